Source: an optimization exercise on an open RTL-to-GDS flow (aim: small area, a short achievable clock period and few clock cycles per item). Production flows keep margins and buffers that such runs may drop.
RTL that was checked went through simulation tests only; none was proved equivalent to the original.
Runs are listed by start time; runs that overlapped did not see each other's results, and the first one shown may already differ from the original design.
Not every run is shown, and edits may drop behaviour that the tests do not exercise.
For runs 2 and 3, only the layout was checked, not whether the RTL still works.

==> flow/design.v <==
module lfe_line_buffer #(
    parameter int LINE_BITS     = 512,
    parameter int WORD_BITS     = 32,
    parameter int BEAT_IDX_BITS = 4
) (
    input  logic                 clk,
    input  logic                 rst_n,
    input  logic                 wr_en,
    input  logic [WORD_BITS-1:0] wr_word,
    output logic                 wr_last,    
    output logic [LINE_BITS-1:0] line
);
    localparam int BEATS = LINE_BITS / WORD_BITS;
    logic [BEAT_IDX_BITS-1:0]        wr_idx;
    logic                            empty;      
    logic [BEATS-1:0][WORD_BITS-1:0] words_n;
    assign wr_last = wr_en && (wr_idx == BEAT_IDX_BITS'(BEATS-1));
    always_ff @(posedge clk or negedge rst_n) begin
        if (!rst_n) begin
            wr_idx  <= '0;
            empty   <= 1'b1;
        end else if (wr_en) begin
            wr_idx  <= wr_idx + BEAT_IDX_BITS'(1);
            empty   <= 1'b0;
        end
    end
    for (genvar k = 0; k < BEATS; k++) begin : g_word
        always_ff @(posedge clk) begin
            if (wr_en && wr_idx == BEAT_IDX_BITS'(k))
                words_n[k] <= ~wr_word;
        end
    end
    assign line = ~(words_n | {LINE_BITS{empty}});
endmodule
module line_fill_engine #(
    parameter int LINE_BITS = 512,
    parameter int WORD_BITS = 32,
    parameter int ADDR_BITS = 32
) (
    input  logic                 clk,
    input  logic                 rst_n,
    input  logic                 req_valid,
    output logic                 req_ready,
    input  logic                 req_write,
    input  logic [ADDR_BITS-1:0] req_addr,
    input  logic [LINE_BITS-1:0] req_wdata,
    output logic                 resp_valid,
    output logic [LINE_BITS-1:0] resp_rdata,
    output logic                 mem_valid,
    input  logic                 mem_ready,
    output logic                 mem_we,
    output logic [ADDR_BITS-1:0] mem_addr,
    output logic [WORD_BITS-1:0] mem_wdata,
    input  logic                 mem_rvalid,
    input  logic [WORD_BITS-1:0] mem_rdata
);
    localparam int OFFSET_BITS   = 6;
    localparam int BEATS         = LINE_BITS / WORD_BITS;
    localparam int BEAT_IDX_BITS = 4;
    localparam int LBASE_BITS    = ADDR_BITS - OFFSET_BITS;
    localparam int QP_BITS       = 3;    
    logic                     src_v, src_wr;
    logic [LBASE_BITS-1:0]    src_base;
    logic [BEAT_IDX_BITS-1:0] src_cnt;               
    logic [BEATS-1:0][WORD_BITS-1:0] wbuf;           
    logic                     d_v, d_we, d_last;
    logic [LBASE_BITS-1:0]    d_base;
    logic [BEAT_IDX_BITS-1:0] d_idx;
    logic [WORD_BITS-1:0]     d_data;
    logic [3:0]               q_wr;                  
    logic [QP_BITS-1:0]       q_hd, q_tl;
    logic [QP_BITS-1:0]       n_un;                  
    logic [2:0]               n_uw;                  
    logic [2:0]               n_cw, n_cf;            
    logic [LINE_BITS-1:0]     line;
    logic accept, pop, src_ok, byp_ok, src_ld, byp_ld, fill_ok, n_old_le1;
    logic wb_done, fill_done, resp_wb;
    logic unused_addr_bits;
    assign unused_addr_bits = ^req_addr[OFFSET_BITS-1:0];
    assign req_ready = !src_v && (n_un != QP_BITS'(4));
    assign accept    = req_valid && req_ready;
    assign pop       = !d_v || mem_ready;
    assign n_old_le1 = src_v ? (n_un <= QP_BITS'(2)) : (n_un <= QP_BITS'(1));
    assign fill_ok   = (n_uw == 3'd0) || n_old_le1;
    assign src_ok = src_v && (src_wr || src_cnt != '0 || fill_ok);
    assign byp_ok = !src_v && accept && (req_write || fill_ok);
    assign src_ld = pop && src_ok;
    assign byp_ld = pop && byp_ok;
    always_ff @(posedge clk or negedge rst_n) begin
        if (!rst_n) begin
            src_v   <= 1'b0;
            src_cnt <= '0;
        end else if (accept) begin
            src_v   <= 1'b1;
            src_cnt <= byp_ld ? BEAT_IDX_BITS'(1) : '0;
        end else if (src_ld) begin
            src_cnt <= src_cnt + BEAT_IDX_BITS'(1);
            if (src_cnt == BEAT_IDX_BITS'(BEATS-1)) src_v <= 1'b0;
        end
    end
    always_ff @(posedge clk) begin
        if (accept) begin
            src_wr   <= req_write;
            src_base <= req_addr[ADDR_BITS-1:OFFSET_BITS];
            wbuf     <= req_wdata;
        end
    end
    always_ff @(posedge clk or negedge rst_n) begin
        if (!rst_n)
            d_v <= 1'b0;
        else if (pop)
            d_v <= src_ok || byp_ok;
    end
    always_ff @(posedge clk) begin
        if (src_ld) begin
            d_we   <= src_wr;
            d_base <= src_base;
            d_idx  <= src_cnt;
            d_last <= (src_cnt == BEAT_IDX_BITS'(BEATS-1));
            d_data <= wbuf[src_cnt];
        end else if (byp_ld) begin
            d_we   <= req_write;
            d_base <= req_addr[ADDR_BITS-1:OFFSET_BITS];
            d_idx  <= '0;
            d_last <= 1'b0;
            d_data <= req_wdata[WORD_BITS-1:0];
        end
    end
    assign mem_valid = d_v;
    assign mem_we    = d_we;
    assign mem_addr  = {d_base, d_idx, 2'b00};
    assign mem_wdata = d_data;
    assign wb_done    = d_v && d_we && d_last && mem_ready;
    assign resp_wb    = q_wr[q_hd[1:0]];
    assign resp_valid = (n_un != '0) && (resp_wb ? (n_cw != '0) : (n_cf != '0));
    assign n_un       = q_tl - q_hd;
    always_ff @(posedge clk) begin
        if (accept) q_wr[q_tl[1:0]] <= req_write;
    end
    always_ff @(posedge clk or negedge rst_n) begin
        if (!rst_n) begin
            q_hd <= '0;
            q_tl <= '0;
            n_uw <= '0;
            n_cw <= '0;
            n_cf <= '0;
        end else begin
            if (accept) q_tl <= q_tl + QP_BITS'(1);
            if (resp_valid) q_hd <= q_hd + QP_BITS'(1);
            n_uw <= n_uw + 3'(accept && req_write) - 3'(resp_valid && resp_wb);
            n_cw <= n_cw + 3'(wb_done) - 3'(resp_valid && resp_wb);
            n_cf <= n_cf + 3'(fill_done) - 3'(resp_valid && !resp_wb);
        end
    end
    lfe_line_buffer u_line (
        .clk     (clk),
        .rst_n   (rst_n),
        .wr_en   (mem_rvalid),
        .wr_word (mem_rdata),
        .wr_last (fill_done),
        .line    (line)
    );
    assign resp_rdata = line;
endmodule
==> flow/run.sh <==
#!/bin/bash
# synth_recipe.tcl (not shown) runs the flow's synth.tcl, then flattens the netlist and writes it again
# the make line also repeats each setting of config.mk as NAME=value (left out here)
make -C /OpenROAD-flow-scripts/flow DESIGN_CONFIG=/design/flow/config.mk WORK_HOME=/design/flow/orfs CLKGATE_MAP_FILE= SYNTH_SCRIPT=/design/flow/synth_recipe.tcl finish
==> flow/config.mk <==
export PLATFORM = sky130hd
export DESIGN_NAME = line_fill_engine
export DESIGN_NICKNAME = line_fill_engine
export VERILOG_FILES = /design/flow/design.v
export SDC_FILE = /design/flow/constraint.sdc
export NUM_CORES = 4
export LEC_CHECK = 0
export CAP_MARGIN = 20
export CORE_MARGIN = 2
export CORE_UTILIZATION = 40
export SLEW_MARGIN = 20
==> flow/constraint.sdc <==
create_clock -name core_clock -period 4.2 [get_ports {clk}]
set_input_delay 0.8400 -clock core_clock [delete_from_list [all_inputs] [get_ports {clk}]]
set_output_delay 0.8400 -clock core_clock [all_outputs]
set_load 0.01 [all_outputs]
==> results.cfg, run 1 <==
[outcome]
status = finished clean

[die]
initial_core_util_pct = 40.2
placement_rows = 119
chipHeight_um = 328
fp.coreArea_um2 = 105000
die_w_um = 328
io_pins = 1162
fp.dieArea_um2 = 108000

[yosys]
synth_warnings = 2
post_synthesis_cell_area_um2 = 42100
synth_ff_type = sky130_fd_sc_hd__edfxtp_1
synthesized_instance_count = 2237
postSynth.asyncResetShare_pct = 2.27
synth_edf_count = 1119
sequential_to_total_area_share_from_yosys_stat_pct = 81.3
synth_area_per_cell_um2 = 18.8
yosys_register_bits = 1145
synthDistinctLibCells = 47

[drt]
ant_nets = 0
met3_wirelength_um = 10500
met2_wirelength_um = 77000
sum_of_routed_wire_segments_on_met1_um = 50800
routed_wirelength_um = 145000
routed-via-count = 25521
highest-signal-layer = met5
first_drt_pass_iteration_count = 7
drt_drc_violations_left = 0
wl_per_cell_um = 29.1
drt-vias-per-instance = 5.14
drt_iter0_markers = 2311

[finish]
multi_input_logic_area_um2 = 7270
finalNonFillerCells = 4961
area_delta_synth_final_pct = 41.7
fillers = 8100
final_layout_size_suffix_gt1_share_pct = 12.7
regArea_um2 = 34300
mostFrequentLayoutCell = sky130_fd_sc_hd__clkdlybuf4s50_1
layout.cells.most_common_list = sky130_fd_sc_hd__clkdlybuf4s50_1, sky130_fd_sc_hd__edfxtp_1, sky130_fd_sc_hd__nor2_1
fin_nets = 4049

[critical_path]
critical_path_arrival_ps = 3210
timing.critical_path.buf_inv = 4
cp_startpoint_kind = flip-flop
worst-path-max-fanout = 6
worst_path_max_delay_cell = sky130_fd_sc_hd__clkdlybuf4s50_1
critical_path.cell_chain = inv_2 -> ha_4 -> inv_2 -> fa_2 -> nor2b_1 -> nor2b_2 -> or2_4 -> inv_1 -> clkdlybuf4s50_1
crit_path_end_kind = output port
critical-path-top-delay-family = simple AND/OR/NAND/NOR gates
critical_path.max_stage_delay_ps = 510
critPathKind = reg -> out
reg2reg_slack_ps = 820
cp.required_ps = 3360
timing.critical_path.mode_cell = sky130_fd_sc_hd__inv_2

[global_route]
grt_start_max_net_pins = 122
grt_util_all_layers_pct = 26.0
via_count_of_the_first_global_routing_pass = 25838
grt_pass1_wl_um = 196000
grt_remaining_overflow = 0
antenna_found_initial = 63

[clock_tree]
clock_tree.root_cell = sky130_fd_sc_hd__clkbuf_16
tritoncts.num_buffers = 116
h_tree_depth = 3
tritoncts = done
clock_path_buffers = 3
clkSinkCount = 1145
worst_setup_hold_path_clk_slew_ps = 60
clock_latency_ps = 700

[sta]
setup_viol_count_final = 0
rsz0062_at_grt = no
hold_viol_final = 0
max_freq_ghz = 0.247
finClkSkew_ps = 21.2
final_period_minus_worst_setup_slack_ps = 4050
final_period_util_pct = 96.4
slew-limit-headroom_pct = 28.0
drv_slew = 0
holdWs_ps = 479
tightest_slew_ps = 1080

[placement]
globalplace.congestion = 0.865
buffers_added_on_ports = 1153
numPlacedInstances = 4718
hpwl_after_dpl_um = 107000

[run]
max_cap_viol_count = 0

[min_path]
worst_hold_path_type = reg -> reg
## registers in the layout (all words and copies together), names as in the netlist
| signal | cells |
|---|---|
| q_wr | 4 |
| u_line.empty | 1 |
| q_tl | 3 |
| q_hd | 3 |
| d_we | 1 |
| wbuf | 512 |
| u_line.wr_idx | 4 |
| src_cnt | 4 |
| d_data | 32 |
| n_cf | 3 |
| src_base | 26 |
| n_uw | 3 |
| src_wr | 1 |
| d_idx | 4 |
| d_last | 1 |
| src_v | 1 |
| n_cw | 3 |
| d_v | 1 |
| d_base | 26 |
| u_line.words_n | 512 |
## per-layer routing
| layer | vias up | GRT usage (%) |
|---|---|---|
| met1 | 13097 | 29.0 |
| met4 | 36 | 10.7 |
| li1 | 10924 | - |
| met2 | 1182 | 47.1 |
| met5 | - | 0 |
| met3 | 282 | 6.74 |
## final timing paths
path / from / end / cells past startpoint
max: q_tl[0]$_DFFE_PN0N_ / resp_valid / 9
min: q_tl[2]$_DFFE_PN0N_ / q_tl[2]$_DFFE_PN0N_ / 1
max reg2reg: q_tl[0]$_DFFE_PN0N_ / d_base[8]$_DFFE_PP_ / 8
min reg2reg: q_tl[2]$_DFFE_PN0N_ / q_tl[2]$_DFFE_PN0N_ / 1
max in group asynchronous: rst_n / u_line.empty$_DFFE_PN1P_ / 2
min in group asynchronous: rst_n / src_cnt[0]$_DFFE_PN0P_ / 2
## cell families (layout without fill, tap and decap cells)
logic type      count (synthesis)  count (layout)  share of synthesized area, %
flops                        1145            1145                          81.3
simple gates                  612             612                          5.69
mux                           191             191                          8.63
buf+inv                       171            1477                          1.83
compound gates                 80              80                          1.43
fa+ha+maj                      22              22                         0.725
xor+xnor                       15              15                         0.348
other cells                     1              28                       0.00890
## worst reg2reg max path: cells and delay by family (launching register included)
kind | cells | cell delay, ps
flip-flops | 1 | 440
AO/OA/AOI/OAI | 3 | 1010
buffers and inverters | 2 | 190
AND/OR/NAND/NOR | 1 | 520
adder cells (fa/ha/maj) | 2 | 680
## area by class of cell
type | count | area share [%]
Antenna cell | 26 | 0.109
Clock buffer | 140 | 5.16
Clock inverter | 77 | 1.52
Inverter | 57 | 0.359
Multi-Input combinational cell | 922 | 12.2
Sequential cell | 1145 | 57.4
Tap cell | 1391 | 2.92
Timing Repair Buffer | 1203 | 20.3
## synthesized netlist by cell type (all sizes together) (5+ instances only)
cell type,n,area share (%)
dfrtp,25,1.5
nor3,7,0.083
edfxtp,1119,80
nor2,528,4.7
buf,26,0.53
nand2,42,0.37
xnor2,10,0.21
a22oi,64,1.1
nand3,5,0.059
ha,18,0.53
clkbuf,88,0.78
nor2b,6,0.089
mux2,61,1.7
mux4,129,6.9
and2,5,0.080
inv,57,0.51
nand2b,7,0.10
## metrics by stage
step / setup TNS (ps) / setup slack [ps] / util [%] / area, um2
2_1_floorplan: -6460 / -101 / - / 42200
3_3_place_gp: 0 / 829 / 53.1 / 55600
3_5_place_dp: 0 / 784 / 53.1 / 55600
4_1_cts: 0 / 64.6 / 56.9 / 59600
5_1_grt: 0 / 16.7 / 56.9 / 59600
6_report: 0 / 153 / 56.9 / 59700
## repair_timing
action / in CTS / in global routing
setup buffers: 0 / 0
hold buffers: 0 / 0
gates resized for setup: 1 / 0
endpoints found under the setup margin: 1 / 0
hold endpoints to repair: 0 / 0
Testbench counts, summed over its fixed seeds: cycles 58,737, items 3,200.
Power of run 1 is not shown: the default activity estimate is doubtful for this run.
==> inputs of run 2 (changes only) <==
--- a/flow/design.v
+++ b/flow/design.v
@@ -60,4 +60,4 @@
     localparam int LBASE_BITS    = ADDR_BITS - OFFSET_BITS;
-    localparam int QP_BITS       = 3;    
-    logic                     src_v, src_wr;
+    localparam int QDEPTH        = 4;    
+    logic                     src_v, src_v_nxt, src_wr;
     logic [LBASE_BITS-1:0]    src_base;
@@ -69,16 +69,18 @@
     logic [WORD_BITS-1:0]     d_data;
-    logic [3:0]               q_wr;                  
-    logic [QP_BITS-1:0]       q_hd, q_tl;
-    logic [QP_BITS-1:0]       n_un;                  
+    logic [QDEPTH-1:0]        q_wr;                  
+    logic [1:0]               q_hd, q_tl, q_hd_nxt;
+    logic [2:0]               n_un, n_un_nxt;        
     logic [2:0]               n_uw;                  
     logic [2:0]               n_cw, n_cf;            
+    logic [2:0]               n_cw_nxt, n_cf_nxt;
+    logic                     resp_q, rdy_q;
     logic [LINE_BITS-1:0]     line;
     logic accept, pop, src_ok, byp_ok, src_ld, byp_ld, fill_ok, n_old_le1;
-    logic wb_done, fill_done, resp_wb;
+    logic wb_done, fill_done, resp_wb, head_wb_nxt;
     logic unused_addr_bits;
     assign unused_addr_bits = ^req_addr[OFFSET_BITS-1:0];
-    assign req_ready = !src_v && (n_un != QP_BITS'(4));
-    assign accept    = req_valid && req_ready;
+    assign req_ready = rdy_q;
+    assign accept    = req_valid && rdy_q;
     assign pop       = !d_v || mem_ready;
-    assign n_old_le1 = src_v ? (n_un <= QP_BITS'(2)) : (n_un <= QP_BITS'(1));
+    assign n_old_le1 = src_v ? (n_un <= 3'd2) : (n_un <= 3'd1);
     assign fill_ok   = (n_uw == 3'd0) || n_old_le1;
@@ -88,2 +90,9 @@
     assign byp_ld = pop && byp_ok;
+    always_comb begin
+        src_v_nxt = src_v;
+        if (accept)
+            src_v_nxt = 1'b1;
+        else if (src_ld && src_cnt == BEAT_IDX_BITS'(BEATS-1))
+            src_v_nxt = 1'b0;
+    end
     always_ff @(posedge clk or negedge rst_n) begin
@@ -92,8 +101,8 @@
             src_cnt <= '0;
-        end else if (accept) begin
-            src_v   <= 1'b1;
-            src_cnt <= byp_ld ? BEAT_IDX_BITS'(1) : '0;
-        end else if (src_ld) begin
-            src_cnt <= src_cnt + BEAT_IDX_BITS'(1);
-            if (src_cnt == BEAT_IDX_BITS'(BEATS-1)) src_v <= 1'b0;
+        end else begin
+            src_v <= src_v_nxt;
+            if (accept)
+                src_cnt <= byp_ld ? BEAT_IDX_BITS'(1) : '0;
+            else if (src_ld)
+                src_cnt <= src_cnt + BEAT_IDX_BITS'(1);
         end
@@ -101,3 +110,3 @@
     always_ff @(posedge clk) begin
-        if (accept) begin
+        if (!src_v) begin
             src_wr   <= req_write;
@@ -133,7 +142,11 @@
     assign wb_done    = d_v && d_we && d_last && mem_ready;
-    assign resp_wb    = q_wr[q_hd[1:0]];
-    assign resp_valid = (n_un != '0) && (resp_wb ? (n_cw != '0) : (n_cf != '0));
-    assign n_un       = q_tl - q_hd;
+    assign resp_wb    = q_wr[q_hd];
+    assign resp_valid = resp_q;
+    assign q_hd_nxt = q_hd + 2'(resp_q);
+    assign n_un_nxt = n_un + 3'(accept) - 3'(resp_q);
+    assign n_cw_nxt = n_cw + 3'(wb_done) - 3'(resp_q && resp_wb);
+    assign n_cf_nxt = n_cf + 3'(fill_done) - 3'(resp_q && !resp_wb);
+    assign head_wb_nxt = q_wr[q_hd_nxt];
     always_ff @(posedge clk) begin
-        if (accept) q_wr[q_tl[1:0]] <= req_write;
+        if (accept) q_wr[q_tl] <= req_write;
     end
@@ -141,13 +154,19 @@
         if (!rst_n) begin
-            q_hd <= '0;
-            q_tl <= '0;
-            n_uw <= '0;
-            n_cw <= '0;
-            n_cf <= '0;
+            q_hd   <= '0;
+            q_tl   <= '0;
+            n_un   <= '0;
+            n_uw   <= '0;
+            n_cw   <= '0;
+            n_cf   <= '0;
+            resp_q <= 1'b0;
+            rdy_q  <= 1'b0;
         end else begin
-            if (accept) q_tl <= q_tl + QP_BITS'(1);
-            if (resp_valid) q_hd <= q_hd + QP_BITS'(1);
-            n_uw <= n_uw + 3'(accept && req_write) - 3'(resp_valid && resp_wb);
-            n_cw <= n_cw + 3'(wb_done) - 3'(resp_valid && resp_wb);
-            n_cf <= n_cf + 3'(fill_done) - 3'(resp_valid && !resp_wb);
+            q_hd   <= q_hd_nxt;
+            q_tl   <= q_tl + 2'(accept);
+            n_un   <= n_un_nxt;
+            n_uw   <= n_uw + 3'(accept && req_write) - 3'(resp_q && resp_wb);
+            n_cw   <= n_cw_nxt;
+            n_cf   <= n_cf_nxt;
+            resp_q <= head_wb_nxt ? (n_cw_nxt != '0) : (n_cf_nxt != '0);
+            rdy_q  <= !src_v_nxt && (n_un_nxt != 3'(QDEPTH));
         end
==> flow/flow/run.sh (new file) <==
#!/bin/bash
# Standard layout, with a plain buf_1 as each port's buffer.
set -euo pipefail
bash standard.sh "BUFFER_PORTS_ARGS=-buffer_cell sky130_fd_sc_hd__buf_1" finish > standard.log 2>&1
==> flow/standard.sh (new file) <==
#!/bin/bash
# synth_recipe.tcl (not shown) runs the flow's synth.tcl, then flattens the netlist and writes it again
# the make line also repeats each setting of config.mk as NAME=value (left out here)
make -C /OpenROAD-flow-scripts/flow DESIGN_CONFIG=/design/flow/config.mk WORK_HOME=/design/flow/orfs CLKGATE_MAP_FILE= SYNTH_SCRIPT=/design/flow/synth_recipe.tcl "${@:-finish}"
--- a/flow/config.mk
+++ b/flow/config.mk
@@ -10,2 +10,3 @@
 export CORE_UTILIZATION = 40
+export SETUP_SLACK_MARGIN = 2.2
 export SLEW_MARGIN = 20
removed: flow/run.sh
==> run 2 against run 1 <==
Still clean on timing, DRC and antenna. First-iteration DRC count is 9.3% higher. Clock-buffer cell count is 1 higher. Wire length is 9.5% higher. Sequential share of layout area is 1.2 points higher. Flip-flop and latch count is 3 higher. Maximum frequency is 36% higher. Area after synthesis hardly changed. Critical path depth is 3 lower. Synthesized cell count is 0.22% higher. Utilization is 1.1 points lower. Via count is 7.9% higher.
==> results.cfg, run 2 <==
[outcome]
status = finished clean

[yosys]
yosys.cell_count.top_type = sky130_fd_sc_hd__edfxtp_1
postSynth.asyncResetShare_pct = 2.53
synth_comb_area_leader = multiplexers
yosys.area_share.xor_xnor_pct = 0.270
synth_top_area_share_pct = 79.8
synth_area_per_cell_um2 = 18.8
top_cell_type_by_total_area_after_synthesis = sky130_fd_sc_hd__edfxtp_1
synthDistinctLibCells = 41
yosys-top-cells-count = sky130_fd_sc_hd__edfxtp_1, sky130_fd_sc_hd__nor2_1, sky130_fd_sc_hd__mux4_2
synth_edf_count = 1119
synth_area_leaders = sky130_fd_sc_hd__edfxtp_1, sky130_fd_sc_hd__mux4_2, sky130_fd_sc_hd__nor2_1
post_synth_and_or_nand_nor_area_fraction_pct = 5.63
compound_gate_fraction_of_synth_area_pct = 1.35
yosys_register_bits = 1148
synthesized_instance_count = 2242
synth_ff_type = sky130_fd_sc_hd__edfxtp_1
sequential_to_total_area_share_from_yosys_stat_pct = 81.5
synth_adder_area_share_pct = 0.843
synth.mux.area_fraction_pct = 8.60
post_synthesis_cell_area_um2 = 42100
synth_warnings = 2

[finish]
fin_nets = 4262
layout.cells.most_common_list = sky130_fd_sc_hd__edfxtp_1, sky130_fd_sc_hd__buf_1, sky130_fd_sc_hd__nor2_1
final_layout_size_suffix_gt1_share_pct = 30.0
top_regs = u_line.words_n x512, wbuf x512, d_data x32
area_delta_synth_final_pct = 39.0
mostFrequentLayoutCell = sky130_fd_sc_hd__edfxtp_1
finalNonFillerCells = 5177

[global_route]
grt_util_met1_pct = 31.7
grt_util_all_layers_pct = 27.5
antenna_found_initial = 63
via_count_of_the_first_global_routing_pass = 25934
grt_start_max_net_pins = 164
met2_resource_use_gr_pct = 47.7
grt_pass1_wl_um = 204000
grt_remaining_overflow = 0
gr-usage-met3_pct = 6.24
globalRoute.busiestLayer = met2

[sta]
setup_viol_count_final = 0
drv_slew = 0
hold_viol_final = 0
final_period_util_pct = 70.8
slew-limit-headroom_pct = 24.6
tightest_slew_ps = 1130
final_period_minus_worst_setup_slack_ps = 2980
rsz0062_at_grt = yes
finClkSkew_ps = 43.9
max_freq_ghz = 0.336

[drt]
drt_drc_violations_left = 0
routed-via-count = 27539
ant_nets = 0
drt_iter0_markers = 2525
routed_wirelength_um = 158000
drt-vias-per-instance = 5.32
first_drt_pass_iteration_count = 5
wl_per_cell_um = 30.6

[critical_path]
timing.critical_path.buf_inv = 5
critPathKind = reg -> out
critical_path.max_stage_delay_ps = 650
crit_path_end_kind = output port
reg2reg_to = resp_q$_DFF_PN0_
worst-path-max-fanout = 7
worst_path_max_delay_cell = sky130_fd_sc_hd__dfstp_4
reg2reg_slack_ps = 1630
critical_path_arrival_ps = 2140
path_depth_of_the_worst_reg2reg_path = 10
cp.required_ps = 3360
cp_startpoint_kind = flip-flop
timing.critical_path.mode_cell = sky130_fd_sc_hd__buf_12
critical_path.cell_chain = buf_12 -> buf_12 -> buf_12 -> buf_16 -> nor2_1 -> buf_2
r2r_start = q_hd[0]$_DFF_PN0_
critical-path-top-delay-family = buffers and inverters

[clock_tree]
worst_setup_hold_path_clk_slew_ps = 60
clock_latency_ps = 720
clkSinkCount = 1148
clock_tree.root_cell = sky130_fd_sc_hd__clkbuf_16
clock_path_buffers = 3
h_tree_depth = 3
tritoncts.num_buffers = 115
post_cts_hold_buffer_count = 0
tritoncts = done

[die]
chipHeight_um = 329
die_w_um = 329
placement_rows = 119
initial_core_util_pct = 40.2
io_pins = 1162
fp.coreArea_um2 = 105000
fp.dieArea_um2 = 108000

[placement]
globalplace.congestion = 0.874
numPlacedInstances = 4722
buffers_added_on_ports = 1153
hpwl_after_dpl_um = 102000

[min_path]
worst_hold_path_type = in -> async

[run]
max_cap_viol_count = 0
[run 2: cell types whose count changed after synthesis, moves of 3 or more]
| cell | change |
|---|---|
| sky130_fd_sc_hd__inv_1 | +5 |
| sky130_fd_sc_hd__buf_1 | +3 |
| sky130_fd_sc_hd__ha_1 | +4 |
| sky130_fd_sc_hd__buf_4 | -4 |
| sky130_fd_sc_hd__buf_12 | -3 |
| sky130_fd_sc_hd__a31oi_1 | +3 |
| sky130_fd_sc_hd__nand2b_1 | -3 |
| sky130_fd_sc_hd__clkbuf_1 | -4 |
| sky130_fd_sc_hd__dfrtp_1 | +3 |
| sky130_fd_sc_hd__nor2_1 | +3 |
| sky130_fd_sc_hd__buf_2 | +4 |
[run 2: worst max path at each step]
stage,start,end,depth (start not counted)
after global routing,u_line.empty$_DFFE_PN1P_,resp_rdata[236],6
after global placement,mem_rvalid,resp_q$_DFF_PN0_,12
final,u_line.empty$_DFFE_PN1P_,resp_rdata[305],6
after detailed placement,mem_rvalid,resp_q$_DFF_PN0_,12
after floorplan,src_v$_DFF_PN0_,src_base[0]$_DFFE_PN_,1
after CTS,u_line.empty$_DFFE_PN1P_,resp_rdata[241],5
[run 2: cell families after synthesis]
family | after synthesis
mux | 189
simple gates | 610
fa+ha+maj | 26
flops | 1148
buf+inv | 176
other cells | 1
xor+xnor | 13
compound gates | 79
[run 2: timing repair]
action | CTS | global route
resized for setup | 601 | 467
cloned | 54 | 17
pin swaps | 133 | 105
setup buffers | 109 | 25
setup endpoints to repair | 1361 | 1044
[run 2: per-stage QoR]
step | setup TNS [ps] | hold slack [ps] | util, % | instance area (um2) | worst slack, ps
3_5_place_dp | 0 | 461 | 46.2 | 48400 | 1210
5_1_grt | 0 | 129 | 55.8 | 58500 | 1170
4_1_cts | 0 | 63.6 | 53.8 | 56400 | 1190
3_3_place_gp | 0 | 463 | 46.2 | 48400 | 1210
2_1_floorplan | -2871930 | 444 | - | 42300 | -4750
6_report | 0 | 121 | 55.9 | 58500 | 1220
[run 2: area by class of cell]
type / instances / area [um2]
fillers: 8074 / 46300
diodes: 38 / 95.1
repair buffers: 1399 / 9810
inverters: 62 / 244
clock inverters: 70 / 587
flip-flops and latches: 1148 / 34300
clock buffers: 141 / 3020
well taps: 1391 / 1740
multi-input cells: 928 / 8710
[run 2: routing by layer]
| layer | wire length [um] | part of all wire, % | vias to the layer above |
|---|---|---|---|
| met5 | 172 | 0.11 | - |
| met4 | 10000 | 6.3 | 28 |
| met3 | 12800 | 8.1 | 438 |
| met2 | 81200 | 51 | 1718 |
| met1 | 54000 | 34 | 13956 |
| li1 | - | - | 11399 |
Power of run 2 is not shown: the default activity estimate is doubtful for this run.
==> inputs of run 3 (changes only) <==
--- a/flow/design.v
+++ b/flow/design.v
@@ -14,12 +14,15 @@
     logic [BEAT_IDX_BITS-1:0]        wr_idx;
-    logic                            empty;      
-    logic [BEATS-1:0][WORD_BITS-1:0] words_n;
+    logic                            clear;      
+    logic [WORD_BITS-1:0]            wr_data;
+    logic [BEATS-1:0][WORD_BITS-1:0] words;
     assign wr_last = wr_en && (wr_idx == BEAT_IDX_BITS'(BEATS-1));
+    assign wr_data = clear ? '0 : wr_word;
     always_ff @(posedge clk or negedge rst_n) begin
         if (!rst_n) begin
-            wr_idx  <= '0;
-            empty   <= 1'b1;
-        end else if (wr_en) begin
-            wr_idx  <= wr_idx + BEAT_IDX_BITS'(1);
-            empty   <= 1'b0;
+            wr_idx <= '0;
+            clear  <= 1'b1;
+        end else begin
+            clear  <= 1'b0;
+            if (wr_en)
+                wr_idx <= wr_idx + BEAT_IDX_BITS'(1);
         end
@@ -28,7 +31,7 @@
         always_ff @(posedge clk) begin
-            if (wr_en && wr_idx == BEAT_IDX_BITS'(k))
-                words_n[k] <= ~wr_word;
+            if (clear || (wr_en && wr_idx == BEAT_IDX_BITS'(k)))
+                words[k] <= wr_data;
         end
     end
-    assign line = ~(words_n | {LINE_BITS{empty}});
+    assign line = words;
 endmodule
@@ -70,9 +73,15 @@
     logic [QDEPTH-1:0]        q_wr;                  
-    logic [1:0]               q_hd, q_tl, q_hd_nxt;
-    logic [2:0]               n_un, n_un_nxt;        
-    logic [2:0]               n_uw;                  
-    logic [2:0]               n_cw, n_cf;            
-    logic [2:0]               n_cw_nxt, n_cf_nxt;
+    logic [1:0]               q_hd, q_tl;
+    logic [QDEPTH-1:0]        t_un, t_un_nxt;        
+    logic [QDEPTH-1:0]        t_uw;                  
+    logic [QDEPTH-1:0]        t_cw, t_cf;            
+    logic [QDEPTH-1:0]        t_cw_nxt, t_cf_nxt;
     logic                     resp_q, rdy_q;
     logic [LINE_BITS-1:0]     line;
+    function automatic logic [QDEPTH-1:0] therm(input logic [QDEPTH-1:0] t,
+                                                input logic inc, input logic dec);
+        therm = t;
+        if (inc && !dec) therm = {t[QDEPTH-2:0], 1'b1};
+        if (dec && !inc) therm = {1'b0, t[QDEPTH-1:1]};
+    endfunction
     logic accept, pop, src_ok, byp_ok, src_ld, byp_ld, fill_ok, n_old_le1;
@@ -84,4 +93,4 @@
     assign pop       = !d_v || mem_ready;
-    assign n_old_le1 = src_v ? (n_un <= 3'd2) : (n_un <= 3'd1);
-    assign fill_ok   = (n_uw == 3'd0) || n_old_le1;
+    assign n_old_le1 = src_v ? !t_un[2] : !t_un[1];
+    assign fill_ok   = !t_uw[0] || n_old_le1;
     assign src_ok = src_v && (src_wr || src_cnt != '0 || fill_ok);
@@ -144,7 +153,6 @@
     assign resp_valid = resp_q;
-    assign q_hd_nxt = q_hd + 2'(resp_q);
-    assign n_un_nxt = n_un + 3'(accept) - 3'(resp_q);
-    assign n_cw_nxt = n_cw + 3'(wb_done) - 3'(resp_q && resp_wb);
-    assign n_cf_nxt = n_cf + 3'(fill_done) - 3'(resp_q && !resp_wb);
-    assign head_wb_nxt = q_wr[q_hd_nxt];
+    assign t_un_nxt = therm(t_un, accept, resp_q);
+    assign t_cw_nxt = therm(t_cw, wb_done, resp_q && resp_wb);
+    assign t_cf_nxt = therm(t_cf, fill_done, resp_q && !resp_wb);
+    assign head_wb_nxt = resp_q ? q_wr[q_hd + 2'd1] : q_wr[q_hd];
     always_ff @(posedge clk) begin
@@ -156,6 +164,6 @@
             q_tl   <= '0;
-            n_un   <= '0;
-            n_uw   <= '0;
-            n_cw   <= '0;
-            n_cf   <= '0;
+            t_un   <= '0;
+            t_uw   <= '0;
+            t_cw   <= '0;
+            t_cf   <= '0;
             resp_q <= 1'b0;
@@ -163,10 +171,10 @@
         end else begin
-            q_hd   <= q_hd_nxt;
+            q_hd   <= q_hd + 2'(resp_q);
             q_tl   <= q_tl + 2'(accept);
-            n_un   <= n_un_nxt;
-            n_uw   <= n_uw + 3'(accept && req_write) - 3'(resp_q && resp_wb);
-            n_cw   <= n_cw_nxt;
-            n_cf   <= n_cf_nxt;
-            resp_q <= head_wb_nxt ? (n_cw_nxt != '0) : (n_cf_nxt != '0);
-            rdy_q  <= !src_v_nxt && (n_un_nxt != 3'(QDEPTH));
+            t_un   <= t_un_nxt;
+            t_uw   <= therm(t_uw, accept && req_write, resp_q && resp_wb);
+            t_cw   <= t_cw_nxt;
+            t_cf   <= t_cf_nxt;
+            resp_q <= head_wb_nxt ? t_cw_nxt[0] : t_cf_nxt[0];
+            rdy_q  <= !src_v_nxt && !t_un_nxt[QDEPTH-1];
         end
--- a/flow/config.mk
+++ b/flow/config.mk
@@ -10,3 +10,3 @@
 export CORE_UTILIZATION = 40
-export SETUP_SLACK_MARGIN = 2.2
+export SETUP_SLACK_MARGIN = 2.4
 export SLEW_MARGIN = 20
==> run 3 against run 2 <==
Cell count is 12% lower. Sequential share of layout area is 4.0 points higher. Utilization is 0.98 points lower. Critical endpoint is now d_base[17]$_DFFE_PP_. Largest cell class unchanged.
==> results.cfg, run 3 <==
[yosys]
synth_warnings = 2
synthDistinctLibCells = 44
synth.mux.area_fraction_pct = 9.68
post_synth_and_or_nand_nor_area_fraction_pct = 1.77
synth_edf_count = 1119
synth_area_per_cell_um2 = 23.5
yosys.area_share.xor_xnor_pct = 0.130
synth_area_leaders = sky130_fd_sc_hd__edfxtp_1, sky130_fd_sc_hd__mux4_2, sky130_fd_sc_hd__dfrtp_1
synth_top_area_share_pct = 83.2
yosys.cell_count.top_type = sky130_fd_sc_hd__edfxtp_1
top_cell_type_by_total_area_after_synthesis = sky130_fd_sc_hd__edfxtp_1
synth_adder_area_share_pct = 0.588
synth_comb_area_leader = multiplexers
sequential_to_total_area_share_from_yosys_stat_pct = 85.2
yosys_register_bits = 1152
compound_gate_fraction_of_synth_area_pct = 1.60
postSynth.asyncResetShare_pct = 2.86
synthesized_instance_count = 1719
synth_ff_type = sky130_fd_sc_hd__edfxtp_1
yosys-top-cells-count = sky130_fd_sc_hd__edfxtp_1, sky130_fd_sc_hd__mux4_2, sky130_fd_sc_hd__mux2i_1
post_synthesis_cell_area_um2 = 40400

[die]
io_pins = 1162
initial_core_util_pct = 40.3
fp.dieArea_um2 = 104000
fp.coreArea_um2 = 100000
placement_rows = 116
chipHeight_um = 322
die_w_um = 322

[outcome]
status = finished clean

[sta]
setup_slack_ps = 1960
drv_slew = 0
rsz0062_at_grt = yes
finClkSkew_ps = 33.5
hold_viol_final = 0
slew-limit-headroom_pct = 39.9
setup_viol_count_final = 0
tightest_slew_ps = 898
final_period_util_pct = 53.3
final_period_minus_worst_setup_slack_ps = 2240
final.setup.tns_ps = 0
max_freq_ghz = 0.447

[critical_path]
crit_path_end_kind = flip-flop
cp.required_ps = 4670
critical_path.cell_chain = buf_12 -> clkinv_8 -> ha_4 -> inv_4 -> o311ai_4 -> buf_6 -> buf_12 -> buf_12 -> buf_16 -> mux2_4
critical_path_arrival_ps = 2710
critical_path.max_stage_delay_ps = 500
timing.critical_path.buf_inv = 7
timing.critical_path.mode_cell = sky130_fd_sc_hd__buf_12
worst_path_max_delay_cell = sky130_fd_sc_hd__dfrtp_4
cp_startpoint_kind = flip-flop
worst-path-max-fanout = 8
critical-path-top-delay-family = buffers and inverters
critPathKind = reg -> reg

[finish]
layout.cells.most_common_list = sky130_fd_sc_hd__edfxtp_1, sky130_fd_sc_hd__buf_1, sky130_fd_sc_hd__clkbuf_2
area_delta_synth_final_pct = 36.0
fin_nets = 3719
regArea_um2 = 34500
fillers = 7812
mostFrequentLayoutCell = sky130_fd_sc_hd__edfxtp_1
fin_util_pct = 54.9
multi_input_logic_area_um2 = 6910
final_layout_size_suffix_gt1_share_pct = 37.7
top_regs = u_line.words x512, wbuf x512, d_data x32

[drt]
routed-via-count = 24393
wl_per_cell_um = 32.1
routed_wirelength_um = 146000
first_drt_pass_iteration_count = 5
drt-vias-per-instance = 5.36
ant_nets = 0
drt_iter0_markers = 2622
drt_drc_violations_left = 0

[placement]
buffers_added_on_ports = 1153
dp_slack_ps = 1090
globalplace.congestion = 0.887
hpwl_after_dpl_um = 97100

[global_route]
via_count_of_the_first_global_routing_pass = 23845
grt_start_max_net_pins = 85
grt_remaining_overflow = 0
antenna_found_initial = 64
grt_pass1_wl_um = 191000
grt_util_all_layers_pct = 27.0

[clock_tree]
clock_path_buffers = 3
clkSinkCount = 1152
worst_setup_hold_path_clk_slew_ps = 60
tritoncts.num_buffers = 113
clock_latency_ps = 710
clock_tree.root_cell = sky130_fd_sc_hd__clkbuf_16
h_tree_depth = 3
tritoncts = done

[min_path]
worst_hold_path_type = in -> async

[run]
max_cap_viol_count = 0
-- run 3: changes by cell type in the layout (fill, tap and decap cells not counted), moves of 53 or more --
cell	delta
sky130_fd_sc_hd__buf_2	+118
sky130_fd_sc_hd__buf_1	-271
sky130_fd_sc_hd__buf_6	-97
sky130_fd_sc_hd__clkbuf_2	+234
sky130_fd_sc_hd__nor2_4	-117
sky130_fd_sc_hd__nor2_1	-388
sky130_fd_sc_hd__a22oi_2	-53
-- run 3: repair_timing --
| item | 4_1_cts | 5_1_grt |
|---|---|---|
| setup endpoints to repair | 2144 | 1124 |
| setup buffers | 69 | 29 |
| gates resized for setup | 546 | 412 |
| gates cloned | 44 | 6 |
| hold buffers | 0 | 0 |
| pin swaps | 45 | 25 |
-- run 3: cell type report --
| cell class | count | area share [%] |
|---|---|---|
| inverters | 21 | 0.189 |
| multi-input cells | 500 | 12.6 |
| repair buffers | 1329 | 15.0 |
| diodes | 37 | 0.168 |
| clock buffers | 137 | 5.31 |
| flip-flops and latches | 1152 | 62.7 |
| clock inverters | 75 | 1.13 |
| well taps | 1298 | 2.96 |
| repair inverters | 1 | 0.00911 |
-- run 3: metrics by stage --
stage               hold WS (ps)  cell area, um2  instances
detailed placement           485           46900       4153
floorplan                    450           40900       1721
global placement             465           46900       4153
CTS                          207           53600       4478
global route                 260           54900       4537
finish                       245           55000       4550
-- run 3: metal layers --
| metal | GRT usage (%) | share of wire, % | vias up | routed length [um] |
|---|---|---|---|---|
| met5 | 0 | 0.15 | - | 218 |
| met4 | 11.6 | 4.3 | 30 | 6330 |
| met3 | 6.76 | 8.5 | 279 | 12400 |
| met2 | 47.4 | 53 | 1486 | 77000 |
| met1 | 31.2 | 34 | 12648 | 50300 |
| li1 | - | - | 9950 | - |
-- run 3: final timing paths --
kind	from	end	slack, ps	depth (start not counted)
min	rst_n	src_cnt[2]$_DFFE_PN0P_	240	1
max in group asynchronous	rst_n	src_cnt[3]$_DFFE_PN0P_	3290	1
max reg2reg	src_cnt[0]$_DFFE_PN0P_	d_base[17]$_DFFE_PP_	1960	10
max	src_cnt[0]$_DFFE_PN0P_	d_base[17]$_DFFE_PP_	1960	10
min reg2reg	t_cw[3]$_DFFE_PN0P_	t_cw[3]$_DFFE_PN0P_	510	2
min in group core_clock	req_wdata[441]	wbuf[441]$_DFFE_PN_	290	1
-- run 3: kinds of logic after synthesis --
kind of cell	after synthesis
AO/OA/AOI/OAI	88
other	1
flip-flops	1152
buffers and inverters	84
adder cells (fa/ha/maj)	19
AND/OR/NAND/NOR	142
multiplexers	227
XOR/XNOR	6
-- run 3: worst register-to-register path: stages (launching register included) --
cell and delay, ps:
sky130_fd_sc_hd__dfrtp_4 500, sky130_fd_sc_hd__buf_12 170, sky130_fd_sc_hd__clkinv_8 50, sky130_fd_sc_hd__ha_4 130, sky130_fd_sc_hd__inv_4 40, sky130_fd_sc_hd__o311ai_4 270
sky130_fd_sc_hd__buf_6 170, sky130_fd_sc_hd__buf_12 110, sky130_fd_sc_hd__buf_12 110, sky130_fd_sc_hd__buf_16 140, sky130_fd_sc_hd__mux2_4 320
Power of run 3 is not shown: the default activity estimate is doubtful for this run.
==> inputs of run 4 (changes only) <==
--- a/flow/design.v
+++ b/flow/design.v
@@ -67,2 +67,4 @@
     logic [BEAT_IDX_BITS-1:0] src_cnt;               
+    logic [BEATS-1:0]         src_sel;               
+    logic [WORD_BITS-1:0]     src_word, ld_word;
     logic [BEATS-1:0][WORD_BITS-1:0] wbuf;           
@@ -103,3 +105,3 @@
             src_v_nxt = 1'b1;
-        else if (src_ld && src_cnt == BEAT_IDX_BITS'(BEATS-1))
+        else if (src_ld && src_sel[BEATS-1])
             src_v_nxt = 1'b0;
@@ -110,10 +112,20 @@
             src_cnt <= '0;
+            src_sel <= BEATS'(1);
         end else begin
             src_v <= src_v_nxt;
-            if (accept)
+            if (accept) begin
                 src_cnt <= byp_ld ? BEAT_IDX_BITS'(1) : '0;
-            else if (src_ld)
+                src_sel <= byp_ld ? BEATS'(2) : BEATS'(1);
+            end else if (src_ld) begin
                 src_cnt <= src_cnt + BEAT_IDX_BITS'(1);
-        end
-    end
+                src_sel <= {src_sel[BEATS-2:0], src_sel[BEATS-1]};
+            end
+        end
+    end
+    always_comb begin
+        src_word = '0;
+        for (int k = 0; k < BEATS; k++)
+            src_word = src_word | (wbuf[k] & {WORD_BITS{src_sel[k]}});
+    end
+    assign ld_word = src_v ? src_word : req_wdata[WORD_BITS-1:0];
     always_ff @(posedge clk) begin
@@ -136,4 +148,3 @@
             d_idx  <= src_cnt;
-            d_last <= (src_cnt == BEAT_IDX_BITS'(BEATS-1));
-            d_data <= wbuf[src_cnt];
+            d_last <= src_sel[BEATS-1];
         end else if (byp_ld) begin
@@ -143,4 +154,5 @@
             d_last <= 1'b0;
-            d_data <= req_wdata[WORD_BITS-1:0];
-        end
+        end
+        if (src_ld || byp_ld)
+            d_data <= ld_word;
     end
--- a/flow/config.mk
+++ b/flow/config.mk
@@ -9,4 +9,6 @@
 export CORE_MARGIN = 2
-export CORE_UTILIZATION = 40
-export SETUP_SLACK_MARGIN = 2.4
+export CORE_UTILIZATION = 38
+export CTS_CLUSTER_DIAMETER = 80
+export CTS_CLUSTER_SIZE = 30
+export SETUP_SLACK_MARGIN = 2.0
 export SLEW_MARGIN = 20
==> run 4 against run 3 <==
Utilization shrank 8.4 points. Die area up 4.3%. Critical endpoint is now mem_wdata[16]. Highest routed layer unchanged. Synthesized cell count is 9.5% higher. Cell count increased by 0.15%. Non-clock buffer count down 79. Clock-buffer cell count decreased by 70. Via count shrank 0.91%. Still clean. Area after synthesis shrank 0.86%.
==> results.cfg, run 4 <==
[sta]
setup_viol_count_final = 0
finClkSkew_ps = 59.9
setup_slack_ps = 1950
rsz0062_at_grt = yes
slew-limit-headroom_pct = 21.4
hold_viol_final = 0
max_freq_ghz = 0.444
final_period_minus_worst_setup_slack_ps = 2250
drv_slew = 0
final_period_util_pct = 53.6
tightest_slew_ps = 1170

[yosys]
synth_ff_type = sky130_fd_sc_hd__edfxtp_1
post_synthesis_cell_area_um2 = 40100
yosys-top-cells-count = sky130_fd_sc_hd__edfxtp_1, sky130_fd_sc_hd__a22o_1, sky130_fd_sc_hd__a221oi_1
synth_area_leaders = sky130_fd_sc_hd__edfxtp_1, sky130_fd_sc_hd__dfrtp_1, sky130_fd_sc_hd__a22o_1
yosys_register_bits = 1168
synth_area_per_cell_um2 = 21.3
postSynth.asyncResetShare_pct = 4.20
top_cell_type_by_total_area_after_synthesis = sky130_fd_sc_hd__edfxtp_1
synthDistinctLibCells = 53
synthesized_instance_count = 1883
synth_edf_count = 1119
synth_warnings = 2
yosys.cell_count.top_type = sky130_fd_sc_hd__edfxtp_1
sequential_to_total_area_share_from_yosys_stat_pct = 87.0
synth_top_area_share_pct = 83.9

[critical_path]
path_depth_of_the_worst_reg2reg_path = 4
cp.required_ps = 3360
worst-path-max-fanout = 1
worst_path_max_delay_cell = sky130_fd_sc_hd__edfxtp_1
critical_path_depth = 1
cp_startpoint_kind = flip-flop
critical_path.cell_chain = buf_1
r2r_start = src_sel[8]$_DFFE_PN0P_
crit_path_end_kind = output port
critical_path.endpoint = mem_wdata[16]
critical_path.max_stage_delay_ps = 530
reg2reg_slack_ps = 2010
timing.critical_path.buf_inv = 1
reg2reg_to = d_data[28]$_DFFE_PP_
critical_path_arrival_ps = 1410
critPathKind = reg -> out
crit_path_start = d_data[16]$_DFFE_PP_
critical-path-top-delay-family = flip-flops

[clock_tree]
clkSinkCount = 1168
clock_path_buffers = 3
tritoncts.num_buffers = 50
post_cts_hold_buffer_count = 0
clock_tree.root_cell = sky130_fd_sc_hd__clkbuf_16
h_tree_depth = 2
tritoncts = done
worst_setup_hold_path_clk_slew_ps = 110
clock_latency_ps = 700

[placement]
hpwl_after_dpl_um = 105000
dp_slack_ps = 1160
buffers_added_on_ports = 1153
globalplace.congestion = 0.906

[global_route]
grt_util_all_layers_pct = 25.4
grt_pass1_wl_um = 186000
grt_start_max_net_pins = 170
antenna_found_initial = 48
grt_remaining_overflow = 0
via_count_of_the_first_global_routing_pass = 22560

[outcome]
status = finished clean

[drt]
drt_drc_violations_left = 0
routed_wirelength_um = 143000
ant_nets = 0
drt_iter0_markers = 2563
wl_per_cell_um = 31.5
first_drt_pass_iteration_count = 5
drt-vias-per-instance = 5.30
routed-via-count = 24172

[finish]
final_layout_size_suffix_gt1_share_pct = 9.31
area_delta_synth_final_pct = 21.9
mostFrequentLayoutCell = sky130_fd_sc_hd__buf_1
layout.cells.most_common_list = sky130_fd_sc_hd__buf_1, sky130_fd_sc_hd__edfxtp_1, sky130_fd_sc_hd__a22o_1
fin_nets = 3708
top_regs = u_line.words x512, wbuf x512, d_data x32

[min_path]
worst_hold_path_type = in -> async

[run]
max_cap_viol_count = 0

[die]
die_w_um = 329
initial_core_util_pct = 38.2
io_pins = 1162
placement_rows = 119
chipHeight_um = 329
fp.coreArea_um2 = 105000
fp.dieArea_um2 = 108000
==> run 4: worst min-delay path by stage <==
| stage | from | end | slack [ps] | cells past startpoint |
|---|---|---|---|---|
| 3_5_place_dp | t_uw[3]$_DFFE_PN0P_ | t_uw[3]$_DFFE_PN0P_ | 470 | 2 |
| 4_1_cts | rst_n | src_sel[3]$_DFFE_PN0P_ | 220 | 1 |
| 2_1_floorplan | t_cw[3]$_DFFE_PN0P_ | t_cw[3]$_DFFE_PN0P_ | 450 | 2 |
| 3_3_place_gp | t_cw[3]$_DFFE_PN0P_ | t_cw[3]$_DFFE_PN0P_ | 460 | 2 |
| 6_report | rst_n | src_sel[3]$_DFFE_PN0P_ | 230 | 1 |
| 5_1_grt | rst_n | q_tl[1]$_DFF_PN0_ | 250 | 1 |
==> run 4: worst reg2reg max path: stages (launching register included) <==
cell	delay, ps
sky130_fd_sc_hd__dfrtp_2	600
sky130_fd_sc_hd__buf_4	330
sky130_fd_sc_hd__a221oi_1	470
sky130_fd_sc_hd__and3_1	290
sky130_fd_sc_hd__a41oi_1	140
==> run 4: final cells by class <==
type / count / area (um2)
repair buffers: 1250 / 5350
clock buffers: 67 / 1400
fillers: 9205 / 56100
inverters: 18 / 71.3
clock inverters: 16 / 246
multi-input cells: 619 / 5070
well taps: 1391 / 1740
flip-flops and latches: 1168 / 34900
diodes: 28 / 70.1
==> run 4: cell families (layout without fill, tap and decap cells) <==
family,Yosys count,after routing,synth area share [%]
and+or+nand+nor,193,195,2.56
DFF,1168,1168,87.0
muxes,47,47,1.49
buffers and inverters,100,1351,1.18
other,1,31,0.00936
AOI/OAI and AO/OA,349,349,7.09
adders and majority gates,19,19,0.593
xor gates and xnor gates,6,6,0.131
==> run 4: layer usage <==
| metal | vias to the layer above | track usage [%] | routed length (um) |
|---|---|---|---|
| li1 | 10128 | - | - |
| met1 | 12376 | 30.5 | 51600 |
| met2 | 1414 | 44.8 | 74400 |
| met3 | 240 | 5.57 | 12000 |
| met4 | 14 | 8.94 | 5300 |
| met5 | - | 0 | 93 |
==> run 4: what timing repair did <==
action / in CTS / in global routing
setup endpoints to repair: 860 / 261
setup buffers: 16 / 7
pin swaps: 3 / 1
resized for setup: 48 / 19
gates cloned: 2 / 1
==> run 4: per-stage QoR <==
stage | hold slack [ps] | setup TNS [ps] | utilization, % | instances | cell area [um2]
2_1_floorplan | 449 | -3014720 | - | 1885 | 40100
3_3_place_gp | 464 | 0 | 44.4 | 4420 | 46600
3_5_place_dp | 475 | 0 | 44.4 | 4420 | 46600
4_1_cts | 219 | 0 | 46.3 | 4521 | 48600
5_1_grt | 254 | 0 | 46.5 | 4554 | 48800
6_report | 228 | 0 | 46.5 | 4557 | 48800
Testbench counts for the RTL of run 4, summed over its fixed seeds: cycles 58,695, items 3,200.
Power of run 4 is not shown: the default activity estimate is doubtful for this run.
==> inputs of run 5 (changes only) <==
==> flow/flow/run.sh (replaced) <==
#!/bin/bash
# Standard layout, with a plain buf_1 as each port's buffer and the pins one
# routing track apart (so the die need not grow to fit them).
set -euo pipefail
bash standard.sh \
  "BUFFER_PORTS_ARGS=-buffer_cell sky130_fd_sc_hd__buf_1" \
  "PLACE_PINS_ARGS=-min_distance 1 -min_distance_in_tracks" \
  finish > standard.log 2>&1
--- a/flow/config.mk
+++ b/flow/config.mk
@@ -9,6 +9,6 @@
 export CORE_MARGIN = 2
-export CORE_UTILIZATION = 38
+export CORE_UTILIZATION = 65
 export CTS_CLUSTER_DIAMETER = 80
 export CTS_CLUSTER_SIZE = 30
-export SETUP_SLACK_MARGIN = 2.0
+export SETUP_SLACK_MARGIN = 2.2
 export SLEW_MARGIN = 20
==> run 5 against run 4 <==
Still clean. Worst hold slack gained 95 ps. Wire length shrank 12%. Clock skew shrank 37 ps. Highest routed layer unchanged.
==> results.cfg, run 5 <==
[drt]
routed_wirelength_um = 126000
routed-via-count = 25087
wl_per_cell_um = 31.5
first_drt_pass_iteration_count = 8
drt-vias-per-instance = 6.25
drt_iter0_markers = 3161
drt_drc_violations_left = 0
ant_nets = 0

[clock_tree]
post_cts_hold_buffer_count = 0
clock_path_buffers = 3
clock_latency_ps = 630
worst_setup_hold_path_clk_slew_ps = 120
clkSinkCount = 1168
tritoncts.num_buffers = 46
tritoncts = done
h_tree_depth = 2
clock_tree.root_cell = sky130_fd_sc_hd__clkbuf_16

[sta]
final_period_util_pct = 49.8
rsz0062_at_grt = yes
slew-limit-headroom_pct = 27.7
setup_viol_count_final = 0
drv_slew = 0
final_period_minus_worst_setup_slack_ps = 2090
hold_viol_final = 0
finClkSkew_ps = 22.4
setup_slack_ps = 2110
max_freq_ghz = 0.479
tightest_slew_ps = 1080

[yosys]
synth_warnings = 2
postSynth.asyncResetShare_pct = 4.20
synthesized_instance_count = 1883
top_cell_type_by_total_area_after_synthesis = sky130_fd_sc_hd__edfxtp_1
post_synthesis_cell_area_um2 = 40100
synth_ff_type = sky130_fd_sc_hd__edfxtp_1
synth_area_per_cell_um2 = 21.3
sequential_to_total_area_share_from_yosys_stat_pct = 87.0
synth_top_area_share_pct = 83.9
yosys-top-cells-count = sky130_fd_sc_hd__edfxtp_1, sky130_fd_sc_hd__a22o_1, sky130_fd_sc_hd__a221oi_1
synth_edf_count = 1119
synth_area_leaders = sky130_fd_sc_hd__edfxtp_1, sky130_fd_sc_hd__dfrtp_1, sky130_fd_sc_hd__a22o_1
synthDistinctLibCells = 53
yosys.cell_count.top_type = sky130_fd_sc_hd__edfxtp_1
yosys_register_bits = 1168

[placement]
dp_slack_ps = 1110
globalplace.congestion = 0.937
hpwl_after_dpl_um = 85100
buffers_added_on_ports = 1153

[die]
placement_rows = 91
fp.dieArea_um2 = 63600
fp.coreArea_um2 = 61400
initial_core_util_pct = 65.3
io_pins = 1162
chipHeight_um = 252
die_w_um = 252

[critical_path]
critical_path_arrival_ps = 1250
path_depth_of_the_worst_reg2reg_path = 5
worst-path-max-fanout = 1
worst_path_max_delay_cell = sky130_fd_sc_hd__edfxtp_1
r2r_start = src_sel[12]$_DFFE_PN0P_
crit_path_end_kind = output port
critPathKind = reg -> out
reg2reg_slack_ps = 2130
reg2reg_to = d_data[25]$_DFFE_PP_
cp_startpoint_kind = flip-flop
critical-path-top-delay-family = flip-flops
critical_path.cell_chain = buf_1
critical_path.max_stage_delay_ps = 450
timing.critical_path.buf_inv = 1
cp.required_ps = 3360

[min_path]
worst_hold_path_type = in -> async

[global_route]
grt_start_max_net_pins = 167
antenna_found_initial = 106
grt_remaining_overflow = 0
grt_pass1_wl_um = 167000
grt_util_all_layers_pct = 38.0
via_count_of_the_first_global_routing_pass = 23682

[finish]
mostFrequentLayoutCell = sky130_fd_sc_hd__edfxtp_1
area_delta_synth_final_pct = 23.7
fin_nets = 3713
layout.cells.most_common_list = sky130_fd_sc_hd__edfxtp_1, sky130_fd_sc_hd__buf_1, sky130_fd_sc_hd__clkbuf_2
top_regs = u_line.words x512, wbuf x512, d_data x32
final_layout_size_suffix_gt1_share_pct = 26.2

[run]
max_cap_viol_count = 0

[outcome]
status = finished clean
-- run 5: cell types whose count changed in the layout (fill, tap and decap cells not counted), sizes merged, moves of 2 or more --
| cell | delta |
|---|---|
| nand2 | +3 |
| buf | -205 |
| clkbuf | +209 |
| clkinv | -7 |
| inv | -2 |
| diode | +57 |
-- run 5: timing repair --
| action | in CTS | in global routing |
|---|---|---|
| pin swaps | 9 | 3 |
| cloned | 8 | 1 |
| resized for setup | 492 | 375 |
| endpoints found under the hold margin | 0 | 0 |
| setup buffers | 34 | 14 |
| endpoints found under the setup margin | 1660 | 1163 |
-- run 5: worst max-delay path by stage --
stage | start | endpoint | cells after the start
3_3_place_gp | mem_ready | d_base[2]$_DFFE_PP_ | 6
2_1_floorplan | src_v$_DFF_PN0_ | d_base[0]$_DFFE_PP_ | 4
5_1_grt | u_line.words[49]$_DFFE_PP_ | resp_rdata[49] | 1
3_5_place_dp | mem_ready | d_base[13]$_DFFE_PP_ | 6
4_1_cts | u_line.words[49]$_DFFE_PP_ | resp_rdata[49] | 1
6_report | u_line.words[49]$_DFFE_PP_ | resp_rdata[49] | 1
-- run 5: stage by stage --
step | cells | setup TNS [ps] | instance area (um2) | util (%) | hold slack [ps]
finish | 4014 | 0 | 49500 | 80.7 | 323
detailed placement | 3797 | 0 | 45600 | 74.2 | 489
CTS | 3914 | 0 | 48400 | 78.8 | 315
global placement | 3797 | 0 | 45500 | 74.2 | 463
floorplan | 1885 | -3014720 | 40100 | - | 449
global route | 3988 | 0 | 49500 | 80.6 | 350
-- run 5: kinds of logic after synthesis --
group | count (synthesis) | synth area share, %
AND/OR/NAND/NOR | 193 | 2.56
flip-flops | 1168 | 87.0
buffers and inverters | 100 | 1.18
adder cells (fa/ha/maj) | 19 | 0.593
multiplexers | 47 | 1.49
XOR/XNOR | 6 | 0.131
AO/OA/AOI/OAI | 349 | 7.09
other | 1 | 0.00936
-- run 5: layout make-up --
cell class,instances,area (um2)
sequential,1168,34900
timing repair inverter,1,5.00
fill,3317,11800
clock inverter,7,118
inverter,18,71.3
multi-input combinational,624,5270
clock buffer,68,1250
tap,790,988
antenna,85,213
timing repair buffer,1253,6740
-- run 5: routing by layer --
metal  wire length (um)  GRT usage (%)  vias up
met2              58300           57.8     1984
met5                370              0        -
met1              39800           44.2    12356
met4               8920           22.8       58
li1                   -              -    10216
met3              19000           18.0      473
Power of run 5 is not shown: the default activity estimate is doubtful for this run.
==> inputs of run 6 (changes only) <==
--- a/flow/config.mk
+++ b/flow/config.mk
@@ -12,3 +12,3 @@
 export CTS_CLUSTER_SIZE = 30
-export SETUP_SLACK_MARGIN = 2.2
+export SETUP_SLACK_MARGIN = 2.1
 export SLEW_MARGIN = 20
==> run 6 against run 5 <==
Clock-buffer cell count did not move. Worst hold slack got worse by 28 ps. Register-to-register slack got worse by 150 ps. Non-clock buffer count down 27. Clock skew up 2.3 ps. Largest cell class unchanged. Critical path type is now reg -> reg. Flip-flop and latch count unchanged. Still clean on timing, DRC and antenna.
==> results.cfg, run 6 <==
[outcome]
status = finished clean

[critical_path]
reg2reg_slack_ps = 1980
path_depth_of_the_worst_reg2reg_path = 2
crit_path_end_kind = flip-flop
r2r_start = u_line.clear$_DFF_PN1_
cp.required_ps = 4460
critical_path.max_stage_delay_ps = 910
critPathKind = reg -> reg
critical_path_arrival_ps = 2480
worst_path_max_delay_cell = sky130_fd_sc_hd__nor2b_1
reg2reg_to = u_line.words[100]$_DFFE_PP_
cp_startpoint_kind = flip-flop
worst-path-max-fanout = 32
critical_path.cell_chain = buf_4 -> nor2b_1

[clock_tree]
tritoncts.num_buffers = 46
post_cts_hold_buffer_count = 0
tritoncts = done
clock_path_buffers = 3
clkSinkCount = 1168
h_tree_depth = 2
clock_latency_ps = 640
clock_tree.root_cell = sky130_fd_sc_hd__clkbuf_16
worst_setup_hold_path_clk_slew_ps = 120

[global_route]
antenna_found_initial = 104
globalRoute.busiestLayer = met2
grt_util_all_layers_pct = 37.4
gr-usage-met3_pct = 18.2
grt_util_met1_pct = 43.6
grt_remaining_overflow = 0
via_count_of_the_first_global_routing_pass = 23387
grt_start_max_net_pins = 167
met2_resource_use_gr_pct = 56.5
grt_pass1_wl_um = 165000

[finish]
multi_input_logic_area_um2 = 5140
fin_nets = 3684
regArea_um2 = 34900
mostFrequentLayoutCell = sky130_fd_sc_hd__edfxtp_1
final_layout_size_suffix_gt1_share_pct = 9.42
fillers = 3592
layout.cells.most_common_list = sky130_fd_sc_hd__edfxtp_1, sky130_fd_sc_hd__buf_1, sky130_fd_sc_hd__a22o_1
layout.cell_area.non_filler_um2 = 47800
top_regs = u_line.words x512, wbuf x512, d_data x32
area_delta_synth_final_pct = 19.2

[die]
die_w_um = 252
chipHeight_um = 252
placement_rows = 91
io_pins = 1162
fp.dieArea_um2 = 63600
fp.coreArea_um2 = 61400
initial_core_util_pct = 65.3

[yosys]
synth_area_per_cell_um2 = 21.3
yosys.cell_count.top_type = sky130_fd_sc_hd__edfxtp_1
postSynth.asyncResetShare_pct = 4.20
synth_area_leaders = sky130_fd_sc_hd__edfxtp_1, sky130_fd_sc_hd__dfrtp_1, sky130_fd_sc_hd__a22o_1
synth_warnings = 2
synth_edf_count = 1119
yosys-top-cells-count = sky130_fd_sc_hd__edfxtp_1, sky130_fd_sc_hd__a22o_1, sky130_fd_sc_hd__a221oi_1
post_synthesis_cell_area_um2 = 40100
top_cell_type_by_total_area_after_synthesis = sky130_fd_sc_hd__edfxtp_1
synth_top_area_share_pct = 83.9
yosys_register_bits = 1168
synthDistinctLibCells = 53
synth_ff_type = sky130_fd_sc_hd__edfxtp_1
synthesized_instance_count = 1883
sequential_to_total_area_share_from_yosys_stat_pct = 87.0

[drt]
routed_wirelength_um = 123000
ant_nets = 0
drt_drc_violations_left = 0
wl_per_cell_um = 30.9
first_drt_pass_iteration_count = 8
drt_iter0_markers = 3144
drt-vias-per-instance = 6.18
routed-via-count = 24626

[placement]
hpwl_after_dpl_um = 85100
place_area_um2 = 45600
globalplace.congestion = 0.937
dp_slack_ps = 1110
buffers_added_on_ports = 1153

[sta]
setup_slack_ps = 1980
finClkSkew_ps = 24.6
drv_slew = 0
tightest_slew_ps = 1150
hold_viol_final = 0
final_period_minus_worst_setup_slack_ps = 2220
max_freq_ghz = 0.450
slew-limit-headroom_pct = 23.4
final_period_util_pct = 52.9
setup_viol_count_final = 0
rsz0062_at_grt = yes
holdWs_ps = 294

[min_path]
worst_hold_path_type = in -> async

[run]
max_cap_viol_count = 0
==> run 6: cell counts after synthesis <==
No cell type changed its count.
==> run 6: final cells by class <==
cell class / instances / area share [%]
Antenna cell: 82 / 0.430
Clock buffer: 68 / 2.63
Clock inverter: 7 / 0.246
Inverter: 18 / 0.149
Multi-Input combinational cell: 622 / 10.8
Sequential cell: 1168 / 73.0
Tap cell: 790 / 2.07
Timing Repair Buffer: 1226 / 10.7
Timing Repair inverter: 1 / 0.0105
==> run 6: per-layer routing <==
metal / routed length, um / up-vias
li1: - / 10145
met1: 38800 / 12043
met2: 56400 / 1938
met3: 18900 / 440
met4: 8540 / 60
met5: 393 / -
==> run 6: how the worst max path moves through the flow <==
stage	cells past startpoint	endpoint	start
floorplan	4	d_base[0]$_DFFE_PP_	src_v$_DFF_PN0_
global placement	6	d_base[2]$_DFFE_PP_	mem_ready
detailed placement	6	d_base[13]$_DFFE_PP_	mem_ready
CTS	4	u_line.words[426]$_DFFE_PP_	mem_rvalid
global route	2	u_line.words[217]$_DFFE_PP_	u_line.clear$_DFF_PN1_
finish	2	u_line.words[100]$_DFFE_PP_	u_line.clear$_DFF_PN1_
==> run 6: cells by family after synthesis <==
logic type / after synthesis / synth area share [%]
compound gates: 349 / 7.09
flops: 1168 / 87.0
xor+xnor: 6 / 0.131
fa+ha+maj: 19 / 0.593
simple gates: 193 / 2.56
other cells: 1 / 0.00936
mux: 47 / 1.49
buf+inv: 100 / 1.18
==> run 6: critical path, delay by kind of cell (launching register included) <==
family	cells	cell delay (ps)
buffers and inverters	1	290
DFF	1	610
and+or+nand+nor	1	910
==> run 6: stage by stage <==
stage | util (%) | std cells | TNS (ps)
floorplan | - | 1885 | -3014720
global placement | 74.2 | 3797 | 0
detailed placement | 74.2 | 3797 | 0
CTS | 77.1 | 3893 | 0
global route | 77.7 | 3959 | 0
finish | 77.8 | 3982 | 0
==> run 6: what timing repair did <==
| action | in CTS | in global routing |
|---|---|---|
| gates cloned | 6 | 1 |
| resized for setup | 69 | 52 |
| pin swaps | 8 | 2 |
| setup endpoints to repair | 1020 | 551 |
| setup buffers | 15 | 6 |
Power of run 6 is not shown: the default activity estimate is doubtful for this run.
==> inputs of run 7 (changes only) <==
--- a/flow/design.v
+++ b/flow/design.v
@@ -13,10 +13,12 @@
     localparam int BEATS = LINE_BITS / WORD_BITS;
+    logic                            r_en;       
+    logic [WORD_BITS-1:0]            r_word;     
     logic [BEAT_IDX_BITS-1:0]        wr_idx;
     logic                            clear;      
-    logic [WORD_BITS-1:0]            wr_data;
     logic [BEATS-1:0][WORD_BITS-1:0] words;
-    assign wr_last = wr_en && (wr_idx == BEAT_IDX_BITS'(BEATS-1));
-    assign wr_data = clear ? '0 : wr_word;
+    assign wr_last = r_en && (wr_idx == BEAT_IDX_BITS'(BEATS-1));
     always_ff @(posedge clk or negedge rst_n) begin
         if (!rst_n) begin
+            r_en   <= 1'b0;
+            r_word <= '0;
             wr_idx <= '0;
@@ -24,4 +26,6 @@
         end else begin
+            r_en   <= wr_en;
+            r_word <= wr_word;
             clear  <= 1'b0;
-            if (wr_en)
+            if (r_en)
                 wr_idx <= wr_idx + BEAT_IDX_BITS'(1);
@@ -31,4 +35,4 @@
         always_ff @(posedge clk) begin
-            if (clear || (wr_en && wr_idx == BEAT_IDX_BITS'(k)))
-                words[k] <= wr_data;
+            if (clear || (r_en && wr_idx == BEAT_IDX_BITS'(k)))
+                words[k] <= r_word;
         end
--- a/flow/config.mk
+++ b/flow/config.mk
@@ -12,3 +12,3 @@
 export CTS_CLUSTER_SIZE = 30
-export SETUP_SLACK_MARGIN = 2.1
+export SETUP_SLACK_MARGIN = 2.2
 export SLEW_MARGIN = 20
==> run 7 against run 6 <==
Still clean on timing, DRC and antenna. Via count up 3.4%. Wire length increased by 7.6%. Setup slack improved by 98 ps. Clock skew decreased by 1.6 ps. Clock-buffer cell count up 4. First-iteration DRC count rose by 6.8%. Utilization rose by 4.5 points.
==> results.cfg, run 7 <==
[sta]
slew-limit-headroom_pct = 43.2
hold_viol_final = 0
rsz0062_at_grt = yes
finClkSkew_ps = 23.0
final_period_minus_worst_setup_slack_ps = 2120
final.setup.tns_ps = 0
setup_slack_ps = 2080
final_period_util_pct = 50.6
max_freq_ghz = 0.471
setup_viol_count_final = 0
drv_slew = 0
tightest_slew_ps = 851

[yosys]
synth_area_leaders = sky130_fd_sc_hd__edfxtp_1, sky130_fd_sc_hd__dfrtp_1, sky130_fd_sc_hd__a221oi_1
synth_top_area_share_pct = 82.9
synth_ff_type = sky130_fd_sc_hd__edfxtp_1
synth_area_per_cell_um2 = 21.3
synth_warnings = 2
synthesized_instance_count = 1900
synth_edf_count = 1119
synthDistinctLibCells = 46
yosys_register_bits = 1201
postSynth.asyncResetShare_pct = 6.83
top_cell_type_by_total_area_after_synthesis = sky130_fd_sc_hd__edfxtp_1
yosys-top-cells-count = sky130_fd_sc_hd__edfxtp_1, sky130_fd_sc_hd__a221oi_1, sky130_fd_sc_hd__a22o_1
sequential_to_total_area_share_from_yosys_stat_pct = 88.0
yosys.cell_count.top_type = sky130_fd_sc_hd__edfxtp_1
post_synthesis_cell_area_um2 = 40500

[global_route]
grt_remaining_overflow = 0
via_count_of_the_first_global_routing_pass = 23530
grt_util_met1_pct = 44.6
grt_pass1_wl_um = 170000
grt_util_all_layers_pct = 38.5
grt_start_max_net_pins = 180
met2_resource_use_gr_pct = 58.5
gr-usage-met3_pct = 18.9
globalRoute.busiestLayer = met2
antenna_found_initial = 87

[finish]
area_delta_synth_final_pct = 25.4
layout.cell_area.non_filler_um2 = 50800
layout.cells.most_common_list = sky130_fd_sc_hd__edfxtp_1, sky130_fd_sc_hd__buf_1, sky130_fd_sc_hd__clkbuf_2
top_regs = u_line.words x512, wbuf x512
fin_nets = 3739
mostFrequentLayoutCell = sky130_fd_sc_hd__edfxtp_1
final_layout_size_suffix_gt1_share_pct = 26.9
finalNonFillerCells = 4076

[drt]
routed-via-count = 25456
drt_drc_violations_left = 0
drt-vias-per-instance = 6.25
wl_per_cell_um = 32.5
first_drt_pass_iteration_count = 6
drt_iter0_markers = 3359
ant_nets = 0
routed_wirelength_um = 132000

[clock_tree]
clock_path_buffers = 3
clock_tree.root_cell = sky130_fd_sc_hd__clkbuf_16
h_tree_depth = 2
worst_setup_hold_path_clk_slew_ps = 110
tritoncts.num_buffers = 47
clock_latency_ps = 640
tritoncts = done
clkSinkCount = 1201

[critical_path]
timing.critical_path.buf_inv = 4
critical_path.max_stage_delay_ps = 400
cp.required_ps = 4590
reg2reg_to = d_base[20]$_DFFE_PP_
critical_path.cell_chain = inv_2 -> ha_4 -> nor4b_4 -> a311oi_4 -> buf_4 -> buf_12 -> buf_16 -> mux2_2
worst_path_max_delay_cell = sky130_fd_sc_hd__dfrtp_1
critPathKind = reg -> reg
crit_path_end_kind = flip-flop
worst-path-max-fanout = 8
path_depth_of_the_worst_reg2reg_path = 8
critical_path_arrival_ps = 2520
cp_startpoint_kind = flip-flop
critical-path-top-delay-family = buffers and inverters
r2r_start = src_cnt[1]$_DFFE_PN0P_
reg2reg_slack_ps = 2080

[die]
fp.dieArea_um2 = 64300
io_pins = 1162
placement_rows = 91
chipHeight_um = 254
die_w_um = 254
fp.coreArea_um2 = 61700
initial_core_util_pct = 65.7

[placement]
numPlacedInstances = 3847
place_area_um2 = 46100
globalplace.congestion = 0.973
dp_slack_ps = 1200
hpwl_after_dpl_um = 87800
buffers_added_on_ports = 1153

[outcome]
status = finished clean

[min_path]
worst_hold_path_type = in -> async

[run]
max_cap_viol_count = 0
[run 7: cell types whose count changed after synthesis, sizes merged, moves of 4 or more]
cell    delta
dfrtp     +33
nor2b     -30
clkbuf    +24
buf       -18
mux2i     -14
nand3     +13
o21ai     +12
nor3       +4
[run 7: timing repair]
action                                  in CTS  in global routing
pin swaps                                   12                 11
setup buffers                               38                 22
hold buffers                                 0                  0
endpoints found under the setup margin    1032               1220
resized for setup                          500                456
hold endpoints to repair                     0                  0
cloned                                       7                 12
[run 7: per-layer routing]
layer	wire [um]	part of all wire, %
met4	9630	7.3
met1	39900	30
met3	21600	16
met2	60900	46
met5	402	0.30
[run 7: final cells by class]
type / instances / area [um2]
flip-flops and latches: 1201 / 35700
fillers: 3136 / 10900
repair buffers: 1272 / 7390
multi-input cells: 598 / 4960
clock buffers: 72 / 1320
well taps: 837 / 1050
diodes: 69 / 173
clock inverters: 9 / 120
inverters: 18 / 71.3
[run 7: worst max-delay path by stage]
| stage | from | endpoint | depth (start not counted) |
|---|---|---|---|
| 2_1_floorplan | src_v$_DFF_PN0_ | d_base[0]$_DFFE_PP_ | 5 |
| 3_3_place_gp | req_valid | d_base[17]$_DFFE_PP_ | 9 |
| 3_5_place_dp | req_valid | d_base[19]$_DFFE_PP_ | 9 |
| 4_1_cts | u_line.wr_idx[1]$_DFFE_PN0P_ | u_line.words[301]$_DFFE_PP_ | 5 |
| 5_1_grt | u_line.words[22]$_DFFE_PP_ | resp_rdata[22] | 1 |
| 6_report | src_cnt[1]$_DFFE_PN0P_ | d_base[20]$_DFFE_PP_ | 8 |
[run 7: logic make-up after synthesis]
logic type | Yosys count | synth area share (%)
XOR/XNOR | 6 | 0.130
multiplexers | 35 | 0.957
other | 1 | 0.00926
buffers and inverters | 106 | 1.09
adder cells (fa/ha/maj) | 19 | 0.587
AND/OR/NAND/NOR | 172 | 2.06
AO/OA/AOI/OAI | 360 | 7.16
flip-flops | 1201 | 88.0
[run 7: metrics by stage]
step	hold WS (ps)	util, %
finish	174	82.3
global route	197	82.2
CTS	195	79.5
detailed placement	473	74.6
global placement	463	74.6
floorplan	449	-
Testbench counts for the RTL of run 7, summed over its fixed seeds: cycles 58,636, items 3,200.
Power of run 7 is not shown: the default activity estimate is doubtful for this run.
==> inputs of run 8 (changes only) <==
--- a/flow/design.v
+++ b/flow/design.v
@@ -15,6 +15,6 @@
     logic [WORD_BITS-1:0]            r_word;     
-    logic [BEAT_IDX_BITS-1:0]        wr_idx;
+    logic [BEATS-1:0]                wr_sel;     
     logic                            clear;      
     logic [BEATS-1:0][WORD_BITS-1:0] words;
-    assign wr_last = r_en && (wr_idx == BEAT_IDX_BITS'(BEATS-1));
+    assign wr_last = r_en && wr_sel[BEATS-1];
     always_ff @(posedge clk or negedge rst_n) begin
@@ -23,3 +23,3 @@
             r_word <= '0;
-            wr_idx <= '0;
+            wr_sel <= BEATS'(1);
             clear  <= 1'b1;
@@ -30,3 +30,3 @@
             if (r_en)
-                wr_idx <= wr_idx + BEAT_IDX_BITS'(1);
+                wr_sel <= {wr_sel[BEATS-2:0], wr_sel[BEATS-1]};
         end
@@ -35,3 +35,3 @@
         always_ff @(posedge clk) begin
-            if (clear || (r_en && wr_idx == BEAT_IDX_BITS'(k)))
+            if (clear || (r_en && wr_sel[k]))
                 words[k] <= r_word;
==> run 8 against run 7 <==
Register-to-register slack about the same. Worst hold slack improved by 99 ps. Area after synthesis up 1.0%. Via count up 0.62%. Cell area fell by 0.69%. Non-clock buffer count decreased by 35. Utilization shrank 0.87 points. Setup slack worse by 12 ps. First-iteration DRC count shrank 3.4%. Clock-buffer cell count up 8. Wire length decreased by 1.4%. Critical endpoint is now resp_rdata[144]. Highest routed layer unchanged.
==> results.cfg, run 8 <==
[yosys]
yosys.cell_count.top_type = sky130_fd_sc_hd__edfxtp_1
synthDistinctLibCells = 46
post_synthesis_cell_area_um2 = 40900
synthesized_instance_count = 1915
top_cell_type_by_total_area_after_synthesis = sky130_fd_sc_hd__edfxtp_1
synth_area_leaders = sky130_fd_sc_hd__edfxtp_1, sky130_fd_sc_hd__dfrtp_1, sky130_fd_sc_hd__a221oi_1
yosys_register_bits = 1213
synth_area_per_cell_um2 = 21.4
synth_ff_type = sky130_fd_sc_hd__edfxtp_1
yosys-top-cells-count = sky130_fd_sc_hd__edfxtp_1, sky130_fd_sc_hd__a221oi_1, sky130_fd_sc_hd__a22o_1
synth_edf_count = 1119
synth_top_area_share_pct = 82.1
postSynth.asyncResetShare_pct = 7.75
sequential_to_total_area_share_from_yosys_stat_pct = 87.8
synth_warnings = 2

[sta]
slew-limit-headroom_pct = 39.0
max_freq_ghz = 0.468
hold_viol_final = 0
tightest_slew_ps = 915
final.setup.tns_ps = 0
drv_slew = 0
final_period_minus_worst_setup_slack_ps = 2140
setup_viol_count_final = 0
finClkSkew_ps = 32.3
final_period_util_pct = 50.9
rsz0062_at_grt = yes

[drt]
first_drt_pass_iteration_count = 6
ant_nets = 0
drt_drc_violations_left = 0
routed_wirelength_um = 131000
routed-via-count = 25614
drt-vias-per-instance = 6.30
drt_iter0_markers = 3246
wl_per_cell_um = 32.1

[die]
io_pins = 1162
placement_rows = 91
initial_core_util_pct = 66.1
fp.coreArea_um2 = 61900
die_w_um = 255
fp.dieArea_um2 = 65000
chipHeight_um = 255

[placement]
buffers_added_on_ports = 1153
place_area_um2 = 46400
numPlacedInstances = 3863
hpwl_after_dpl_um = 86800
globalplace.congestion = 0.950

[outcome]
status = finished clean

[finish]
final_layout_size_suffix_gt1_share_pct = 26.0
top_regs = u_line.words x512, wbuf x512
mostFrequentLayoutCell = sky130_fd_sc_hd__edfxtp_1
finalNonFillerCells = 4067
area_delta_synth_final_pct = 23.2
regArea_um2 = 36000
layout.cells.most_common_list = sky130_fd_sc_hd__edfxtp_1, sky130_fd_sc_hd__buf_1, sky130_fd_sc_hd__clkbuf_2
fillers = 3271
multi_input_logic_area_um2 = 4860
layout.cell_area.non_filler_um2 = 50400
fin_nets = 3712

[critical_path]
critical_path.cell_chain = clkbuf_2
cp.required_ps = 3360
critical-path-top-delay-family = flip-flops
reg2reg_slack_ps = 2090
critical_path_arrival_ps = 1300
worst_path_max_delay_cell = sky130_fd_sc_hd__edfxtp_1
critical_path.max_stage_delay_ps = 490
worst-path-max-fanout = 1
critPathKind = reg -> out
crit_path_end_kind = output port
timing.critical_path.buf_inv = 1
cp_startpoint_kind = flip-flop

[global_route]
via_count_of_the_first_global_routing_pass = 23829
grt_remaining_overflow = 0
grt_pass1_wl_um = 170000
grt_start_max_net_pins = 169
grt_util_all_layers_pct = 37.9
antenna_found_initial = 92

[clock_tree]
worst_setup_hold_path_clk_slew_ps = 110
clock_latency_ps = 650
clock_path_buffers = 3
h_tree_depth = 2
tritoncts.num_buffers = 47
post_cts_hold_buffer_count = 0
clock_tree.root_cell = sky130_fd_sc_hd__clkbuf_16
clkSinkCount = 1213
tritoncts = done

[run]
max_cap_viol_count = 0

[min_path]
worst_hold_path_type = in -> async
## run 8: cell count changes after synthesis, moves of 5 or more
| cell | change |
|---|---|
| sky130_fd_sc_hd__mux2_4 | +11 |
| sky130_fd_sc_hd__dfrtp_1 | +11 |
| sky130_fd_sc_hd__a21o_1 | +15 |
| sky130_fd_sc_hd__o21bai_1 | -11 |
| sky130_fd_sc_hd__nand2_1 | -5 |
## run 8: layer usage
layer  share of wire, %  track usage [%]  vias to the layer above  wire length, um
met3                 15             17.2                      427            19900
met5               0.21            0.376                        -              274
met2                 47             58.2                     2099            61000
met4                6.0             19.9                       42             7820
met1                 32             45.5                    12779            41700
li1                   -                -                    10267                -
## run 8: worst paths after layout
kind                                                 to                          from  cells after the start
setup / recovery                        resp_rdata[144]   u_line.words[144]$_DFFE_PP_                      1
hold / removal              u_line.r_word[31]$_DFF_PN0_                         rst_n                      1
setup reg to reg                   d_base[17]$_DFFE_PP_        src_cnt[1]$_DFFE_PN0P_                      8
hold reg to reg            u_line.wr_sel[0]$_DFFE_PN1P_  u_line.wr_sel[0]$_DFFE_PN1P_                      2
max in group asynchronous             q_hd[1]$_DFF_PN0_                         rst_n                      2
min in group core_clock     u_line.r_word[30]$_DFF_PN0_                 mem_rdata[30]                      1
## run 8: through the flow
stage / hold WS (ps) / setup slack [ps] / utilization [%]
2_1_floorplan: 449 / 1170 / -
3_3_place_gp: 463 / 1490 / 75.0
3_5_place_dp: 478 / 1400 / 75.0
4_1_cts: 279 / 2060 / 79.2
5_1_grt: 284 / 2030 / 81.4
6_report: 273 / 2060 / 81.4
## run 8: cell type report
cell class              count  share of cell area (%)
diodes                     77                   0.382
multi-input cells         598                    9.64
repair inverters            1                  0.0322
inverters                  17                   0.179
repair buffers           1237                    13.5
well taps                 837                    2.08
clock buffers              80                    2.66
clock inverters             7                   0.117
flip-flops and latches   1213                    71.4
## run 8: cells by family after synthesis
| family | count (synthesis) | share of synthesized area [%] |
|---|---|---|
| buf+inv | 107 | 1.11 |
| simple gates | 165 | 1.98 |
| xor+xnor | 3 | 0.0642 |
| other cells | 1 | 0.00916 |
| mux | 49 | 1.44 |
| fa+ha+maj | 15 | 0.458 |
| flops | 1213 | 87.8 |
| compound gates | 362 | 7.10 |
## run 8: repair_timing
action / in CTS / in global routing
setup endpoints to repair: 1065 / 904
endpoints found under the hold margin: 0 / 0
resized for setup: 490 / 448
pin swaps: 3 / 2
setup buffers: 18 / 13
cloned: 4 / 5
Testbench counts for the RTL of run 8, summed over its fixed seeds: cycles 58,636, items 3,200.
Power of run 8 is not shown: the default activity estimate is doubtful for this run.
==> inputs of run 9 (changes only) <==
--- a/flow/design.v
+++ b/flow/design.v
@@ -68,8 +68,7 @@
     localparam int QDEPTH        = 4;    
-    logic                     src_v, src_v_nxt, src_wr;
-    logic [LBASE_BITS-1:0]    src_base;
+    logic                     src_v, src_v_nxt;      
     logic [BEAT_IDX_BITS-1:0] src_cnt;               
-    logic [BEATS-1:0]         src_sel;               
+    logic [BEATS-1:1]         src_sel;               
     logic [WORD_BITS-1:0]     src_word, ld_word;
-    logic [BEATS-1:0][WORD_BITS-1:0] wbuf;           
+    logic [BEATS-1:1][WORD_BITS-1:0] wbuf;           
     logic                     d_v, d_we, d_last;
@@ -84,3 +83,3 @@
     logic [QDEPTH-1:0]        t_cw_nxt, t_cf_nxt;
-    logic                     resp_q, rdy_q;
+    logic                     resp_q, rdy_q, rdy_idle_q;
     logic [LINE_BITS-1:0]     line;
@@ -92,3 +91,4 @@
     endfunction
-    logic accept, pop, src_ok, byp_ok, src_ld, byp_ld, fill_ok, n_old_le1;
+    logic accept, pop, src_ld, d_v_nxt, rdy_nxt;
+    logic [QDEPTH-1:0] t_uw_nxt;
     logic wb_done, fill_done, resp_wb, head_wb_nxt;
@@ -96,11 +96,6 @@
     assign unused_addr_bits = ^req_addr[OFFSET_BITS-1:0];
-    assign req_ready = rdy_q;
-    assign accept    = req_valid && rdy_q;
-    assign pop       = !d_v || mem_ready;
-    assign n_old_le1 = src_v ? !t_un[2] : !t_un[1];
-    assign fill_ok   = !t_uw[0] || n_old_le1;
-    assign src_ok = src_v && (src_wr || src_cnt != '0 || fill_ok);
-    assign byp_ok = !src_v && accept && (req_write || fill_ok);
-    assign src_ld = pop && src_ok;
-    assign byp_ld = pop && byp_ok;
+    assign pop = !d_v || mem_ready;
+    assign req_ready = rdy_idle_q || (rdy_q && mem_ready);
+    assign accept    = req_valid && req_ready;
+    assign src_ld    = pop && src_v;
     always_comb begin
@@ -116,3 +111,3 @@
             src_cnt <= '0;
-            src_sel <= BEATS'(1);
+            src_sel <= '0;
         end else begin
@@ -120,9 +115,13 @@
             if (accept) begin
-                src_cnt <= byp_ld ? BEAT_IDX_BITS'(1) : '0;
-                src_sel <= byp_ld ? BEATS'(2) : BEATS'(1);
+                src_cnt <= BEAT_IDX_BITS'(1);
+                src_sel <= (BEATS-1)'(1);
             end else if (src_ld) begin
                 src_cnt <= src_cnt + BEAT_IDX_BITS'(1);
-                src_sel <= {src_sel[BEATS-2:0], src_sel[BEATS-1]};
+                src_sel <= {src_sel[BEATS-2:1], 1'b0};
             end
         end
+    end
+    always_ff @(posedge clk) begin
+        if (!src_v)
+            wbuf <= req_wdata[LINE_BITS-1:WORD_BITS];
     end
@@ -130,3 +129,3 @@
         src_word = '0;
-        for (int k = 0; k < BEATS; k++)
+        for (int k = 1; k < BEATS; k++)
             src_word = src_word | (wbuf[k] & {WORD_BITS{src_sel[k]}});
@@ -134,9 +133,3 @@
     assign ld_word = src_v ? src_word : req_wdata[WORD_BITS-1:0];
-    always_ff @(posedge clk) begin
-        if (!src_v) begin
-            src_wr   <= req_write;
-            src_base <= req_addr[ADDR_BITS-1:OFFSET_BITS];
-            wbuf     <= req_wdata;
-        end
-    end
+    assign d_v_nxt = pop ? (src_v || accept) : d_v;
     always_ff @(posedge clk or negedge rst_n) begin
@@ -144,4 +137,4 @@
             d_v <= 1'b0;
-        else if (pop)
-            d_v <= src_ok || byp_ok;
+        else
+            d_v <= d_v_nxt;
     end
@@ -149,7 +142,5 @@
         if (src_ld) begin
-            d_we   <= src_wr;
-            d_base <= src_base;
             d_idx  <= src_cnt;
             d_last <= src_sel[BEATS-1];
-        end else if (byp_ld) begin
+        end else if (accept) begin
             d_we   <= req_write;
@@ -159,3 +150,3 @@
         end
-        if (src_ld || byp_ld)
+        if (src_ld || accept)
             d_data <= ld_word;
@@ -170,4 +161,6 @@
     assign t_un_nxt = therm(t_un, accept, resp_q);
+    assign t_uw_nxt = therm(t_uw, accept && req_write, resp_q && resp_wb);
     assign t_cw_nxt = therm(t_cw, wb_done, resp_q && resp_wb);
     assign t_cf_nxt = therm(t_cf, fill_done, resp_q && !resp_wb);
+    assign rdy_nxt  = !src_v_nxt && !t_un_nxt[QDEPTH-1] && (!t_uw_nxt[0] || !t_un_nxt[1]);
     assign head_wb_nxt = resp_q ? q_wr[q_hd + 2'd1] : q_wr[q_hd];
@@ -186,2 +179,3 @@
             rdy_q  <= 1'b0;
+            rdy_idle_q <= 1'b0;
         end else begin
@@ -190,3 +184,3 @@
             t_un   <= t_un_nxt;
-            t_uw   <= therm(t_uw, accept && req_write, resp_q && resp_wb);
+            t_uw   <= t_uw_nxt;
             t_cw   <= t_cw_nxt;
@@ -194,3 +188,4 @@
             resp_q <= head_wb_nxt ? t_cw_nxt[0] : t_cf_nxt[0];
-            rdy_q  <= !src_v_nxt && !t_un_nxt[QDEPTH-1];
+            rdy_q      <= rdy_nxt;
+            rdy_idle_q <= rdy_nxt && !d_v_nxt;
         end
==> run 9 against run 8 <==
Worst hold slack got worse by 32 ps. Maximum frequency decreased by 3.8%. Register-to-register slack got worse by 110 ps. Utilization decreased by 0.26 points. Clock-buffer cell count decreased by 1. Setup slack got worse by 85 ps. Highest routed layer unchanged. Flip-flop and latch count decreased by 59. Sequential share of layout area increased by 0.35 points. Synthesized cell count decreased by 5.6%. Wire length decreased by 3.3%. Via count decreased by 5.6%.
==> results.cfg, run 9 <==
[finish]
final_layout_size_suffix_gt1_share_pct = 25.2
mostFrequentLayoutCell = sky130_fd_sc_hd__edfxtp_1
layout.cells.most_common_list = sky130_fd_sc_hd__edfxtp_1, sky130_fd_sc_hd__buf_1, sky130_fd_sc_hd__clkbuf_2
flip_flop_count_of_the_largest_register_after_layout = 512
fillers = 3116
top_regs = u_line.words x512, wbuf x480
fin_nets = 3613
area_delta_synth_final_pct = 23.9
finalNonFillerCells = 3892
fin_util_pct = 81.2
registers.top_by_ff_count = u_line.words

[die]
die_w_um = 247
fp.dieArea_um2 = 61300
io_pins = 1162
initial_core_util_pct = 65.5
placement_rows = 89
fp.coreArea_um2 = 58800
chipHeight_um = 247

[yosys]
top_cell_type_by_total_area_after_synthesis = sky130_fd_sc_hd__edfxtp_1
yosys_register_bits = 1154
synth_top_area_share_pct = 82.6
synth_edf_count = 1060
synth_ff_type = sky130_fd_sc_hd__edfxtp_1
synth_area_leaders = sky130_fd_sc_hd__edfxtp_1, sky130_fd_sc_hd__dfrtp_1, sky130_fd_sc_hd__a22oi_1
post_synthesis_cell_area_um2 = 38500
sequential_to_total_area_share_from_yosys_stat_pct = 88.7
synthDistinctLibCells = 43
synth_warnings = 2
postSynth.asyncResetShare_pct = 8.15
yosys-top-cells-count = sky130_fd_sc_hd__edfxtp_1, sky130_fd_sc_hd__a22oi_1, sky130_fd_sc_hd__dfrtp_1
synthesized_instance_count = 1808
synth_area_per_cell_um2 = 21.3
yosys.cell_count.top_type = sky130_fd_sc_hd__edfxtp_1

[global_route]
grt_util_all_layers_pct = 39.2
grt_start_max_net_pins = 172
grt_pass1_wl_um = 165000
antenna_found_initial = 67
grt_remaining_overflow = 0
via_count_of_the_first_global_routing_pass = 22537

[placement]
globalplace.congestion = 0.956
numPlacedInstances = 3696
hpwl_after_dpl_um = 83900
buffers_added_on_ports = 1153

[drt]
drt_iter0_markers = 3333
drt_drc_violations_left = 0
ant_nets = 0
drt-vias-per-instance = 6.22
wl_per_cell_um = 32.4
routed-via-count = 24190
first_drt_pass_iteration_count = 5
routed_wirelength_um = 126000

[clock_tree]
tritoncts = done
clock_path_buffers = 3
clkSinkCount = 1154
h_tree_depth = 2
clock_tree.root_cell = sky130_fd_sc_hd__clkbuf_16
worst_setup_hold_path_clk_slew_ps = 120
tritoncts.num_buffers = 44
clock_latency_ps = 650

[critical_path]
cp.required_ps = 4610
worst-path-max-fanout = 22
critPathKind = reg -> reg
crit_path_end_kind = flip-flop
cp_startpoint_kind = flip-flop
critical_path_arrival_ps = 2630

[sta]
hold_viol_final = 0
max_freq_ghz = 0.450
finClkSkew_ps = 32.8
final_period_util_pct = 52.9
setup_viol_count_final = 0
slew-limit-headroom_pct = 52.7
rsz0062_at_grt = yes
drv_slew = 0
final_period_minus_worst_setup_slack_ps = 2220
tightest_slew_ps = 709

[min_path]
worst_hold_path_type = in -> async

[outcome]
status = finished clean

[run]
max_cap_viol_count = 0
run 9: cell types whose count changed in the layout (fill, tap and decap cells not counted), sizes merged, moves of 32 or more:
cell    delta
o22a      +32
nand2     +51
edfxtp    -59
nand4     +32
a221oi    -32
a41oi     -32
a22oi     +32
run 9: logic make-up (layout without fill, tap and decap cells):
family / count (synthesis) / count (layout) / synth area share (%)
xor gates and xnor gates: 4 / 4 / 0.0909
adders and majority gates: 15 / 15 / 0.487
and+or+nand+nor: 198 / 201 / 2.41
AOI/OAI and AO/OA: 321 / 321 / 6.53
muxes: 22 / 22 / 0.640
buffers and inverters: 93 / 1332 / 1.12
DFF: 1154 / 1154 / 88.7
other: 1 / 70 / 0.00973
run 9: area by class of cell:
class / count / area, um2 / area share (%)
inverter: 13 / 65.1 / 0.136
sequential: 1154 / 34200 / 71.7
multi-input combinational: 566 / 4200 / 8.80
timing repair buffer: 1237 / 6740 / 14.1
clock buffer: 79 / 1330 / 2.78
antenna: 67 / 168 / 0.351
clock inverter: 3 / 26.3 / 0.0550
tap: 773 / 967 / 2.03
run 9: worst max-delay path: stages (launching register included):
cell and delay (ps):
sky130_fd_sc_hd__dfrtp_2 690, sky130_fd_sc_hd__buf_4 290, sky130_fd_sc_hd__buf_4 200, sky130_fd_sc_hd__nand2_1 70
sky130_fd_sc_hd__nand4_1 410, sky130_fd_sc_hd__o22a_1 330
run 9: per-stage QoR:
stage           TNS, ps  setup slack, ps  hold slack [ps]  instance area [um2]
2_1_floorplan  -1875810            -3880              448                38700
3_3_place_gp          0             1510              463                43900
3_5_place_dp          0             1390              474                43900
4_1_cts               0             2010              223                46500
5_1_grt               0             1970              270                47700
6_report              0             1980              241                47700
run 9: repair_timing:
action,CTS,global route
gates resized for setup,485,428
hold buffers,0,0
pin swaps,7,11
endpoints found under the setup margin,1409,893
cloned,3,2
setup buffers,27,15
run 9: path summary, 6_finish.rpt:
check	slack, ps	start	cells after the start	end
setup / recovery	1980	src_sel[9]$_DFFE_PN0P_	5	d_data[15]$_DFFE_PP_
hold / removal	240	rst_n	1	src_sel[8]$_DFFE_PN0P_
setup reg to reg	1980	src_sel[9]$_DFFE_PN0P_	5	d_data[15]$_DFFE_PP_
hold reg to reg	500	t_cw[3]$_DFFE_PN0P_	2	t_cw[3]$_DFFE_PN0P_
max in group asynchronous	2970	rst_n	2	u_line.r_word[14]$_DFF_PN0_
min in group core_clock	290	mem_rdata[3]	1	u_line.r_word[3]$_DFF_PN0_
run 9: layer usage:
| layer | track usage [%] | wire [um] | vias up |
|---|---|---|---|
| li1 | - | - | 9758 |
| met1 | 46.9 | 39400 | 11902 |
| met2 | 59.1 | 58300 | 2030 |
| met3 | 18.6 | 19600 | 470 |
| met4 | 21.6 | 8790 | 30 |
| met5 | 0.636 | 230 | - |
Testbench counts for the RTL of run 9, summed over its fixed seeds: cycles 58,614, items 3,200.
Power of run 9 is not shown: the default activity estimate is doubtful for this run.
==> inputs of run 10 (changes only) <==
--- a/flow/design.v
+++ b/flow/design.v
@@ -13,20 +13,16 @@
     localparam int BEATS = LINE_BITS / WORD_BITS;
-    logic                            r_en;       
-    logic [WORD_BITS-1:0]            r_word;     
-    logic [BEATS-1:0]                wr_sel;     
+    logic [BEAT_IDX_BITS-1:0]        wr_idx;
     logic                            clear;      
+    logic [WORD_BITS-1:0]            wr_data;
     logic [BEATS-1:0][WORD_BITS-1:0] words;
-    assign wr_last = r_en && wr_sel[BEATS-1];
+    assign wr_last = wr_en && (wr_idx == BEAT_IDX_BITS'(BEATS-1));
+    assign wr_data = clear ? '0 : wr_word;
     always_ff @(posedge clk or negedge rst_n) begin
         if (!rst_n) begin
-            r_en   <= 1'b0;
-            r_word <= '0;
-            wr_sel <= BEATS'(1);
+            wr_idx <= '0;
             clear  <= 1'b1;
         end else begin
-            r_en   <= wr_en;
-            r_word <= wr_word;
             clear  <= 1'b0;
-            if (r_en)
-                wr_sel <= {wr_sel[BEATS-2:0], wr_sel[BEATS-1]};
+            if (wr_en)
+                wr_idx <= wr_idx + BEAT_IDX_BITS'(1);
         end
@@ -35,4 +31,4 @@
         always_ff @(posedge clk) begin
-            if (clear || (r_en && wr_sel[k]))
-                words[k] <= r_word;
+            if (clear || (wr_en && wr_idx == BEAT_IDX_BITS'(k)))
+                words[k] <= wr_data;
         end
==> run 10 against run 9 <==
Cell area decreased by 2.4%. Register-to-register slack improved by 50 ps. Non-clock buffer count decreased by 7. Highest routed layer unchanged. Maximum frequency rose by 2.5%. Setup slack better by 54 ps. Worst hold slack got worse by 210 ps. Still clean on timing, DRC and antenna.
==> results.cfg, run 10 <==
[critical_path]
crit_path_end_kind = flip-flop
cp.required_ps = 4470
timing.critical_path.buf_inv = 1
critical_path_arrival_ps = 2440
worst_path_max_delay_cell = sky130_fd_sc_hd__nor2b_1
critical_path.max_stage_delay_ps = 870
worst-path-max-fanout = 31
critical-path-top-delay-family = simple AND/OR/NAND/NOR gates
critical_path.cell_chain = buf_4 -> nor2b_1
cp_startpoint_kind = flip-flop
critPathKind = reg -> reg

[die]
placement_rows = 88
initial_core_util_pct = 65.4
die_w_um = 244
fp.dieArea_um2 = 59800
fp.coreArea_um2 = 57500
io_pins = 1162
chipHeight_um = 244

[global_route]
via_count_of_the_first_global_routing_pass = 21993
grt_pass1_wl_um = 159000
antenna_found_initial = 71
grt_start_max_net_pins = 101
grt_util_all_layers_pct = 38.4
grt_remaining_overflow = 0

[clock_tree]
clock_latency_ps = 630
worst_setup_hold_path_clk_slew_ps = 110
clkSinkCount = 1109
tritoncts = done
h_tree_depth = 2
clock_tree.root_cell = sky130_fd_sc_hd__clkbuf_16
tritoncts.num_buffers = 43
clock_path_buffers = 3

[sta]
slew-limit-headroom_pct = 27.1
setup_viol_count_final = 0
rsz0062_at_grt = yes
hold_viol_final = 0
holdWs_ps = 27.9
max_freq_ghz = 0.461
final_period_minus_worst_setup_slack_ps = 2170
final_period_util_pct = 51.6
finClkSkew_ps = 33.1
tightest_slew_ps = 1090
final.setup.tns_ps = 0
drv_slew = 0

[finish]
layout.cells.most_common_list = sky130_fd_sc_hd__edfxtp_1, sky130_fd_sc_hd__buf_1, sky130_fd_sc_hd__clkbuf_2
flip_flop_count_of_the_largest_register_after_layout = 512
area_delta_synth_final_pct = 24.0
finalNonFillerCells = 3852
final_layout_size_suffix_gt1_share_pct = 24.2
top_regs = u_line.words x512, wbuf x480, d_data x32
mostFrequentLayoutCell = sky130_fd_sc_hd__edfxtp_1
registers.top_by_ff_count = u_line.words
fin_nets = 3599

[yosys]
synth_warnings = 2
post_synth_and_or_nand_nor_area_fraction_pct = 3.14
postSynth.asyncResetShare_pct = 4.42
yosys_register_bits = 1109
synth_area_leaders = sky130_fd_sc_hd__edfxtp_1, sky130_fd_sc_hd__dfrtp_1, sky130_fd_sc_hd__a22oi_1
synth_adder_area_share_pct = 0.633
synthesized_instance_count = 1802
synthDistinctLibCells = 42
synth_top_area_share_pct = 84.7
synth.mux.area_fraction_pct = 0.176
top_cell_type_by_total_area_after_synthesis = sky130_fd_sc_hd__edfxtp_1
compound_gate_fraction_of_synth_area_pct = 6.71
synth_area_per_cell_um2 = 20.9
synth_ff_type = sky130_fd_sc_hd__edfxtp_1
post_synthesis_cell_area_um2 = 37600
synth_edf_count = 1060
sequential_to_total_area_share_from_yosys_stat_pct = 88.0
yosys.area_share.xor_xnor_pct = 0.163
synth_comb_area_leader = compound AO/OA/AOI/OAI gates
yosys-top-cells-count = sky130_fd_sc_hd__edfxtp_1, sky130_fd_sc_hd__a22oi_1, sky130_fd_sc_hd__nand2_1
yosys.cell_count.top_type = sky130_fd_sc_hd__edfxtp_1

[placement]
buffers_added_on_ports = 1153
hpwl_after_dpl_um = 80500
numPlacedInstances = 3686
globalplace.congestion = 0.955

[drt]
ant_nets = 0
drt-vias-per-instance = 6.16
drt_drc_violations_left = 0
wl_per_cell_um = 31.1
drt_iter0_markers = 2689
routed_wirelength_um = 120000
first_drt_pass_iteration_count = 5
routed-via-count = 23736

[run]
max_cap_viol_count = 0

[outcome]
status = finished clean

[min_path]
worst_hold_path_type = in -> async
## run 10: kinds of logic (layout without fill, tap and decap cells)
| family | count (synthesis) | count (layout) |
|---|---|---|
| multiplexers | 6 | 6 |
| adder cells (fa/ha/maj) | 19 | 19 |
| buffers and inverters | 97 | 1316 |
| flip-flops | 1109 | 1109 |
| AND/OR/NAND/NOR | 241 | 241 |
| AO/OA/AOI/OAI | 322 | 323 |
| other | 1 | 66 |
| XOR/XNOR | 7 | 7 |
## run 10: final timing paths
check	startpoint	endpoint	slack (ps)	cells after the start
max	u_line.clear$_DFF_PN1_	u_line.words[210]$_DFFE_PP_	2030	2
min	rst_n	src_cnt[3]$_DFFE_PN0P_	30	1
max reg2reg	u_line.clear$_DFF_PN1_	u_line.words[210]$_DFFE_PP_	2030	2
min reg2reg	t_un[0]$_DFFE_PN0P_	t_un[0]$_DFFE_PN0P_	510	2
max in group asynchronous	rst_n	src_sel[12]$_DFFE_PN0P_	3350	2
min in group core_clock	req_wdata[404]	wbuf[372]$_DFFE_PN_	360	1
## run 10: metrics by stage
step	instance area, um2	setup WS, ps	utilization (%)
4_1_cts	45300	2000	78.8
6_report	46600	2030	81.1
3_5_place_dp	43000	1140	74.8
5_1_grt	46600	1970	81.0
3_3_place_gp	43000	1200	74.8
2_1_floorplan	37700	-3900	-
## run 10: per-layer routing
metal / global-route usage, % / vias to the layer above / wire (um)
met5: 0.0817 / - / 230
met4: 22.2 / 34 / 8200
met3: 18.3 / 442 / 18100
met2: 58.5 / 2013 / 56400
met1: 44.9 / 11555 / 36800
li1: - / 9692 / -
## run 10: timing repair
action / in CTS / in global routing
endpoints found under the setup margin: 1460 / 1039
pin swaps: 9 / 6
hold buffers: 0 / 0
setup buffers: 16 / 12
gates resized for setup: 454 / 446
cloned: 3 / 0
## run 10: worst reg2reg max path, delay by kind of cell (launching register included)
kind / cells / cell delay, ps
buffers and inverters: 1 / 320
and+or+nand+nor: 1 / 880
DFF: 1 / 620
## run 10: final cells by class
class / instances / area [um2]
Inverter: 15 / 60.1
Fill cell: 3031 / 10900
Clock inverter: 3 / 35.0
Timing Repair Buffer: 1230 / 6660
Antenna cell: 63 / 158
Sequential cell: 1109 / 33100
Tap cell: 765 / 957
Multi-Input combinational cell: 599 / 4420
Clock buffer: 68 / 1210
Testbench counts for the RTL of run 10, summed over its fixed seeds: cycles 58,671, items 3,200.
Power of run 10 is not shown: the default activity estimate is doubtful for this run.
==> inputs of run 11 (changes only) <==
--- a/flow/design.v
+++ b/flow/design.v
@@ -18,3 +18,3 @@
     assign wr_last = wr_en && (wr_idx == BEAT_IDX_BITS'(BEATS-1));
-    assign wr_data = clear ? '0 : wr_word;
+    assign wr_data = wr_en ? wr_word : '0;
     always_ff @(posedge clk or negedge rst_n) begin
==> run 11 against run 10 <==
Setup slack better by 29 ps. Via count is 0.65% lower. Clock-buffer cell count is 11 lower. Area after synthesis hardly changed. Cell count decreased by 0.26%. Largest cell class unchanged.
==> results.cfg, run 11 <==
[outcome]
status = finished clean

[global_route]
grt_util_all_layers_pct = 37.3
grt_remaining_overflow = 0
via_count_of_the_first_global_routing_pass = 22174
antenna_found_initial = 83
grt_start_max_net_pins = 85
met2_resource_use_gr_pct = 56.6
gr-usage-met3_pct = 18.0
globalRoute.busiestLayer = met2
grt_pass1_wl_um = 155000
grt_util_met1_pct = 44.3

[drt]
drt_drc_violations_left = 0
routed-via-count = 23581
ant_nets = 0
wl_per_cell_um = 30.1
drt_iter0_markers = 2491
first_drt_pass_iteration_count = 7
routed_wirelength_um = 116000
drt-vias-per-instance = 6.14

[yosys]
synth_area_leaders = sky130_fd_sc_hd__edfxtp_1, sky130_fd_sc_hd__dfrtp_1, sky130_fd_sc_hd__a22oi_1
top_cell_type_by_total_area_after_synthesis = sky130_fd_sc_hd__edfxtp_1
sequential_to_total_area_share_from_yosys_stat_pct = 87.9
postSynth.asyncResetShare_pct = 4.42
yosys_register_bits = 1109
yosys-top-cells-count = sky130_fd_sc_hd__edfxtp_1, sky130_fd_sc_hd__a22oi_1, sky130_fd_sc_hd__nand2_1
yosys.cell_count.top_type = sky130_fd_sc_hd__edfxtp_1
synth_ff_type = sky130_fd_sc_hd__edfxtp_1
post_synthesis_cell_area_um2 = 37600
synth_top_area_share_pct = 84.6
synthDistinctLibCells = 43
synthesized_instance_count = 1803
synth_area_per_cell_um2 = 20.9
synth_warnings = 2
synth_edf_count = 1060

[clock_tree]
tritoncts.num_buffers = 44
clock_latency_ps = 630
clkSinkCount = 1109
worst_setup_hold_path_clk_slew_ps = 110
clock_tree.root_cell = sky130_fd_sc_hd__clkbuf_16
h_tree_depth = 2
tritoncts = done
clock_path_buffers = 3

[sta]
setup_viol_count_final = 0
holdWs_ps = 324
final.setup.tns_ps = 0
tightest_slew_ps = 957
setup_slack_ps = 2060
hold_viol_final = 0
drv_slew = 0
final_period_util_pct = 50.9
slew-limit-headroom_pct = 36.2
max_freq_ghz = 0.468
final_period_minus_worst_setup_slack_ps = 2140
rsz0062_at_grt = yes
finClkSkew_ps = 26.8

[critical_path]
cp_startpoint_kind = flip-flop
worst_path_max_delay_cell = sky130_fd_sc_hd__dfrtp_1
critical_path.max_stage_delay_ps = 380
critPathKind = reg -> out
critical_path_arrival_ps = 1300
crit_path_end_kind = output port
crit_path_start = rdy_idle_q$_DFF_PN0_
cp.required_ps = 3360
worst-path-max-fanout = 2
critical_path.cell_chain = a21o_1 -> buf_6
r2r_start = u_line.wr_idx[0]$_DFFE_PN0P_

[finish]
final_layout_size_suffix_gt1_share_pct = 23.0
area_delta_synth_final_pct = 23.4
regArea_um2 = 33100
layout.cells.most_common_list = sky130_fd_sc_hd__edfxtp_1, sky130_fd_sc_hd__buf_1, sky130_fd_sc_hd__clkbuf_2
fillers = 3097
registers.top_by_ff_count = u_line.words
multi_input_logic_area_um2 = 4390
top_regs = u_line.words x512, wbuf x480, d_data x32
mostFrequentLayoutCell = sky130_fd_sc_hd__edfxtp_1
flip_flop_count_of_the_largest_register_after_layout = 512
fin_nets = 3592

[placement]
globalplace.congestion = 0.964
buffers_added_on_ports = 1153
hpwl_after_dpl_um = 78300
dp_slack_ps = 1210

[die]
fp.coreArea_um2 = 57500
fp.dieArea_um2 = 59800
die_w_um = 245
io_pins = 1162
chipHeight_um = 245
placement_rows = 88
initial_core_util_pct = 65.4

[run]
max_cap_viol_count = 0

[min_path]
worst_hold_path_type = in -> async
[run 11: cell count changes in the layout (fill, tap and decap cells not counted), sizes merged, moves of 2 or more]
| cell | change |
|---|---|
| buf | -35 |
| clkbuf | +16 |
| bufinv | +2 |
| diode | +3 |
| clkinvlp | +3 |
| and2 | +32 |
| o21bai | -8 |
| bufbuf | -2 |
| a31o | +2 |
| a41o | +5 |
| nand2 | -2 |
| clkinv | +4 |
| nor2b | -32 |
[run 11: repair_timing]
| action | CTS | global route |
|---|---|---|
| pin swaps | 6 | 3 |
| hold buffers | 0 | 0 |
| setup buffers | 17 | 9 |
| endpoints found under the setup margin | 1288 | 806 |
| cloned | 3 | 1 |
| gates resized for setup | 380 | 447 |
[run 11: path summary, 6_finish.rpt]
kind	to	slack, ps	depth (start not counted)
setup / recovery	req_ready	2060	2
hold / removal	src_sel[3]$_DFFE_PN0P_	320	2
setup reg to reg	u_line.words[402]$_DFFE_PP_	2080	3
hold reg to reg	t_cw[2]$_DFFE_PN0P_	520	2
max in group asynchronous	src_sel[8]$_DFFE_PN0P_	3400	2
min in group core_clock	wbuf[377]$_DFFE_PN_	360	1
[run 11: layout make-up]
class                   instances  area share [%]
clock buffers                  57            2.57
repair buffers               1220            13.8
multi-input cells             599            9.47
well taps                     765            2.06
inverters                      16           0.146
repair inverters                1          0.0108
flip-flops and latches       1109            71.3
diodes                         66           0.356
clock inverters                 9           0.270
[run 11: cells by family (layout without fill, tap and decap cells)]
kind of cell	after synthesis	in the layout	synth area share, %
other	1	69	0.00997
xor gates and xnor gates	7	7	0.163
and+or+nand+nor	239	242	3.13
buffers and inverters	100	1303	1.24
AOI/OAI and AO/OA	322	322	6.75
DFF	1109	1109	87.9
muxes	6	6	0.176
adders and majority gates	19	19	0.632
[run 11: through the flow]
| step | instance area, um2 | utilization [%] | cells |
|---|---|---|---|
| after global routing | 46300 | 80.6 | 3817 |
| after global placement | 43000 | 74.8 | 3680 |
| after CTS | 45200 | 78.7 | 3766 |
| after detailed placement | 43000 | 74.8 | 3680 |
| after floorplan | 37700 | - | 1805 |
| final | 46400 | 80.7 | 3842 |
[run 11: metal layers]
metal | routed length, um | share of wire (%)
met5 | 335 | 0.29
met4 | 7320 | 6.3
met3 | 17600 | 15
met2 | 53300 | 46
met1 | 37000 | 32
[run 11: worst max-delay path, delay by kind of cell (launching register included)]
kind,cells,cell delay [ps]
flops,1,380
compound gates,1,170
buf+inv,1,130
Testbench counts for the RTL of run 11, summed over its fixed seeds: cycles 58,671, items 3,200.
Power of run 11 is not shown: the default activity estimate is doubtful for this run.
==> inputs of run 12 (changes only) <==
--- a/flow/config.mk
+++ b/flow/config.mk
@@ -10,4 +10,4 @@
 export CORE_UTILIZATION = 65
-export CTS_CLUSTER_DIAMETER = 80
-export CTS_CLUSTER_SIZE = 30
+export CTS_CLUSTER_DIAMETER = 70
+export CTS_CLUSTER_SIZE = 26
 export SETUP_SLACK_MARGIN = 2.2
==> run 12 against run 11 <==
Still clean. Worst hold slack lost 4.1 ps. Wire length rose by 0.40%. Register-to-register slack gained 110 ps. Die area is the same. Utilization grew 0.49 points. Critical endpoint unchanged.
==> results.cfg, run 12 <==
[outcome]
status = finished clean

[critical_path]
r2r_start = u_line.wr_idx[2]$_DFFE_PN0P_
cp.required_ps = 3360
critical_path.max_stage_delay_ps = 370
timing.critical_path.buf_inv = 1
critPathKind = reg -> out
critical-path-top-delay-family = flip-flops
critical_path_arrival_ps = 1310
critical_path.cell_chain = a21o_1 -> buf_6
critical_path_depth = 2
worst-path-max-fanout = 2
worst_path_max_delay_cell = sky130_fd_sc_hd__dfrtp_1
reg2reg_slack_ps = 2190
crit_path_end_kind = output port
cp_startpoint_kind = flip-flop
crit_path_start = rdy_q$_DFF_PN0_
path_depth_of_the_worst_reg2reg_path = 3

[clock_tree]
h_tree_depth = 2
clock_tree.root_cell = sky130_fd_sc_hd__clkbuf_16
clock_latency_ps = 640
post_cts_hold_buffer_count = 0
worst_setup_hold_path_clk_slew_ps = 100
tritoncts.num_buffers = 49
tritoncts = done
clkSinkCount = 1109
clock_path_buffers = 3

[sta]
hold_viol_final = 0
final_period_util_pct = 51.2
slew-limit-headroom_pct = 48.4
final_period_minus_worst_setup_slack_ps = 2150
drv_slew = 0
finClkSkew_ps = 21.6
max_freq_ghz = 0.465
rsz0062_at_grt = yes
setup_viol_count_final = 0
tightest_slew_ps = 774

[yosys]
synth_ff_type = sky130_fd_sc_hd__edfxtp_1
yosys-top-cells-count = sky130_fd_sc_hd__edfxtp_1, sky130_fd_sc_hd__a22oi_1, sky130_fd_sc_hd__nand2_1
yosys.cell_count.top_type = sky130_fd_sc_hd__edfxtp_1
synth_edf_count = 1060
yosys_register_bits = 1109
sequential_to_total_area_share_from_yosys_stat_pct = 87.9
postSynth.asyncResetShare_pct = 4.42
synth_area_leaders = sky130_fd_sc_hd__edfxtp_1, sky130_fd_sc_hd__dfrtp_1, sky130_fd_sc_hd__a22oi_1
top_cell_type_by_total_area_after_synthesis = sky130_fd_sc_hd__edfxtp_1
synthDistinctLibCells = 43
post_synthesis_cell_area_um2 = 37600
synthesized_instance_count = 1803
synth_top_area_share_pct = 84.6
synth_warnings = 2
synth_area_per_cell_um2 = 20.9

[die]
placement_rows = 88
die_w_um = 245
fp.coreArea_um2 = 57500
io_pins = 1162
initial_core_util_pct = 65.4
fp.dieArea_um2 = 59800
chipHeight_um = 245

[global_route]
antenna_found_initial = 85
grt_util_all_layers_pct = 37.9
grt_start_max_net_pins = 85
grt_pass1_wl_um = 158000
grt_remaining_overflow = 0
via_count_of_the_first_global_routing_pass = 22456

[finish]
top_regs = u_line.words x512, wbuf x480, d_data x32
registers.top_by_ff_count = u_line.words
fin_nets = 3608
area_delta_synth_final_pct = 24.1
final_layout_size_suffix_gt1_share_pct = 24.3
flip_flop_count_of_the_largest_register_after_layout = 512
layout.cells.most_common_list = sky130_fd_sc_hd__edfxtp_1, sky130_fd_sc_hd__buf_1, sky130_fd_sc_hd__clkbuf_2
finalNonFillerCells = 3866
fin_util_pct = 81.2
mostFrequentLayoutCell = sky130_fd_sc_hd__edfxtp_1
layout.cell_area.non_filler_um2 = 46700

[run]
max_cap_viol_count = 0

[placement]
globalplace.congestion = 0.964
buffers_added_on_ports = 1153
numPlacedInstances = 3680
hpwl_after_dpl_um = 78300
place_area_um2 = 43000

[drt]
wl_per_cell_um = 30.0
routed-via-count = 23647
drt_iter0_markers = 2592
drt-vias-per-instance = 6.12
drt_drc_violations_left = 0
first_drt_pass_iteration_count = 8
routed_wirelength_um = 116000
ant_nets = 0

[min_path]
worst_hold_path_type = in -> async
## run 12: path summary, 6_finish.rpt
path                                               end
min in group core_clock              wbuf[2]$_DFFE_PN_
max in group asynchronous       src_sel[8]$_DFFE_PN0P_
setup / recovery                             req_ready
setup reg to reg           u_line.words[109]$_DFFE_PP_
hold / removal                  src_cnt[0]$_DFFE_PN0P_
hold reg to reg                    t_cf[3]$_DFFE_PN0P_
## run 12: cells by family (layout without fill, tap and decap cells)
kind of cell | after synthesis | after routing | share of synthesized area (%)
adder cells (fa/ha/maj) | 19 | 19 | 0.632
XOR/XNOR | 7 | 7 | 0.163
other | 1 | 66 | 0.00997
buffers and inverters | 100 | 1330 | 1.24
AO/OA/AOI/OAI | 322 | 322 | 6.75
flip-flops | 1109 | 1109 | 87.9
multiplexers | 6 | 6 | 0.176
AND/OR/NAND/NOR | 239 | 242 | 3.13
## run 12: layout make-up
class | instances | area (um2)
Timing Repair Buffer | 1231 | 6530
Sequential cell | 1109 | 33100
Inverter | 16 | 67.6
Antenna cell | 63 | 158
Clock inverter | 5 | 38.8
Tap cell | 765 | 957
Timing Repair inverter | 1 | 5.00
Clock buffer | 77 | 1430
Multi-Input combinational cell | 599 | 4420
Fill cell | 3031 | 10800
## run 12: timing repair
action | in CTS | in global routing
gates cloned | 3 | 1
gates resized for setup | 443 | 399
setup buffers | 18 | 18
pin swaps | 7 | 6
endpoints found under the setup margin | 1443 | 833
## run 12: worst register-to-register path, delay by kind of cell (launching register included)
| family | cells | cell delay (ps) |
|---|---|---|
| compound gates | 1 | 510 |
| flops | 1 | 520 |
| buf+inv | 1 | 340 |
| simple gates | 1 | 310 |
## run 12: stage by stage
stage	setup WS (ps)	hold WS, ps	TNS (ps)
after detailed placement	1210	503	0
after global routing	2000	339	0
after global placement	1260	468	0
final	2050	320	0
after floorplan	-3900	450	-1886440
after CTS	1940	311	0
## run 12: layer usage
layer	part of all wire, %	global-route usage, %
met5	0.33	0
met1	32	44.2
met4	7.0	22.0
met2	46	57.0
met3	15	19.3
Power of run 12 is not shown: the default activity estimate is doubtful for this run.
==> inputs of run 13 (changes only) <==
--- a/flow/design.v
+++ b/flow/design.v
@@ -13,3 +13,3 @@
     localparam int BEATS = LINE_BITS / WORD_BITS;
-    logic [BEAT_IDX_BITS-1:0]        wr_idx;
+    logic [BEATS-1:0]                wr_sel;     
     logic                            clear;      
@@ -17,3 +17,3 @@
     logic [BEATS-1:0][WORD_BITS-1:0] words;
-    assign wr_last = wr_en && (wr_idx == BEAT_IDX_BITS'(BEATS-1));
+    assign wr_last = wr_en && wr_sel[BEATS-1];
     assign wr_data = wr_en ? wr_word : '0;
@@ -21,3 +21,3 @@
         if (!rst_n) begin
-            wr_idx <= '0;
+            wr_sel <= BEATS'(1);
             clear  <= 1'b1;
@@ -26,3 +26,3 @@
             if (wr_en)
-                wr_idx <= wr_idx + BEAT_IDX_BITS'(1);
+                wr_sel <= {wr_sel[BEATS-2:0], wr_sel[BEATS-1]};
         end
@@ -31,3 +31,3 @@
         always_ff @(posedge clk) begin
-            if (clear || (wr_en && wr_idx == BEAT_IDX_BITS'(k)))
+            if (clear || (wr_en && wr_sel[k]))
                 words[k] <= wr_data;
--- a/flow/config.mk
+++ b/flow/config.mk
@@ -10,4 +10,4 @@
 export CORE_UTILIZATION = 65
-export CTS_CLUSTER_DIAMETER = 70
-export CTS_CLUSTER_SIZE = 26
+export CTS_CLUSTER_DIAMETER = 80
+export CTS_CLUSTER_SIZE = 30
 export SETUP_SLACK_MARGIN = 2.2
==> run 13 against run 12 <==
Setup slack worse by 64 ps. Die area increased by 0.80%. Wire length rose by 5.7%. Clock-buffer cell count decreased by 15. Register-to-register slack got worse by 120 ps. Critical path depth stayed put. First-iteration DRC count rose by 3.0%. Utilization is 0.42 points lower. Non-clock buffer count is 26 lower. Synthesized cell count is 0.44% higher. Sequential share of layout area rose by 0.76 points.
==> results.cfg, run 13 <==
[die]
chipHeight_um = 246
die_w_um = 246
fp.coreArea_um2 = 57700
initial_core_util_pct = 65.7
placement_rows = 88
io_pins = 1162
fp.dieArea_um2 = 60300

[drt]
wl_per_cell_um = 32.0
routed_wirelength_um = 123000
drt-vias-per-instance = 6.23
ant_nets = 0
drt_drc_violations_left = 0
first_drt_pass_iteration_count = 6
routed-via-count = 23864
drt_iter0_markers = 2669

[clock_tree]
tritoncts.num_buffers = 44
clock_latency_ps = 640
clkSinkCount = 1121
clock_tree.root_cell = sky130_fd_sc_hd__clkbuf_16
h_tree_depth = 2
tritoncts = done
post_cts_hold_buffer_count = 0
clock_path_buffers = 3
worst_setup_hold_path_clk_slew_ps = 120

[placement]
hpwl_after_dpl_um = 80400
buffers_added_on_ports = 1153
dp_slack_ps = 1370
globalplace.congestion = 0.955

[critical_path]
critical-path-top-delay-family = flip-flops
cp.required_ps = 3360
critical_path.cell_chain = a21o_1 -> buf_6
crit_path_end_kind = output port
critical_path_arrival_ps = 1370
worst-path-max-fanout = 2
worst_path_max_delay_cell = sky130_fd_sc_hd__dfrtp_1
timing.critical_path.buf_inv = 1
cp_startpoint_kind = flip-flop
critical_path.max_stage_delay_ps = 390
critPathKind = reg -> out

[finish]
mostFrequentLayoutCell = sky130_fd_sc_hd__edfxtp_1
layout.cells.most_common_list = sky130_fd_sc_hd__edfxtp_1, sky130_fd_sc_hd__buf_1, sky130_fd_sc_hd__clkbuf_2
flip_flop_count_of_the_largest_register_after_layout = 512
area_delta_synth_final_pct = 23.0
final_layout_size_suffix_gt1_share_pct = 23.9
top_regs = u_line.words x512, wbuf x480, d_data x32
fin_nets = 3582
registers.top_by_ff_count = u_line.words

[run]
max_cap_viol_count = 0

[yosys]
compound_gate_fraction_of_synth_area_pct = 6.62
synth.mux.area_fraction_pct = 0.650
synthDistinctLibCells = 42
postSynth.asyncResetShare_pct = 5.44
synth_adder_area_share_pct = 0.495
post_synthesis_cell_area_um2 = 37900
sequential_to_total_area_share_from_yosys_stat_pct = 88.0
synth_edf_count = 1060
post_synth_and_or_nand_nor_area_fraction_pct = 2.98
synth_top_area_share_pct = 84.0
yosys-top-cells-count = sky130_fd_sc_hd__edfxtp_1, sky130_fd_sc_hd__a22oi_1, sky130_fd_sc_hd__nand2_1
synth_warnings = 2
yosys.cell_count.top_type = sky130_fd_sc_hd__edfxtp_1
synth_area_leaders = sky130_fd_sc_hd__edfxtp_1, sky130_fd_sc_hd__dfrtp_1, sky130_fd_sc_hd__a22oi_1
yosys_register_bits = 1121
yosys.area_share.xor_xnor_pct = 0.0924
synth_comb_area_leader = compound AO/OA/AOI/OAI gates
synth_area_per_cell_um2 = 20.9
synth_ff_type = sky130_fd_sc_hd__edfxtp_1
top_cell_type_by_total_area_after_synthesis = sky130_fd_sc_hd__edfxtp_1
synthesized_instance_count = 1811

[global_route]
antenna_found_initial = 65
via_count_of_the_first_global_routing_pass = 22439
grt_pass1_wl_um = 162000
globalRoute.busiestLayer = met2
gr-usage-met3_pct = 18.7
grt_remaining_overflow = 0
grt_util_met1_pct = 45.7
met2_resource_use_gr_pct = 58.5
grt_start_max_net_pins = 125
grt_util_all_layers_pct = 38.8

[sta]
drv_slew = 0
setup_viol_count_final = 0
tightest_slew_ps = 998
final_period_util_pct = 52.7
finClkSkew_ps = 26.1
final_period_minus_worst_setup_slack_ps = 2210
slew-limit-headroom_pct = 33.5
max_freq_ghz = 0.452
rsz0062_at_grt = yes
hold_viol_final = 0
setup_slack_ps = 1990

[min_path]
worst_hold_path_type = in -> async

[outcome]
status = finished clean
[run 13: cell count changes after synthesis, moves of 3 or more]
cell                       change
sky130_fd_sc_hd__dfrtp_1      +11
sky130_fd_sc_hd__mux2_2       +16
sky130_fd_sc_hd__ha_1          -4
sky130_fd_sc_hd__a41o_1        -5
sky130_fd_sc_hd__a31o_2        -6
sky130_fd_sc_hd__nand2_1       -3
sky130_fd_sc_hd__o21bai_1      -4
sky130_fd_sc_hd__inv_1         -3
sky130_fd_sc_hd__a21o_1       +15
[run 13: cells by family after synthesis]
family	count (synthesis)
AO/OA/AOI/OAI	321
flip-flops	1121
buffers and inverters	97
AND/OR/NAND/NOR	230
multiplexers	22
other	1
XOR/XNOR	4
adder cells (fa/ha/maj)	15
[run 13: repair_timing]
item | CTS | global route
resized for setup | 485 | 401
endpoints found under the setup margin | 1154 | 1234
setup buffers | 9 | 10
gates cloned | 3 | 3
pin swaps | 4 | 6
hold endpoints to repair | 0 | 0
[run 13: worst reg2reg max path, cell delays in order (launching register included)]
cell and delay [ps]:
sky130_fd_sc_hd__dfrtp_1 390, sky130_fd_sc_hd__a21o_1 210, sky130_fd_sc_hd__nand2_4 250, sky130_fd_sc_hd__clkinv_2 220, sky130_fd_sc_hd__ha_1 300, sky130_fd_sc_hd__mux2i_1 140, sky130_fd_sc_hd__o21ai_0 280, sky130_fd_sc_hd__a21o_1 180
sky130_fd_sc_hd__nor2_1 50
[run 13: metal layers]
| layer | part of all wire (%) | vias to the layer above | wire [um] |
|---|---|---|---|
| met2 | 46 | 2033 | 56700 |
| met3 | 16 | 409 | 19800 |
| li1 | - | 9673 | - |
| met1 | 31 | 11713 | 38000 |
| met4 | 6.4 | 36 | 7880 |
| met5 | 0.20 | - | 241 |
[run 13: worst paths after layout]
kind	start	end	slack (ps)	cells after the start
worst min-delay path	rst_n	src_sel[9]$_DFFE_PN0P_	350	1
min in group core_clock	req_wdata[256]	wbuf[224]$_DFFE_PN_	360	1
worst max register to register	rdy_q$_DFF_PN0_	rdy_q$_DFF_PN0_	2070	8
worst min register to register	t_cf[3]$_DFFE_PN0P_	t_cf[3]$_DFFE_PN0P_	500	2
max in group asynchronous	rst_n	u_line.clear$_DFF_PN1_	2930	2
worst max-delay path	rdy_q$_DFF_PN0_	req_ready	1990	2
[run 13: final cells by class]
cell class | instances | area (um2)
Antenna cell | 58 | 145
Clock buffer | 62 | 1210
Clock inverter | 6 | 88.8
Fill cell | 3025 | 11100
Inverter | 13 | 53.8
Multi-Input combinational cell | 600 | 4330
Sequential cell | 1121 | 33400
Tap cell | 765 | 957
Timing Repair Buffer | 1205 | 6430
[run 13: stage by stage]
step                hold slack [ps]  std cells  setup TNS, ps  cell area (um2)  utilization (%)
floorplan                       449       1813       -1875810            38000                -
global placement                461       3679              0            43200             74.8
detailed placement              480       3679              0            43200             74.8
CTS                             340       3759              0            45500             78.8
global route                    342       3815              0            46600             80.7
finish                          345       3830              0            46600             80.8
Testbench counts for the RTL of run 13, summed over its fixed seeds: cycles 58,671, items 3,200.
Power of run 13 is not shown: the default activity estimate is doubtful for this run.
==> inputs of run 14 (changes only) <==
--- a/flow/design.v
+++ b/flow/design.v
@@ -13,3 +13,3 @@
     localparam int BEATS = LINE_BITS / WORD_BITS;
-    logic [BEATS-1:0]                wr_sel;     
+    logic [BEAT_IDX_BITS-1:0]        wr_idx;
     logic                            clear;      
@@ -17,3 +17,3 @@
     logic [BEATS-1:0][WORD_BITS-1:0] words;
-    assign wr_last = wr_en && wr_sel[BEATS-1];
+    assign wr_last = wr_en && (wr_idx == BEAT_IDX_BITS'(BEATS-1));
     assign wr_data = wr_en ? wr_word : '0;
@@ -21,3 +21,3 @@
         if (!rst_n) begin
-            wr_sel <= BEATS'(1);
+            wr_idx <= '0;
             clear  <= 1'b1;
@@ -26,3 +26,3 @@
             if (wr_en)
-                wr_sel <= {wr_sel[BEATS-2:0], wr_sel[BEATS-1]};
+                wr_idx <= wr_idx + BEAT_IDX_BITS'(1);
         end
@@ -31,3 +31,3 @@
         always_ff @(posedge clk) begin
-            if (clear || (wr_en && wr_sel[k]))
+            if (clear || (wr_en && wr_idx == BEAT_IDX_BITS'(k)))
                 words[k] <= wr_data;
--- a/flow/config.mk
+++ b/flow/config.mk
@@ -12,3 +12,3 @@
 export CTS_CLUSTER_SIZE = 30
-export SETUP_SLACK_MARGIN = 2.2
+export SETUP_SLACK_MARGIN = 2.3
 export SLEW_MARGIN = 20
==> run 14 against run 13 <==
Still clean on timing, DRC and antenna. Clock-buffer cell count grew 7. Area after synthesis decreased by 0.81%. Critical path depth shrank 1. Global-route usage shrank 1.6 points. Utilization up 0.39 points. Worst hold slack got worse by 47 ps. Critical path type unchanged. Highest routed layer unchanged.
==> results.cfg, run 14 <==
[sta]
setup_viol_count_final = 0
final_period_util_pct = 54.1
final.setup.tns_ps = 0
finClkSkew_ps = 33.7
final_period_minus_worst_setup_slack_ps = 2270
max_freq_ghz = 0.440
setup_slack_ps = 1930
drv_slew = 0
holdWs_ps = 298
hold_viol_final = 0
slew-limit-headroom_pct = 35.2
tightest_slew_ps = 972
rsz0062_at_grt = yes

[finish]
layout.cells.most_common_list = sky130_fd_sc_hd__edfxtp_1, sky130_fd_sc_hd__buf_1, sky130_fd_sc_hd__clkbuf_2
mostFrequentLayoutCell = sky130_fd_sc_hd__edfxtp_1
fin_nets = 3614
top_regs = u_line.words x512, wbuf x480, d_data x32
registers.top_by_ff_count = u_line.words
final_layout_size_suffix_gt1_share_pct = 25.0
area_delta_synth_final_pct = 24.1
flip_flop_count_of_the_largest_register_after_layout = 512

[critical_path]
worst_path_max_delay_cell = sky130_fd_sc_hd__edfxtp_1
path_depth_of_the_worst_reg2reg_path = 1
cp.required_ps = 3360
crit_path_end_kind = output port
critPathKind = reg -> out
reg2reg_slack_ps = 2100
critical_path.cell_chain = clkbuf_2
worst-path-max-fanout = 1
critical-path-top-delay-family = flip-flops
timing.critical_path.buf_inv = 1
critical_path.max_stage_delay_ps = 560
critical_path_arrival_ps = 1430
cp_startpoint_kind = flip-flop
r2r_start = u_line.clear$_DFF_PN1_
reg2reg_to = u_line.words[156]$_DFFE_PP_

[die]
chipHeight_um = 245
fp.coreArea_um2 = 57500
initial_core_util_pct = 65.4
io_pins = 1162
die_w_um = 245
fp.dieArea_um2 = 59800
placement_rows = 88

[yosys]
synthesized_instance_count = 1803
top_cell_type_by_total_area_after_synthesis = sky130_fd_sc_hd__edfxtp_1
yosys_register_bits = 1109
synth_warnings = 2
synth_area_per_cell_um2 = 20.9
postSynth.asyncResetShare_pct = 4.42
synth_edf_count = 1060
yosys.cell_count.top_type = sky130_fd_sc_hd__edfxtp_1
synth_ff_type = sky130_fd_sc_hd__edfxtp_1
yosys-top-cells-count = sky130_fd_sc_hd__edfxtp_1, sky130_fd_sc_hd__a22oi_1, sky130_fd_sc_hd__nand2_1
post_synthesis_cell_area_um2 = 37600
sequential_to_total_area_share_from_yosys_stat_pct = 87.9
synth_top_area_share_pct = 84.6
synth_area_leaders = sky130_fd_sc_hd__edfxtp_1, sky130_fd_sc_hd__dfrtp_1, sky130_fd_sc_hd__a22oi_1
synthDistinctLibCells = 43

[drt]
drt_drc_violations_left = 0
ant_nets = 0
met3_wirelength_um = 17600
sum_of_routed_wire_segments_on_met1_um = 37800
first_drt_pass_iteration_count = 6
highest-signal-layer = met5
met2_wirelength_um = 53800
routed-via-count = 23673
drt-vias-per-instance = 6.12
wl_per_cell_um = 30.3
drt_iter0_markers = 2680
routed_wirelength_um = 117000

[global_route]
via_count_of_the_first_global_routing_pass = 22127
grt_util_all_layers_pct = 37.2
grt_pass1_wl_um = 155000
grt_start_max_net_pins = 175
grt_remaining_overflow = 0
antenna_found_initial = 70

[clock_tree]
tritoncts.num_buffers = 43
h_tree_depth = 2
post_cts_hold_buffer_count = 0
clock_tree.root_cell = sky130_fd_sc_hd__clkbuf_16
clkSinkCount = 1109
worst_setup_hold_path_clk_slew_ps = 120
clock_path_buffers = 3
clock_latency_ps = 650
tritoncts = done

[run]
max_cap_viol_count = 0

[placement]
dp_slack_ps = 1040
buffers_added_on_ports = 1153
hpwl_after_dpl_um = 78600
globalplace.congestion = 0.968

[outcome]
status = finished clean

[min_path]
worst_hold_path_type = in -> async
## run 14: area by class of cell
cell class / instances / area (um2)
clock buffers: 69 / 1220
diodes: 59 / 148
well taps: 765 / 957
repair buffers: 1243 / 6610
clock inverters: 4 / 60.1
inverters: 16 / 71.3
flip-flops and latches: 1109 / 33100
multi-input cells: 600 / 4520
fillers: 3091 / 10800
## run 14: logic make-up (layout without fill, tap and decap cells)
group | count (synthesis) | in the layout | synth area share (%)
adders and majority gates | 19 | 19 | 0.632
AOI/OAI and AO/OA | 322 | 324 | 6.75
xor gates and xnor gates | 7 | 7 | 0.163
DFF | 1109 | 1109 | 87.9
other | 1 | 62 | 0.00997
and+or+nand+nor | 239 | 241 | 3.13
buffers and inverters | 100 | 1332 | 1.24
muxes | 6 | 6 | 0.176
## run 14: worst max path at each step
stage                                startpoint                 to  slack, ps  cells after the start
floorplan                       src_v$_DFF_PN0_  wbuf[0]$_DFFE_PN_      -3900                      2
global route        u_line.words[160]$_DFFE_PP_    resp_rdata[160]       1910                      1
CTS                        rdy_idle_q$_DFF_PN0_          req_ready       2000                      2
detailed placement                    mem_ready    rdy_q$_DFF_PN0_       1040                      9
global placement                      mem_ready    rdy_q$_DFF_PN0_       1120                      9
finish              u_line.words[160]$_DFFE_PP_    resp_rdata[160]       1930                      1
## run 14: per-layer routing
metal | GRT usage, % | vias up
li1 | - | 9731
met1 | 44.2 | 11597
met2 | 56.6 | 1915
met3 | 17.4 | 382
met4 | 20.9 | 48
met5 | 0.245 | -
## run 14: per-stage QoR
step	instances	util (%)	instance area, um2
4_1_cts	3779	78.8	45300
6_report	3865	81.2	46700
3_3_place_gp	3677	74.6	42900
2_1_floorplan	1805	-	37700
3_5_place_dp	3677	74.6	42900
5_1_grt	3841	81.1	46600
## run 14: repair_timing
action                                  in CTS  in global routing
resized for setup                          441                444
cloned                                       3                  3
endpoints found under the setup margin    1227               1102
pin swaps                                    8                 15
setup buffers                               26                 24
Testbench counts for the RTL of run 14, summed over its fixed seeds: cycles 58,671, items 3,200.
Power of run 14 is not shown: the default activity estimate is doubtful for this run.

## what the ideal ports hide
How much do the figures lean on ideal ports? The routed layouts below were timed once more, with nothing changed but the port constraints.
Step 1 assumes that a clkbuf_16 drives the clock port and a buf_2 every other input.
Step 2 moves the port delays by t, midway between the first and last clock arrival at a register: inputs arrive t later, outputs are due t later. That takes back most of the time a late clock gives input paths.
Three values: ideal ports, drivers, drivers and shift; two values: the first two.
run | t (ns) | setup WS [ns] | clock arrival spread, ns | worst slew at a driven data input, ns
run 1 | 0.754 | 0.153 / 0.085 / 0.819 | 0.030 / 0.030 | 0.20
run 2 | 0.771 | 1.225 / 1.158 / 1.130 | 0.050 / 0.050 | 0.25
run 3 | 0.770 | 1.961 / 1.898 / 1.590 | 0.041 / 0.041 | 0.29
run 4 | 0.740 | 1.949 / 1.877 / 1.370 | 0.061 / 0.061 | 0.22
run 5 | 0.686 | 2.110 / 2.046 / 1.711 | 0.026 / 0.026 | 0.19
run 6 | 0.688 | 1.978 / 1.978 / 1.583 | 0.028 / 0.028 | 0.22
run 7 | 0.696 | 2.076 / 2.025 / 1.595 | 0.027 / 0.027 | 0.18
run 8 | 0.696 | 2.064 / 2.000 / 1.761 | 0.040 / 0.040 | 0.17
run 9 | 0.699 | 1.979 / 1.947 / 1.641 | 0.033 / 0.033 | 0.22
run 10 | 0.680 | 2.033 / 1.978 / 1.640 | 0.038 / 0.039 | 0.23
run 11 | 0.678 | 2.062 / 1.998 / 1.549 | 0.039 / 0.038 | 0.23
run 12 | 0.690 | 2.050 / 1.987 / 1.566 | 0.024 / 0.024 | 0.25
run 13 | 0.694 | 1.986 / 1.919 / 1.407 | 0.027 / 0.027 | 0.18
run 14 | 0.697 | 1.926 / 1.859 / 1.353 | 0.040 / 0.040 | 0.21
After both steps setup and hold are still met in every run listed.
